Background: an optimization exercise with open tools, aiming at small area, a short achievable clock period and few clock cycles. Do not read the settings as production practice.
Function was checked by simulation only, so behaviour that the tests miss may differ from the original.
Runs are listed by start time; runs that overlapped did not see each other's results, and the first one shown may already differ from the original design.
The series may have gaps, and a smaller design here may also do less where the tests do not look.
Power figures rest on the tool's default switching activity, not on a simulated workload.

$ cat design.v
package apdr_pkg;
  localparam logic [1:0] OP_WRITE = 2'd0;
  localparam logic [1:0] OP_RELAX = 2'd1;
  localparam logic [1:0] OP_READ  = 2'd2;
  localparam logic [6:0] PASS_LIMIT = 7'd64;
  typedef struct packed {
    logic [1:0] operation;
    logic [3:0] row;
    logic [3:0] col;
    logic [7:0] value;
  } in_item_t;
  typedef struct packed {
    logic [7:0] read_value;
    logic [6:0] pass_count;
  } out_item_t;
endpackage
module all_pairs_distance_relax_unit #(
  parameter int MAX_NODES = 16
) (
  input  logic      clk,
  input  logic      rst_n,
  input  logic      in_valid,
  output logic      in_stall,
  input  logic [17:0] in_data,
  output logic      out_valid,
  input  logic      out_stall,
  output logic [14:0] out_data,
  input  logic      cfg_wr_en,
  input  logic [4:0] cfg_wr_data
);
  apdr_pkg::in_item_t  in_item;
  assign in_item = apdr_pkg::in_item_t'(in_data);
  localparam int DEPTH = MAX_NODES * MAX_NODES;
  localparam int AW    = $clog2(DEPTH);
  localparam int IW    = $clog2(MAX_NODES);
  localparam int NW    = $clog2(MAX_NODES + 1);
  typedef enum logic [8:0] {
    S_IDLE = 9'b000000001,
    S_RDW  = 9'b000000010,
    S_XY   = 9'b000000100,
    S_XYL  = 9'b000001000,
    S_Z    = 9'b000010000,
    S_YZ   = 9'b000100000,
    S_XZ   = 9'b001000000,
    S_MIR  = 9'b010000000,
    S_FIN  = 9'b100000000
  } state_t;
  function automatic [AW-1:0] addr_of(input [7:0] r, input [7:0] c);
    addr_of = AW'(r * MAX_NODES + c);
  endfunction
  state_t          state_r, state_nxt;
  logic [IW-1:0]   x_r, x_nxt, y_r, y_nxt, z_r, z_nxt;
  logic [NW-1:0]   n_m1_r, n_m1_nxt;
  logic [6:0]      pass_r, pass_nxt;
  logic            changed_r, changed_nxt;
  logic [7:0]      dxy_r, dxy_nxt;
  logic [8:0]      sum_r, sum_nxt;
  logic [7:0]      res_read_r, res_read_nxt;
  logic [6:0]      res_pass_r, res_pass_nxt;
  apdr_pkg::in_item_t        item_r, item_nxt;
  logic            out_valid_r, out_valid_nxt;
  apdr_pkg::out_item_t       out_data_r, out_data_nxt;
  logic [4:0]      node_count_r;
  logic [7:0]      dist_mem [DEPTH];
  logic [7:0]      rdata_r;
  logic            rd_en, we;
  logic [AW-1:0]   raddr, waddr;
  logic [7:0]      wdata;
  logic [NW-1:0]   n_act;
  logic            in_rng, item_rng;
  logic            z_last, y_last, x_last;
  logic            adv_z, adv_y, z_wrap, y_step, y_wrap, x_wrap;
  logic [6:0]      pass_inc;
  assign n_act = ({3'b000, node_count_r} > 8'(MAX_NODES)) ? NW'(MAX_NODES)
                                                          : NW'(node_count_r);
  assign in_rng   = (8'(in_item.row) < 8'(MAX_NODES)) && (8'(in_item.col) < 8'(MAX_NODES));
  assign item_rng = (8'(item_r.row) < 8'(MAX_NODES)) && (8'(item_r.col) < 8'(MAX_NODES));
  assign z_last   = (NW'(z_r) == n_m1_r);
  assign y_last   = (NW'(y_r) == n_m1_r);
  assign x_last   = (NW'(x_r) == n_m1_r);
  assign pass_inc = pass_r + 7'd1;
  assign in_stall  = (state_r != S_IDLE);
  assign out_valid = out_valid_r;
  assign out_data  = out_data_r;
  always_comb begin
    state_nxt     = state_r;
    x_nxt         = x_r;
    y_nxt         = y_r;
    z_nxt         = z_r;
    n_m1_nxt      = n_m1_r;
    pass_nxt      = pass_r;
    changed_nxt   = changed_r;
    dxy_nxt       = dxy_r;
    sum_nxt       = sum_r;
    res_read_nxt  = res_read_r;
    res_pass_nxt  = res_pass_r;
    item_nxt      = item_r;
    out_valid_nxt = out_valid_r;
    out_data_nxt  = out_data_r;
    rd_en         = 1'b0;
    raddr         = '0;
    we            = 1'b0;
    waddr         = '0;
    wdata         = '0;
    adv_z         = 1'b0;
    adv_y         = 1'b0;
    if (out_valid_r && !out_stall) begin
      out_valid_nxt = 1'b0;
    end
    case (state_r)
      S_IDLE: begin
        if (in_valid) begin
          item_nxt     = in_item;
          res_read_nxt = '0;
          res_pass_nxt = '0;
          case (in_item.operation)
            apdr_pkg::OP_WRITE: begin
              we        = in_rng;
              waddr     = addr_of(8'(in_item.row), 8'(in_item.col));
              wdata     = in_item.value;
              state_nxt = S_FIN;
            end
            apdr_pkg::OP_RELAX: begin
              n_m1_nxt    = n_act - NW'(1);
              x_nxt       = '0;
              y_nxt       = '0;
              z_nxt       = '0;
              pass_nxt    = '0;
              changed_nxt = 1'b0;
              if (n_act < NW'(2)) begin
                res_pass_nxt = 7'd1;
                state_nxt    = S_FIN;
              end else begin
                state_nxt = S_XY;
              end
            end
            apdr_pkg::OP_READ: begin
              rd_en     = 1'b1;
              raddr     = addr_of(8'(in_item.row), 8'(in_item.col));
              state_nxt = S_RDW;
            end
            default: begin
              state_nxt = S_FIN;
            end
          endcase
        end
      end
      S_RDW: begin
        res_read_nxt = item_rng ? rdata_r : '0;
        state_nxt    = S_FIN;
      end
      S_XY: begin
        if (x_r == y_r) begin
          adv_y = 1'b1;
        end else begin
          rd_en     = 1'b1;
          raddr     = addr_of(8'(x_r), 8'(y_r));
          state_nxt = S_XYL;
        end
      end
      S_XYL: begin
        dxy_nxt   = rdata_r;
        z_nxt     = '0;
        state_nxt = S_Z;
      end
      S_Z: begin
        if ((z_r == x_r) || (z_r == y_r)) begin
          adv_z = 1'b1;
        end else begin
          rd_en     = 1'b1;
          raddr     = addr_of(8'(y_r), 8'(z_r));
          state_nxt = S_YZ;
        end
      end
      S_YZ: begin
        sum_nxt   = {1'b0, dxy_r} + {1'b0, rdata_r};
        rd_en     = 1'b1;
        raddr     = addr_of(8'(x_r), 8'(z_r));
        state_nxt = S_XZ;
      end
      S_XZ: begin
        if (sum_r < {1'b0, rdata_r}) begin
          we          = 1'b1;
          waddr       = addr_of(8'(x_r), 8'(z_r));
          wdata       = sum_r[7:0];
          changed_nxt = 1'b1;
          state_nxt   = S_MIR;
        end else begin
          adv_z = 1'b1;
        end
      end
      S_MIR: begin
        we    = 1'b1;
        waddr = addr_of(8'(z_r), 8'(x_r));
        wdata = sum_r[7:0];
        adv_z = 1'b1;
      end
      S_FIN: begin
        if (!out_valid_r || !out_stall) begin
          out_valid_nxt           = 1'b1;
          out_data_nxt.read_value = res_read_r;
          out_data_nxt.pass_count = res_pass_r;
          state_nxt               = S_IDLE;
        end
      end
      default: begin
        state_nxt = S_IDLE;
      end
    endcase
    z_wrap = adv_z && z_last;
    y_step = adv_y || z_wrap;
    y_wrap = y_step && y_last;
    x_wrap = y_wrap && x_last;
    if (adv_z) begin
      z_nxt = z_last ? '0 : z_r + IW'(1);
      if (!z_last) begin
        state_nxt = S_Z;
      end
    end
    if (y_step) begin
      y_nxt = y_last ? '0 : y_r + IW'(1);
      if (!y_last) begin
        state_nxt = S_XY;
      end
    end
    if (y_wrap) begin
      x_nxt = x_last ? '0 : x_r + IW'(1);
      if (!x_last) begin
        state_nxt = S_XY;
      end
    end
    if (x_wrap) begin
      pass_nxt = pass_inc;
      if (changed_r && (pass_inc < apdr_pkg::PASS_LIMIT)) begin
        changed_nxt = 1'b0;
        state_nxt   = S_XY;
      end else begin
        res_pass_nxt = pass_inc;
        state_nxt    = S_FIN;
      end
    end
  end
  always_ff @(posedge clk) begin
    if (!rst_n) begin
      state_r      <= S_IDLE;
      out_valid_r  <= 1'b0;
      node_count_r <= 5'd16;
    end else begin
      state_r     <= state_nxt;
      out_valid_r <= out_valid_nxt;
      if (cfg_wr_en) begin
        node_count_r <= cfg_wr_data;
      end
    end
  end
  always_ff @(posedge clk) begin
    x_r        <= x_nxt;
    y_r        <= y_nxt;
    z_r        <= z_nxt;
    n_m1_r     <= n_m1_nxt;
    pass_r     <= pass_nxt;
    changed_r  <= changed_nxt;
    dxy_r      <= dxy_nxt;
    sum_r      <= sum_nxt;
    res_read_r <= res_read_nxt;
    res_pass_r <= res_pass_nxt;
    item_r     <= item_nxt;
    out_data_r <= out_data_nxt;
  end
  always_ff @(posedge clk) begin
    if (we) begin
      dist_mem[waddr] <= wdata;
    end
  end
  always_ff @(posedge clk) begin
    if (rd_en) begin
      rdata_r <= dist_mem[raddr];
    end
  end
endmodule
$ cat run.sh
#!/bin/bash
# synth_recipe.tcl (not shown) runs the flow's synth.tcl, then flattens the netlist and writes it again
# the make line also repeats each setting of config.mk as NAME=value (left out here)
make -C /OpenROAD-flow-scripts/flow DESIGN_CONFIG=/design/flow/config.mk WORK_HOME=/design/flow/orfs CLKGATE_MAP_FILE= SYNTH_SCRIPT=/design/flow/synth_recipe.tcl finish
$ cat config.mk
export PLATFORM = sky130hd
export DESIGN_NAME = all_pairs_distance_relax_unit
export DESIGN_NICKNAME = all_pairs_distance_relax_unit
export VERILOG_FILES = /design/flow/design.v
export SDC_FILE = /design/flow/constraint.sdc
export NUM_CORES = 4
export LEC_CHECK = 0
export CAP_MARGIN = 20
export CORE_MARGIN = 2
export CORE_UTILIZATION = 40
export SLEW_MARGIN = 20
$ cat constraint.sdc
create_clock -name core_clock -period 7.0 [get_ports {clk}]
set_input_delay 1.4000 -clock core_clock [delete_from_list [all_inputs] [get_ports {clk}]]
set_output_delay 1.4000 -clock core_clock [all_outputs]
set_load 0.01 [all_outputs]
==> impl_metrics.json, run 1 <==
{
  "outcome": "no timing/DRC/antenna violations",
  "r2r-start": "state_r[7]",
  "die_x_microns": 470,
  "dp_hpwl_mm": 162,
  "postCtsSetupBuffers": 0,
  "cts.repair.resized": 0,
  "synth_edf_count": 2120,
  "hold_path_depth": 0,
  "cts_sinks": 2143,
  "swShare_pct": 21.7,
  "grt.overflow.total": 0,
  "finalWorstSetupSlack_ns": 0.784,
  "insertion_delay_ns": 0.87,
  "numPortBuffers": 44,
  "post-route-util_pct": 45.4,
  "seqPwrFrac_pct": 52.9,
  "wl_per_cell_microns": 27.0,
  "clk_path_buf_depth": 3,
  "r2r-end": "rdata_r[4]",
  "tightestPinTransition_ns": 1.27,
  "finalWirelength_mm": 264,
  "power_density_nw_per_um2": 271,
  "maxSlewHeadroom_pct": 15.4,
  "fmax_mhz": 161,
  "leakage_uw": 0.0320,
  "cts_tree": "built",
  "synth_common_cells": "edfxtp_1, nand2_1, nand3_1, nor2_1, a21oi_1",
  "area_delta_synth_final_pct": 13.1,
  "p_switching_uw": 5780,
  "yosysMostFrequentCell": "edfxtp_1",
  "die_h_microns": 470,
  "ys_seq_elements": 2143,
  "drc": 0,
  "hold_start": "res_read_r[4]",
  "nets": 6789,
  "syn_area_sq_um": 86900,
  "whs_ns": 0.419,
  "drive_gt1_share_pct": 8.70,
  "grt_pass1_vias": 54300,
  "syn_nets": 6719,
  "finalSetupViolCount": 0,
  "syn-instance-count": 6667,
  "vdd_drop_max_mv": 0.271,
  "finalHoldViolCount": 0,
  "clk_pin_slew_ns": 0.06,
  "rows": 171,
  "async_flop_share_pct": 0,
  "final_area_sq_um": 98300,
  "critPathLaunchType": "primary input",
  "vias": 57100,
  "ys.flop_type": "edfxtp_1",
  "synth_top_area_share_pct": 73.2,
  "internal_power_uw": 20800,
  "yosys.cell_types.count": 84,
  "syn_avg_cell_area_sq_um": 13.0,
  "dpl-instance-area_sq_um": 91400,
  "core_area_sq_um": 217000,
  "rsz0062_at_grt": "no",
  "gp_congestion": 0.921,
  "rr_worst_depth": 14,
  "maxSlewViolCount": 0,
  "die_area_sq_um": 221000,
  "antenna_left": 0,
  "setup_tns_ns": 0,
  "crit_start": "in_data[16]",
  "initial_utilization_pct": 40.1,
  "required_ns": 7.69,
  "arrival_ns": 6.90,
  "skew_ns": 0.0450,
  "yosys_warnings": 1,
  "cts_max_level": 4,
  "synth_area_leaders": "edfxtp_1, nand2_1, nand3_1, a21oi_1, nor2_1",
  "crit_type": "in2reg",
  "cp-end-kind": "flip-flop",
  "clockPowerShare_pct": 42.7,
  "antenna_found_initial": 13,
  "cts_made_buffers": 214,
  "period_needed_ns": 6.22,
  "ctsHoldBuffers": 0,
  "pin_count": 45,
  "grt_max_degree": 140,
  "fillCellCount": 19200,
  "synth_top_area_cell": "edfxtp_1",
  "drt_iter0_drc": 7596,
  "cts_root_buf": "clkbuf_16",
  "worst_hold_path.endpoint": "out_data_r[11]",
  "path_max_fanout": 32,
  "hold_path_class": "reg2reg",
  "worst-r2r-setup-slack_ns": 1.01,
  "via_per_inst": 5.84,
  "post-place-ws_ns": 0.234,
  "firstDrtPassIters": 6,
  "grt_usage_pct": 23.3,
  "cap_violations": 0,
  "ys_seq_area_share_pct": 73.8,
  "combPwrFrac_pct": 4.4,
  "min_period_over_period_pct": 88.8,
  "grt_pass1_wl_mm": 382
}
==> power by group through the flow <==
stage | Combinational, uW | Clock (uW) | Sequential (uW)
floorplan | 651 | 0 | 14300
detailed placement | 1150 | 0 | 14300
global placement | 1140 | 0 | 14300
CTS | 1160 | 11500 | 14100
global route | 1250 | 11900 | 14100
finish | 1180 | 11400 | 14100
==> cells by family after synthesis <==
| kind of cell | count (synthesis) | share of synthesized area (%) |
|---|---|---|
| AND/OR/NAND/NOR | 3009 | 14.7 |
| adder cells (fa/ha/maj) | 24 | 0.354 |
| AO/OA/AOI/OAI | 852 | 6.54 |
| flip-flops | 2143 | 73.8 |
| XOR/XNOR | 44 | 0.443 |
| multiplexers | 132 | 1.52 |
| buffers and inverters | 463 | 2.72 |
==> placed cells by master (no fill, tap or decap), drive strengths merged, types with 42 or more instances in the layout <==
cell type,count
edfxtp,2120
nand2,1779
nand3,616
nor2,355
a21oi,287
clkbuf,262
buf,243
a31oi,141
mux2i,131
clkinv,101
nand4,80
and3,65
a221oi,64
o21ai,64
a32oi,54
a22oi,46
clkdlybuf4s50,44
nor3,42
==> worst max path at each step <==
stage,end,slack (ns)
2_1_floorplan,dist_mem[0][0],0.13
3_3_place_gp,rdata_r[4],0.15
3_5_place_dp,rdata_r[4],0.23
4_1_cts,rdata_r[4],1.12
5_1_grt,rdata_r[4],0.73
6_report,rdata_r[4],0.78
==> layout make-up <==
class	instances	area, sq um	area share (%)
Antenna cell	2	5.00	0.00509
Clock buffer	262	5660	5.76
Clock inverter	136	1190	1.22
Inverter	30	113	0.115
Multi-Input combinational cell	4061	20700	21.1
Sequential cell	2143	64100	65.2
Tap cell	2854	3570	3.63
Timing Repair Buffer	287	2910	2.96
==> critical path, cell delays in order <==
cell and delay, ns:
clkdlybuf4s50_1 0.50, inv_1 0.07, ha_1 0.26, nand2_1 0.16
nor4_4 0.08, a32o_1 0.27, nor2b_4 0.79, buf_12 0.32
buf_4 0.29, buf_4 0.20, nand2_1 0.06, a31oi_1 0.16
a31oi_1 0.19, a21oi_1 0.25, o21ai_0 0.41, nor4_1 1.08
o21ai_0 0.18, o211ai_1 0.16
==> metrics by stage <==
stage | instances | total power, uW
final | 9775 | 26600
after global routing | 9773 | 27200
after CTS | 9772 | 26700
after detailed placement | 9374 | 15500
after global placement | 9374 | 15500
after floorplan | 6667 | 15000
==> metal layers <==
layer  share of wire [%]  up-vias  GRT usage, %  wire length [microns]
met4                 4.2        8          9.09                  11000
met1                  40    28600          31.8                 104000
met3                  11      553          5.74                  28400
met2                  45     3062          36.0                 120000
li1                    -    24800             -                      -
met5               0.023        -             0                     61
==> flip-flops by register name (all words and copies together) (netlist names), 8 cells and up <==
name and flops:
sum_r 9, rdata_r 8, res_read_r 8, out_data_r 15
dxy_r 8, dist_mem 2048, state_r 9
Testbench counts, summed over its fixed seeds: cycles 750,604.
==> inputs of run 2 (changes only) <==
==> design.v (replaced) <==
package apdr_pkg;
  localparam logic [1:0] OP_WRITE = 2'd0;
  localparam logic [1:0] OP_RELAX = 2'd1;
  localparam logic [1:0] OP_READ  = 2'd2;
  localparam logic [6:0] PASS_LIMIT = 7'd64;
  typedef struct packed {
    logic [1:0] operation;
    logic [3:0] row;
    logic [3:0] col;
    logic [7:0] value;
  } in_item_t;
  typedef struct packed {
    logic [7:0] read_value;
    logic [6:0] pass_count;
  } out_item_t;
endpackage
module all_pairs_distance_relax_unit #(
  parameter int MAX_NODES = 16
) (
  input  logic      clk,
  input  logic      rst_n,
  input  logic      in_valid,
  output logic      in_stall,
  input  logic [17:0] in_data,
  output logic      out_valid,
  input  logic      out_stall,
  output logic [14:0] out_data,
  input  logic      cfg_wr_en,
  input  logic [4:0] cfg_wr_data
);
  localparam int N = 16;
  apdr_pkg::in_item_t in_item;
  assign in_item = apdr_pkg::in_item_t'(in_data);
  typedef enum logic [2:0] {
    S_IDLE = 3'd0,
    S_RDM  = 3'd1,
    S_RF   = 3'd2,
    S_L    = 3'd3,
    S_S    = 3'd4,
    S_FL0  = 3'd5,
    S_FLE  = 3'd6
  } state_t;
  state_t          state_r;
  logic [4:0]      node_count_r;
  logic [3:0]      x_r, xp_r, t_r, nm1_r;
  logic [4:0]      n_r;
  logic [N-1:0]    t_oh_r, y_oh_r, zm_r;
  logic            tl_r, pv_r, changed_r;
  logic [6:0]      pass_r;
  logic [N-1:0]    mask_r, m_r;
  logic [N-1:0][7:0] r_r, p_r, rb_r;
  logic            bvalid_r;
  logic [3:0]      brow_r, rcol_r;
  logic            wpend_r;
  logic [3:0]      wrow_r, wcol_r;
  logic [7:0]      wval_r;
  logic            out_valid_r;
  logic [14:0]     out_data_r;
  assign in_stall  = (state_r != S_IDLE);
  assign out_valid = out_valid_r;
  assign out_data  = out_data_r;
  logic [N-1:0][N-1:0][7:0] memv;
  logic [N-1:0]       row_en;
  logic [N-1:0]       col_en;
  logic               row_wr;
  logic [N-1:0][7:0]  bbus;
  genvar gi, gj;
  generate
    for (gi = 0; gi < N; gi++) begin : g_row
      for (gj = 0; gj < N; gj++) begin : g_col
        logic [7:0] q;
        always_ff @(posedge clk) begin
          if (row_en[gi] && (row_wr || col_en[gj])) q <= bbus[gj];
        end
        assign memv[gi][gj] = q;
      end
    end
  endgenerate
  logic [N-1:0][7:0] port;
  always_comb begin
    port = '0;
    for (int i = 0; i < N; i++) begin
      if (t_oh_r[i]) port = port | memv[i];
    end
  end
  logic [7:0] p_t;
  logic       m_t;
  always_comb begin
    p_t = '0;
    for (int i = 0; i < N; i++) begin
      if (t_oh_r[i]) p_t = p_t | p_r[i];
    end
    m_t = |(t_oh_r & m_r);
  end
  logic [7:0]        ry;
  logic [N-1:0]      upd;
  logic [N-1:0][7:0] r_step;
  logic [N-1:0][8:0] dz;
  logic [N-1:0][7:0] sz;
  always_comb begin
    ry = '0;
    for (int i = 0; i < N; i++) begin
      if (y_oh_r[i]) ry = ry | r_r[i];
    end
    for (int z = 0; z < N; z++) begin
      dz[z] = {1'b0, r_r[z]} - {1'b0, rb_r[z]};
      sz[z] = ry + rb_r[z];
      upd[z] = zm_r[z] && !dz[z][8] && (ry < dz[z][7:0]);
      r_step[z] = upd[z] ? sz[z] : r_r[z];
    end
  end
  logic [4:0] n_act;
  assign n_act = (node_count_r > 5'd16) ? 5'd16 : node_count_r;
  logic       fetch_on;       
  logic       byp;            
  logic       pfw;            
  assign fetch_on = (state_r == S_RF) || (state_r == S_L) || (state_r == S_S);
  assign byp      = fetch_on && pv_r && (t_r == xp_r);
  assign pfw      = fetch_on && pv_r && m_t && !byp;
  logic [N-1:0][7:0] fetched;
  always_comb begin
    fetched = port;
    if (byp) begin
      fetched = p_r;
    end else if (pfw) begin
      for (int j = 0; j < N; j++) begin
        if (4'(j) == xp_r) fetched[j] = p_t;
      end
    end
  end
  logic [4:0] a1, a2;
  logic [3:0] succ_t;
  logic       succ_last;
  always_comb begin
    a1 = {1'b0, t_r} + 5'd1;
    a2 = (a1 == {1'b0, x_r}) ? a1 + 5'd1 : a1;
    if (a2 >= n_r) begin
      succ_t    = (x_r == nm1_r) ? 4'd0 : x_r + 4'd1;
      succ_last = 1'b1;
    end else begin
      succ_t    = a2[3:0];
      succ_last = 1'b0;
    end
  end
  logic [3:0]   ffs_m;
  logic [N-1:0] m_left;
  assign m_left = (state_r == S_FLE) ? (m_r & ~t_oh_r) : m_r;
  always_comb begin
    ffs_m = '0;
    for (int i = N - 1; i >= 0; i--) begin
      if (m_left[i]) ffs_m = 4'(i);
    end
  end
  logic [6:0] pass_inc;
  logic       any_upd;
  assign pass_inc = pass_r + 7'd1;
  assign any_upd  = |upd;
  function automatic [N-1:0] oh(input [3:0] v);
    oh = 16'd1 << v;
  endfunction
  always_comb begin
    row_en = '0;
    col_en = '0;
    row_wr = 1'b0;
    bbus   = {N{wval_r}};
    if (wpend_r) begin
      row_en = oh(wrow_r);
      col_en = oh(wcol_r);
    end else if (byp) begin
      row_en = t_oh_r;
      row_wr = 1'b1;
      bbus   = p_r;
    end else if (pfw) begin
      row_en = t_oh_r;
      col_en = oh(xp_r);
      bbus   = {N{p_t}};
    end else if (state_r == S_FL0) begin
      row_en = oh(xp_r);
      row_wr = 1'b1;
      bbus   = p_r;
    end else if (state_r == S_FLE) begin
      row_en = t_oh_r & m_r;
      col_en = oh(xp_r);
      bbus   = {N{p_t}};
    end
  end
  always_ff @(posedge clk) begin
    if (!rst_n) begin
      state_r      <= S_IDLE;
      out_valid_r  <= 1'b0;
      node_count_r <= 5'd16;
      bvalid_r     <= 1'b0;
      wpend_r      <= 1'b0;
    end else begin
      wpend_r <= 1'b0;
      if (out_valid_r && !out_stall) out_valid_r <= 1'b0;
      if (cfg_wr_en) node_count_r <= cfg_wr_data;
      case (state_r)
        S_IDLE: begin
          if (in_valid) begin
            case (in_item.operation)
              apdr_pkg::OP_WRITE: begin
                wpend_r     <= 1'b1;
                bvalid_r    <= 1'b0;
                out_valid_r <= 1'b1;
                out_data_r  <= '0;
              end
              apdr_pkg::OP_READ: begin
                if (bvalid_r && (brow_r == in_item.row)) begin
                  out_valid_r <= 1'b1;
                  out_data_r  <= {rb_r[in_item.col], 7'd0};
                end else begin
                  state_r <= S_RDM;
                end
              end
              apdr_pkg::OP_RELAX: begin
                if (n_act < 5'd2) begin
                  out_valid_r <= 1'b1;
                  out_data_r  <= {8'd0, 7'd1};
                end else begin
                  bvalid_r <= 1'b0;
                  state_r  <= S_RF;
                end
              end
              default: begin
                out_valid_r <= 1'b1;
                out_data_r  <= '0;
              end
            endcase
          end
        end
        S_RDM: begin
          bvalid_r    <= 1'b1;
          out_valid_r <= 1'b1;
          out_data_r  <= {port[rcol_r], 7'd0};
          state_r     <= S_IDLE;
        end
        S_RF: begin
          state_r <= S_L;
        end
        S_L: begin
          state_r <= S_S;
        end
        S_S: begin
          if (tl_r && (x_r == nm1_r)) begin
            if ((changed_r || any_upd) && (pass_inc < apdr_pkg::PASS_LIMIT)) begin
              state_r <= S_L;
            end else begin
              state_r <= S_FL0;
            end
          end else if (tl_r) begin
            state_r <= S_L;
          end
        end
        S_FL0: begin
          state_r <= S_FLE;
        end
        S_FLE: begin
          if (m_r == '0) begin
            out_valid_r <= 1'b1;
            out_data_r  <= {8'd0, pass_r};
            state_r     <= S_IDLE;
          end
        end
        default: state_r <= S_IDLE;
      endcase
    end
  end
  always_ff @(posedge clk) begin
    if (fetch_on || state_r == S_RDM) rb_r <= fetched;
    case (state_r)
      S_IDLE: begin
        if (in_valid) begin
          wrow_r <= in_item.row;
          wcol_r <= in_item.col;
          wval_r <= in_item.value;
          rcol_r <= in_item.col;
          t_r    <= in_item.row;
          t_oh_r <= oh(in_item.row);
          if (in_item.operation == apdr_pkg::OP_READ) brow_r <= in_item.row;
          if (in_item.operation == apdr_pkg::OP_RELAX) begin
            t_r       <= 4'd0;
            t_oh_r    <= oh(4'd0);
            tl_r      <= 1'b1;
            x_r       <= 4'd0;
            n_r       <= n_act;
            nm1_r     <= 4'(n_act - 5'd1);
            pass_r    <= '0;
            changed_r <= 1'b0;
            pv_r      <= 1'b0;
            m_r       <= '0;
          end
        end
      end
      S_RF: begin
        t_r    <= 4'd1;
        t_oh_r <= oh(4'd1);
        tl_r   <= 1'b0;
      end
      S_L: begin
        for (int z = 0; z < N; z++) begin
          r_r[z]  <= rb_r[z];
          zm_r[z] <= (5'(z) < n_r) && (4'(z) != x_r);
        end
        if (pv_r && m_r[x_r]) r_r[xp_r] <= p_r[x_r];
        mask_r <= '0;
        y_oh_r <= t_oh_r;
        t_r    <= succ_t;
        t_oh_r <= oh(succ_t);
        tl_r   <= succ_last;
      end
      S_S: begin
        r_r    <= r_step;
        mask_r <= mask_r | upd;
        if (any_upd) changed_r <= 1'b1;
        if (tl_r) begin
          p_r   <= r_step;
          m_r   <= mask_r | upd;
          xp_r  <= x_r;
          pv_r  <= 1'b1;
          x_r   <= t_r;
          t_r    <= (t_r == 4'd0) ? 4'd1 : 4'd0;
          t_oh_r <= (t_r == 4'd0) ? oh(4'd1) : oh(4'd0);
          tl_r   <= 1'b0;
          if (x_r == nm1_r) begin
            pass_r    <= pass_inc;
            changed_r <= 1'b0;
          end
        end else begin
          y_oh_r <= t_oh_r;
          t_r    <= succ_t;
          t_oh_r <= oh(succ_t);
          tl_r   <= succ_last;
        end
      end
      S_FL0: begin
        t_r    <= ffs_m;
        t_oh_r <= oh(ffs_m);
      end
      S_FLE: begin
        m_r    <= m_r & ~t_oh_r;
        t_r    <= ffs_m;
        t_oh_r <= oh(ffs_m);
      end
      default: ;
    endcase
  end
endmodule
==> run 2 against run 1 <==
Effect of this change:
- critical path depth is 6 lower
- non-clock buffer count decreased by 50
- worst hold slack gained 0.12 ns
- synthesized cell count up 26%
- sequential share of layout area fell by 6.8 points
- die area increased by 36%
- critical endpoint is now changed_r
==> impl_metrics.json, run 2 <==
{
  "ctsHoldBuffers": 0,
  "yosys_warnings": 1,
  "cts_max_level": 5,
  "gp_congestion": 1.05,
  "ys_seq_elements": 2589,
  "min_period_over_period_pct": 79.0,
  "maxSlewHeadroom_pct": 14.9,
  "antenna_found_initial": 56,
  "finalWirelength_mm": 489,
  "drive_gt1_share_pct": 12.1,
  "syn_nets": 8822,
  "top_register": "g_row.g_col.q",
  "synth_common_cells": "edfxtp_1, a22oi_1, nor2_1, ha_1, a21oi_1",
  "firstDrtPassIters": 9,
  "async_flop_share_pct": 0,
  "setup_tns_ns": 0,
  "crit_type": "reg2reg",
  "skew_ns": 0.0679,
  "tightestPinTransition_ns": 1.27,
  "via_per_inst": 6.61,
  "die_area_sq_um": 300000,
  "grt.overflow.total": 0,
  "power_density_nw_per_um2": 266,
  "required_ns": 7.60,
  "cts_made_buffers": 279,
  "syn-instance-count": 8386,
  "crit_chain": "a22o_1, a221oi_1, nand4_1, buf_4, ha_1, nand4_1, a211oi_1, o22ai_1, nor4_1, buf_4, and4_1, nor3_1",
  "combPwrFrac_pct": 8.9,
  "synth_edf_count": 2578,
  "cp_slowest_stage_delay_ns": 0.90,
  "cts.repair.resized": 0,
  "ys.flop_type": "edfxtp_1",
  "cts_sinks": 2589,
  "postCtsSetupBuffers": 0,
  "initial_utilization_pct": 40.2,
  "wl_per_cell_microns": 38.8,
  "die_h_microns": 548,
  "antenna_left": 0,
  "layout_commonest_cell": "edfxtp_1",
  "fillCellCount": 25600,
  "internal_power_uw": 26600,
  "pin_count": 45,
  "maxSlewViolCount": 0,
  "cp-end-kind": "flip-flop",
  "outcome": "no timing/DRC/antenna violations",
  "drt_iter0_drc": 14600,
  "synth_top_area_cell": "edfxtp_1",
  "grt_usage_pct": 31.7,
  "cts_tree": "built",
  "finalWorstSetupSlack_ns": 1.47,
  "clockPowerShare_pct": 41.5,
  "slowest_stage": "nand4_1",
  "critPathLaunchType": "flip-flop",
  "rsz0062_at_grt": "no",
  "grt_pass1_wl_mm": 656,
  "area_delta_synth_final_pct": 12.3,
  "vdd_drop_max_mv": 0.192,
  "finalSetupViolCount": 0,
  "ys_seq_area_share_pct": 65.6,
  "clk_path_buf_depth": 4,
  "yosys.cell_types.count": 83,
  "fmax_mhz": 181,
  "period_needed_ns": 5.53,
  "numPortBuffers": 44,
  "syn_area_sq_um": 118000,
  "finalHoldViolCount": 0,
  "yosysMostFrequentCell": "edfxtp_1",
  "grt_pass1_vias": 75800,
  "syn_avg_cell_area_sq_um": 14.1,
  "rows": 199,
  "largest_register_ffs": 2048,
  "swShare_pct": 24.6,
  "grt_max_degree": 129,
  "core_area_sq_um": 294000,
  "p_switching_uw": 8670,
  "clk_pin_slew_ns": 0.06,
  "dp_hpwl_mm": 328,
  "synth_top_area_share_pct": 65.5,
  "synth_area_leaders": "edfxtp_1, a22oi_1, ha_1, mux2_2, nor2_1",
  "insertion_delay_ns": 0.91,
  "leakage_uw": 0.0445,
  "cts_root_buf": "clkbuf_16",
  "post-place-ws_ns": 1.69,
  "seqPwrFrac_pct": 49.6,
  "path_max_fanout": 9,
  "drc": 0,
  "post-route-util_pct": 45.2,
  "vias": 83400,
  "hold_path_class": "reg2reg",
  "cap_violations": 0,
  "whs_ns": 0.536,
  "arrival_ns": 6.13,
  "nets": 8853,
  "layout_common_cells": "edfxtp_1, a22oi_1, nor2_1",
  "die_x_microns": 548
}
run 2: changes by cell type after synthesis, sizes merged, moves of 148 or more:
| cell | change |
|---|---|
| a22oi | +701 |
| clkbuf | +148 |
| o21ai | +189 |
| mux2 | +243 |
| a221oi | +166 |
| nand3 | -395 |
| nor2 | +371 |
| nand2 | -1488 |
| a21o | +229 |
| edfxtp | +458 |
| ha | +353 |
| a22o | +197 |
| inv | +274 |
run 2: per-layer routing:
layer  global-route usage, %  wire length [microns]
met5                  0.0475                    189
met3                    10.5                  65800
met1                    42.3                 185000
met4                    18.7                  33300
met2                    44.9                 205000
run 2: cells by family after synthesis:
logic type,Yosys count,share of synthesized area [%]
adders and majority gates,408,4.52
AOI/OAI and AO/OA,2324,14.1
DFF,2589,65.6
and+or+nand+nor,1571,6.02
buffers and inverters,791,2.65
muxes,471,5.38
xor gates and xnor gates,232,1.73
run 2: area by class of cell:
type	count	area (sq um)	share of cell area (%)
timing repair buffer	237	2230	1.68
clock inverter	132	1330	1.00
antenna	76	190	0.143
sequential	2589	77600	58.4
multi-input combinational	5006	38000	28.6
inverter	304	1150	0.863
clock buffer	348	7460	5.62
tap	3919	4900	3.69
run 2: final timing paths:
kind                            slack [ns]   endpoint  cells after the start      start
worst min register to register        0.54   bvalid_r                      2   bvalid_r
worst min-delay path                  0.54   bvalid_r                      2   bvalid_r
worst max register to register        1.47  changed_r                     12  y_oh_r[1]
worst max-delay path                  1.47  changed_r                     12  y_oh_r[1]
run 2: metrics by stage:
stage               total power [uW]  instance area (sq um)  std cells
global placement               20800                 124000      12000
global route                   36000                 133000      12600
detailed placement             20800                 124000      12000
finish                         35300                 133000      12600
CTS                            35200                 133000      12500
floorplan                      19400                 118000       8386
run 2: power by group through the flow:
stage / Combinational [uW] / Sequential [uW] / Clock (uW)
CTS: 3020 / 17500 / 14700
global route: 3240 / 17500 / 15300
detailed placement: 3010 / 17800 / 0
floorplan: 1710 / 17700 / 0
global placement: 2960 / 17800 / 0
finish: 3130 / 17500 / 14700
run 2: worst max-delay path, delay by kind of cell (launching register included):
| kind | cells | cell delay, ns |
|---|---|---|
| buffers and inverters | 2 | 0.71 |
| adder cells (fa/ha/maj) | 1 | 0.31 |
| flip-flops | 1 | 0.60 |
| AO/OA/AOI/OAI | 4 | 1.75 |
| AND/OR/NAND/NOR | 5 | 1.83 |
Testbench counts for the RTL of run 2, summed over its fixed seeds: cycles 32,025.
==> inputs of run 3 (changes only) <==
==> design.v (replaced) <==
package apdr_pkg;
  localparam logic [1:0] OP_WRITE = 2'd0;
  localparam logic [1:0] OP_RELAX = 2'd1;
  localparam logic [1:0] OP_READ  = 2'd2;
  localparam logic [6:0] PASS_LIMIT = 7'd64;
  typedef struct packed {
    logic [1:0] operation;
    logic [3:0] row;
    logic [3:0] col;
    logic [7:0] value;
  } in_item_t;
  typedef struct packed {
    logic [7:0] read_value;
    logic [6:0] pass_count;
  } out_item_t;
endpackage
module all_pairs_distance_relax_unit #(
  parameter int MAX_NODES = 16
) (
  input  logic      clk,
  input  logic      rst_n,
  input  logic      in_valid,
  output logic      in_stall,
  input  logic [17:0] in_data,
  output logic      out_valid,
  input  logic      out_stall,
  output logic [14:0] out_data,
  input  logic      cfg_wr_en,
  input  logic [4:0] cfg_wr_data
);
  localparam int N = 16;
  apdr_pkg::in_item_t in_item;
  assign in_item = apdr_pkg::in_item_t'(in_data);
  typedef enum logic [2:0] {
    S_IDLE = 3'd0,
    S_RDW  = 3'd1,
    S_RST  = 3'd2,
    S_RUN  = 3'd3,
    S_FL   = 3'd4
  } state_t;
  state_t          state_r;
  logic [4:0]      node_count_r;
  logic            out_valid_r;
  logic [14:0]     out_data_r;
  logic [3:0]      hd_r;
  logic [N-1:0]    hd_oh_r;
  logic [3:0]      x_r, xp_r, nm1_r;
  logic [4:0]      n_r;
  logic [N-1:0]    zm_r, mask_r, m_r;
  logic            pv_r, chg_r;
  logic [6:0]      pass_r;
  logic [N-1:0][7:0] r_r, n_q, p_r;
  logic [7:0]      ph_r;
  logic            mh_r, byp_r;
  logic [1:0][3:0]   b_row;
  logic [1:0][N-1:0] b_wv;
  logic [1:0]        b_rv;
  logic              mru_r;
  logic              hv_r;
  logic [3:0]        h_row, h_col, q_row, q_col;
  logic [7:0]        h_val;
  assign out_valid = out_valid_r;
  assign out_data  = out_data_r;
  logic [N-1:0][N-1:0][7:0] ring;
  logic [N-1:0][7:0]        tail_in;
  always_ff @(posedge clk) begin
    ring <= {tail_in, ring[N-1:1]};
  end
  logic [N-1:0][7:0] head;
  assign head = ring[0];
  logic [N-1:0]      xp_oh;
  logic [N-1:0][7:0] rowy;
  always_comb begin
    for (int j = 0; j < N; j++) begin
      xp_oh[j] = (4'(j) == xp_r);
      if (byp_r)                 rowy[j] = p_r[j];
      else if (mh_r && xp_oh[j]) rowy[j] = ph_r;
      else                       rowy[j] = head[j];
    end
  end
  logic [1:0] b_wany, b_fl;
  always_comb begin
    for (int k = 0; k < 2; k++) begin
      b_wany[k] = |b_wv[k];
      b_fl[k]   = b_wany[k] && (b_row[k] == hd_r);
    end
    for (int j = 0; j < N; j++) begin
      if (b_fl[0] && b_wv[0][j])      tail_in[j] = r_r[j];
      else if (b_fl[1] && b_wv[1][j]) tail_in[j] = n_q[j];
      else                            tail_in[j] = rowy[j];
    end
  end
  logic [7:0]        ry;
  logic              step;
  logic [N-1:0]      upd;
  logic [N-1:0][7:0] lane;
  logic [N-1:0][8:0] dz;
  logic [N-1:0][7:0] sz;
  logic [N-1:0]      mask_fin;
  always_comb begin
    ry = '0;
    for (int i = 0; i < N; i++) begin
      if (hd_oh_r[i]) ry = ry | r_r[i];
    end
    step = (state_r == S_RUN) && ({1'b0, hd_r} < n_r) && (hd_r != x_r);
    for (int z = 0; z < N; z++) begin
      dz[z]   = {1'b0, r_r[z]} - {1'b0, rowy[z]};
      sz[z]   = ry + rowy[z];
      upd[z]  = step && zm_r[z] && !dz[z][8] && (ry < dz[z][7:0]);
      lane[z] = upd[z] ? sz[z] : r_r[z];
    end
    mask_fin = mask_r | upd;
  end
  logic [4:0] n_act;
  assign n_act = (node_count_r > 5'd16) ? 5'd16 : node_count_r;
  logic       bnd;       
  logic [3:0] nx;        
  logic       last_x;
  assign bnd    = (hd_r == 4'd15);
  assign last_x = (x_r == nm1_r);
  assign nx     = last_x ? 4'd0 : x_r + 4'd1;
  logic [6:0] pass_inc;
  logic       chg_all, pass_more;
  assign pass_inc  = pass_r + 7'd1;
  assign chg_all   = chg_r || (|mask_r);
  assign pass_more = chg_all && (pass_inc < apdr_pkg::PASS_LIMIT);
  logic h_t0, h_t1, h_f0, h_f1, h_go0, h_go1, h_can;
  assign h_t0  = b_wany[0] && (b_row[0] == h_row);
  assign h_t1  = b_wany[1] && (b_row[1] == h_row);
  assign h_f0  = !b_wany[0];
  assign h_f1  = !b_wany[1];
  assign h_go0 = hv_r && (h_t0 || (!h_t1 && h_f0));
  assign h_go1 = hv_r && !h_go0 && (h_t1 || h_f1);
  assign h_can = h_go0 || h_go1;
  logic wbusy;           
  assign wbusy = hv_r || b_wany[0] || b_wany[1];
  assign in_stall = (state_r != S_IDLE) || (hv_r && !h_can);
  logic accept;
  assign accept = in_valid && !in_stall;
  logic rh0, rh1;
  assign rh0 = b_rv[0] && (b_row[0] == in_item.row);
  assign rh1 = b_rv[1] && (b_row[1] == in_item.row);
  logic [3:0] pf_row;
  logic       pf_go;
  assign pf_row = (mru_r ? b_row[1] : b_row[0]) + 4'd1;
  assign pf_go  = (state_r == S_IDLE) && !wbusy && b_rv[mru_r] && (hd_r == pf_row)
                  && !(b_rv[!mru_r] && (b_row[!mru_r] == pf_row));
  logic rd_cap;
  assign rd_cap = (state_r == S_RDW) && !wbusy && (hd_r == q_row);
  logic rst_go;
  assign rst_go = (state_r == S_RST) && !wbusy && (hd_r == 4'd0);
  function automatic [N-1:0] oh(input [3:0] v);
    oh = 16'd1 << v;
  endfunction
  always_ff @(posedge clk) begin
    if (!rst_n) begin
      state_r      <= S_IDLE;
      out_valid_r  <= 1'b0;
      node_count_r <= 5'd16;
      hd_r         <= 4'd0;
      hd_oh_r      <= 16'd1;
      pv_r         <= 1'b0;
      hv_r         <= 1'b0;
      b_wv         <= '0;
      b_rv         <= '0;
      mh_r         <= 1'b0;
      byp_r        <= 1'b0;
    end else begin
      hd_r    <= hd_r + 4'd1;
      hd_oh_r <= {hd_oh_r[N-2:0], hd_oh_r[N-1]};
      if (out_valid_r && !out_stall) out_valid_r <= 1'b0;
      if (cfg_wr_en) node_count_r <= cfg_wr_data;
      for (int k = 0; k < 2; k++) begin
        if (b_fl[k]) b_wv[k] <= '0;
      end
      if (h_go0) begin
        b_row[0] <= h_row;
        b_wv[0]  <= (b_fl[0] ? 16'd0 : b_wv[0]) | oh(h_col);
      end
      if (h_go1) begin
        b_row[1] <= h_row;
        b_wv[1]  <= (b_fl[1] ? 16'd0 : b_wv[1]) | oh(h_col);
      end
      if (h_can) hv_r <= 1'b0;
      if (pf_go) begin
        b_row[!mru_r] <= pf_row;
        b_rv[!mru_r]  <= 1'b1;
      end
      if ((state_r == S_RUN) && bnd) begin
        ph_r  <= lane[0];
        mh_r  <= mask_fin[0];
        byp_r <= (x_r == 4'd0);
      end else begin
        ph_r  <= '0;
        mh_r  <= 1'b0;
        for (int i = 0; i < N; i++) begin
          if (hd_oh_r[(i + N - 1) % N]) begin
            ph_r <= p_r[i];
            mh_r <= pv_r && m_r[i];
          end
        end
        byp_r <= pv_r && (xp_r == hd_r + 4'd1);
      end
      case (state_r)
        S_IDLE: begin
          if (accept) begin
            case (in_item.operation)
              apdr_pkg::OP_WRITE: begin
                hv_r        <= 1'b1;
                b_rv        <= '0;
                out_valid_r <= 1'b1;
                out_data_r  <= '0;
              end
              apdr_pkg::OP_READ: begin
                if (rh0 || rh1) begin
                  out_valid_r <= 1'b1;
                  out_data_r  <= {(rh0 ? r_r[in_item.col] : n_q[in_item.col]), 7'd0};
                  mru_r       <= rh1;
                end else begin
                  state_r <= S_RDW;
                end
              end
              apdr_pkg::OP_RELAX: begin
                if (n_act < 5'd2) begin
                  out_valid_r <= 1'b1;
                  out_data_r  <= {8'd0, 7'd1};
                end else begin
                  b_rv    <= '0;
                  state_r <= S_RST;
                end
              end
              default: begin
                out_valid_r <= 1'b1;
                out_data_r  <= '0;
              end
            endcase
          end
        end
        S_RDW: begin
          if (rd_cap) begin
            b_row[!mru_r] <= q_row;
            b_rv[!mru_r]  <= 1'b1;
            mru_r         <= !mru_r;
            out_valid_r   <= 1'b1;
            out_data_r    <= {head[q_col], 7'd0};
            state_r       <= S_IDLE;
          end
        end
        S_RST: begin
          if (rst_go) begin
            state_r <= S_RUN;
          end
        end
        S_RUN: begin
          if (bnd) begin
            pv_r <= 1'b1;
            if (last_x) begin
              if (!pass_more) begin
                if (mask_r == '0) begin
                  pv_r        <= 1'b0;
                  out_valid_r <= 1'b1;
                  out_data_r  <= {8'd0, pass_inc};
                  state_r     <= S_IDLE;
                end else begin
                  state_r <= S_FL;
                end
              end
            end
          end
        end
        S_FL: begin
          if (bnd) begin
            pv_r        <= 1'b0;
            out_valid_r <= 1'b1;
            out_data_r  <= {8'd0, pass_r};
            state_r     <= S_IDLE;
          end
        end
        default: state_r <= S_IDLE;
      endcase
    end
  end
  always_ff @(posedge clk) begin
    if (accept) begin
      h_row <= in_item.row;
      h_col <= in_item.col;
      h_val <= in_item.value;
      q_row <= in_item.row;
      q_col <= in_item.col;
    end
    if (state_r == S_RUN) begin
      if (bnd) begin
        for (int k = 0; k < N; k++) begin
          r_r[k] <= (hd_r == nx) ? rowy[k] : n_q[k];
          if (4'(k) == x_r) begin
            if (last_x) begin
              if (mask_fin[0]) r_r[k] <= lane[0];
              else r_r[k] <= n_q[k];
            end else if (k < N - 1) begin
              if (mask_fin[(k + 1) % N]) r_r[k] <= lane[(k + 1) % N];
            end
          end
        end
      end else begin
        r_r <= lane;
      end
      if (hd_r == nx) n_q <= rowy;
    end else begin
      if (rst_go || ((rd_cap || pf_go) && mru_r)) r_r <= head;
      if ((rd_cap || pf_go) && !mru_r) n_q <= head;
      if (h_go0) r_r[h_col] <= h_val;
      if (h_go1) n_q[h_col] <= h_val;
    end
    case (state_r)
      S_IDLE: begin
        if (accept && in_item.operation == apdr_pkg::OP_RELAX) begin
          n_r    <= n_act;
          nm1_r  <= 4'(n_act - 5'd1);
        end
      end
      S_RST: begin
        x_r    <= 4'd0;
        pass_r <= '0;
        chg_r  <= 1'b0;
        mask_r <= '0;
        for (int z = 0; z < N; z++) zm_r[z] <= (5'(z) < n_r) && (z != 0);
      end
      S_RUN: begin
        if (bnd) begin
          p_r    <= lane;
          m_r    <= mask_fin;
          xp_r   <= x_r;
          x_r    <= nx;
          mask_r <= '0;
          for (int z = 0; z < N; z++) zm_r[z] <= (5'(z) < n_r) && (4'(z) != nx);
          if (last_x) begin
            pass_r <= pass_inc;
            chg_r  <= 1'b0;
          end
        end else begin
          mask_r <= mask_fin;
          if (hd_r == 4'd0 && x_r != 4'd0) chg_r <= chg_r || (|m_r);
        end
      end
      default: ;
    endcase
  end
endmodule
==> run 3 against run 2 <==
Effect of this change:
- largest power group unchanged
- critical path depth is 15 higher
- global-route usage grew 7.9 points
- clock skew is 0.021 ns higher
- cell count rose by 2.3%
- worst hold slack got worse by 0.27 ns
==> impl_metrics.json, run 3 <==
{
  "outcome": "no timing/DRC/antenna violations",
  "multiInputGateArea_sq_um": 40500,
  "critPathLaunchType": "flip-flop",
  "antenna_found_initial": 106,
  "layout_common_cells": "dfxtp_1, nand2_1, a21oi_1",
  "ff_latch_area_sq_um": 56200,
  "post_synth_mux_area_share_pct": 8.93,
  "finalHoldViolCount": 0,
  "post-place-ws_ns": 0.325,
  "setup_tns_ns": 0,
  "initial_utilization_pct": 40.1,
  "cts_sinks": 2620,
  "grt_pass1_vias": 73600,
  "gp_congestion": 1.11,
  "clk_pin_slew_ns": 0.07,
  "yosys_warnings": 1,
  "layout_commonest_cell": "dfxtp_1",
  "top_register": "ring",
  "synth_comb_area_leader": "compound AO/OA/AOI/OAI gates",
  "cts_max_level": 5,
  "die_h_microns": 503,
  "firstDrtPassIters": 8,
  "finalSetupViolCount": 0,
  "ys.flop_type": "dfxtp_1",
  "syn_nets": 9400,
  "post-route-util_pct": 46.6,
  "largest_register_ffs": 2048,
  "vias": 80500,
  "drive_gt1_share_pct": 13.4,
  "hold_path_class": "reg2reg",
  "area_delta_synth_final_pct": 16.1,
  "synthSimpleGateAreaFrac_pct": 9.04,
  "grt_max_degree": 114,
  "finalWirelength_mm": 514,
  "postCtsSetupBuffers": 0,
  "maxSlewViolCount": 0,
  "synth_area_leaders": "dfxtp_1, edfxtp_1, mux2i_1, ha_1, a21oi_1",
  "ctsHoldBuffers": 0,
  "nets": 9734,
  "arrival_ns": 7.62,
  "drt_iter0_drc": 12400,
  "insertion_delay_ns": 0.96,
  "yosys.cell_types.count": 108,
  "syn_area_sq_um": 99500,
  "dp_hpwl_mm": 381,
  "finalWorstSetupSlack_ns": 0.240,
  "fillCellCount": 22800,
  "async_flop_share_pct": 0,
  "cts.repair.resized": 0,
  "pin_count": 45,
  "rows": 183,
  "whs_ns": 0.263,
  "syn-instance-count": 8966,
  "required_ns": 7.86,
  "syn_avg_cell_area_sq_um": 11.1,
  "clk_path_buf_depth": 4,
  "die_area_sq_um": 253000,
  "yosysMostFrequentCell": "dfxtp_1",
  "cts_made_buffers": 285,
  "ys_seq_area_share_pct": 56.5,
  "synth_xor_xnor_area_share_pct": 2.18,
  "antenna_left": 0,
  "cts_root_buf": "clkbuf_16",
  "grt_pass1_wl_mm": 674,
  "core_area_sq_um": 248000,
  "tightestPinTransition_ns": 1.27,
  "dpl-instance-area_sq_um": 106000,
  "skew_ns": 0.0887,
  "fmax_mhz": 148,
  "leakage_uw": 0.0468,
  "wl_per_cell_microns": 39.9,
  "vdd_drop_max_mv": 0.273,
  "final_area_sq_um": 116000,
  "cts_tree": "built",
  "drc": 0,
  "grt.overflow.total": 0,
  "path_max_fanout": 24,
  "rsz0062_at_grt": "no",
  "grt_usage_pct": 39.6,
  "power_density_nw_per_um2": 351,
  "synth_top_area_cell": "dfxtp_1",
  "maxSlewHeadroom_pct": 15.5,
  "cp-end-kind": "flip-flop",
  "synth_common_cells": "dfxtp_1, nand2_1, a21oi_1, o21ai_0, mux2i_1",
  "synth_top_area_share_pct": 45.1,
  "synth_edf_count": 377,
  "synth_fa_ha_area_share_pct": 5.35,
  "ys_seq_elements": 2620,
  "period_needed_ns": 6.76,
  "min_period_over_period_pct": 96.6,
  "die_x_microns": 503,
  "via_per_inst": 6.24,
  "numPortBuffers": 44,
  "crit_type": "reg2reg",
  "synth_compound_area_share_pct": 14.9,
  "cap_violations": 0
}
## run 3: critical path, stage by stage, from the launching register on
cell and delay, ns:
edfxtp_1 0.45, nor3b_1 0.24, buf_4 0.17, nand2_1 0.33, mux2i_1 0.22, o21ai_0 0.23
inv_1 0.13, ha_1 0.28, nor2b_1 0.13, o21ai_0 0.15, nand2b_1 0.12, a21o_1 0.19
a21o_1 0.19, a21o_1 0.18, a21oi_1 0.18, xor2_1 0.10, ha_1 0.31, o21ai_0 0.10
nor2_1 0.14, nor4b_1 0.10, and3_1 0.23, buf_4 0.17, a31oi_4 0.34, buf_4 0.62
nand2_1 0.15, a2111oi_1 0.97, nor2_1 0.11, nand4_1 0.13
## run 3: logic make-up (layout without fill, tap and decap cells)
kind of cell,Yosys count,in the layout
mux,734,734
simple gates,1924,1924
flops,2620,2620
buf+inv,752,1286
compound gates,2285,2285
fa+ha+maj,406,406
other cells,0,67
xor+xnor,245,245
## run 3: through the flow
step / instances / total power [uW]
floorplan: 8966 / 21600
global placement: 12300 / 25700
detailed placement: 12300 / 25700
CTS: 12800 / 40300
global route: 12800 / 41600
finish: 12900 / 40600
## run 3: area by class of cell
cell class / instances / share of cell area [%]
Multi-Input combinational cell: 5594 / 35.0
Tap cell: 3330 / 3.61
Timing Repair Buffer: 513 / 3.77
Sequential cell: 2620 / 48.7
Clock inverter: 109 / 0.846
Antenna cell: 67 / 0.145
Clock buffer: 378 / 6.97
Inverter: 286 / 0.938
## run 3: power by group
part / switching (uW) / internal (uW) / leakage [uW]
clock network: 6180 / 8430 / 0.00446
logic: 4970 / 3090 / 0.0205
registers: 1820 / 16100 / 0.0218
total: 13000 / 27600 / 0.0468
## run 3: layer usage
| metal | vias up | part of all wire, % | GRT usage (%) |
|---|---|---|---|
| met1 | 39600 | 39 | 50.8 |
| met4 | 46 | 9.3 | 30.9 |
| met5 | - | 0.053 | 0 |
| met2 | 6117 | 39 | 54.2 |
| li1 | 33000 | - | - |
| met3 | 1779 | 12 | 13.5 |
## run 3: final timing paths
check	slack (ns)	from	cells after the start	endpoint
hold / removal	0.26	ring[1848]	0	ring[1720]
hold reg to reg	0.26	ring[1848]	0	ring[1720]
setup reg to reg	0.24	xp_r[0]	27	r_r[79]
setup / recovery	0.24	xp_r[0]	27	r_r[79]
Testbench counts for the RTL of run 3, summed over its fixed seeds: cycles 33,432.
==> inputs of run 4 (changes only) <==
--- a/design.v
+++ b/design.v
@@ -39,5 +39,6 @@
     S_FL   = 3'd4
   } state_t;
-  state_t          state_r;
+  state_t          state_r, state_nx;
+  logic            idle_r, run_r, run_bnd_r, fl_bnd_r;
   logic [4:0]      node_count_r;
   logic            out_valid_r;
@@ -51,9 +52,10 @@
   logic [6:0]      pass_r;
   logic [N-1:0][7:0] r_r, n_q, p_r;
-  logic [7:0]      ph_r;
-  logic            mh_r, byp_r;
+  logic [N-1:0]    xp_oh_r, x_oh_r;
+  logic [3:0]      nx_r;
+  logic            last_x_r, step_r, cap_r;
   logic [1:0][3:0]   b_row;
   logic [1:0][N-1:0] b_wv;
-  logic [1:0]        b_rv;
+  logic [1:0]        b_rv, b_wany_r;
   logic              mru_r;
   logic              hv_r;
@@ -64,23 +66,15 @@
   logic [N-1:0][N-1:0][7:0] ring;
   logic [N-1:0][7:0]        tail_in;
+  logic [N-1:0][7:0] head_in;
   always_ff @(posedge clk) begin
-    ring <= {tail_in, ring[N-1:1]};
+    ring <= {tail_in, ring[N-1:2], head_in};
   end
-  logic [N-1:0][7:0] head;
+  logic [N-1:0][7:0] head, rowy;
   assign head = ring[0];
-  logic [N-1:0]      xp_oh;
-  logic [N-1:0][7:0] rowy;
-  always_comb begin
-    for (int j = 0; j < N; j++) begin
-      xp_oh[j] = (4'(j) == xp_r);
-      if (byp_r)                 rowy[j] = p_r[j];
-      else if (mh_r && xp_oh[j]) rowy[j] = ph_r;
-      else                       rowy[j] = head[j];
-    end
-  end
+  assign rowy = ring[0];
   logic [1:0] b_wany, b_fl;
   always_comb begin
     for (int k = 0; k < 2; k++) begin
-      b_wany[k] = |b_wv[k];
+      b_wany[k] = b_wany_r[k];
       b_fl[k]   = b_wany[k] && (b_row[k] == hd_r);
     end
@@ -91,24 +85,116 @@
     end
   end
-  logic [7:0]        ry;
+  function automatic logic sum_lt(input logic [7:0] a, input logic [7:0] b,
+                                  input logic [7:0] c);
+    logic [8:0] xs, yc, g, p;
+    logic [8:0] g1, p1;
+    logic       g2a, p2a, g2b, p2b, g30;
+    xs[8] = 1'b1;
+    yc[0] = 1'b1;
+    for (int i = 0; i < 8; i++) begin
+      xs[i]     = a[i] ^ b[i] ^ ~c[i];
+      yc[i + 1] = (a[i] & b[i]) | (a[i] & ~c[i]) | (b[i] & ~c[i]);
+    end
+    g = xs & yc;
+    p = xs | yc;
+    for (int i = 0; i < 8; i += 2) begin
+      g1[i + 1] = g[i + 1] | (p[i + 1] & g[i]);
+      p1[i + 1] = p[i + 1] & p[i];
+      g1[i]     = g[i];
+      p1[i]     = p[i];
+    end
+    g1[8] = g[8];
+    p1[8] = p[8];
+    g2a = g1[3] | (p1[3] & g1[1]);
+    p2a = p1[3] & p1[1];
+    g2b = g1[7] | (p1[7] & g1[5]);
+    p2b = p1[7] & p1[5];
+    g30 = g2b | (p2b & g2a);
+    sum_lt = !(g1[8] | (p1[8] & g30));
+  endfunction
+  logic [7:0]        ry_r;
   logic              step;
   logic [N-1:0]      upd;
-  logic [N-1:0][7:0] lane;
-  logic [N-1:0][8:0] dz;
   logic [N-1:0][7:0] sz;
   logic [N-1:0]      mask_fin;
+  logic [N-1:0]      hd1_oh;
+  logic [7:0]        ry_lane;
   always_comb begin
-    ry = '0;
-    for (int i = 0; i < N; i++) begin
-      if (hd_oh_r[i]) ry = ry | r_r[i];
-    end
-    step = (state_r == S_RUN) && ({1'b0, hd_r} < n_r) && (hd_r != x_r);
+    step = step_r;
     for (int z = 0; z < N; z++) begin
-      dz[z]   = {1'b0, r_r[z]} - {1'b0, rowy[z]};
-      sz[z]   = ry + rowy[z];
-      upd[z]  = step && zm_r[z] && !dz[z][8] && (ry < dz[z][7:0]);
-      lane[z] = upd[z] ? sz[z] : r_r[z];
+      sz[z]  = ry_r + rowy[z];
+      upd[z] = step && zm_r[z] && sum_lt(ry_r, rowy[z], r_r[z]);
     end
     mask_fin = mask_r | upd;
+    hd1_oh = {hd_oh_r[N-2:0], hd_oh_r[N-1]};
+    ry_lane = '0;
+    for (int i = 0; i < N; i++) begin
+      if (hd1_oh[i]) ry_lane = ry_lane | (upd[i] ? sz[i] : r_r[i]);
+    end
+  end
+  logic run_bnd;
+  assign run_bnd = run_bnd_r;
+  logic [7:0]        ph1;
+  logic              mh1, byp1;
+  logic [N-1:0]      h_sel;
+  logic [N-1:0][7:0] h_src, h_base;
+  always_comb begin
+    ph1 = '0;
+    mh1 = 1'b0;
+    for (int i = 0; i < N; i++) begin
+      if (hd_oh_r[(i + N - 1) % N]) begin
+        ph1 = ph1 | p_r[i];
+        mh1 = mh1 | m_r[i];
+      end
+    end
+    byp1 = |(xp_oh_r & {hd_oh_r[N-2:0], hd_oh_r[N-1]});
+    for (int j = 0; j < N; j++) begin
+      h_base[j] = ring[1][j];
+      h_sel[j]  = 1'b0;
+      h_src[j]  = sz[0];
+      if (run_bnd) begin
+        if (x_oh_r[0]) begin
+          h_base[j] = r_r[j];
+          h_sel[j]  = upd[j];
+          h_src[j]  = sz[j];
+        end else if (x_oh_r[j]) begin
+          if (mask_r[0]) h_base[j] = r_r[0];
+          h_sel[j] = upd[0];
+        end
+      end else if (pv_r && !fl_bnd_r) begin
+        if (byp1)                   h_base[j] = p_r[j];
+        else if (xp_oh_r[j] && mh1) h_base[j] = ph1;
+      end
+      head_in[j] = h_sel[j] ? h_src[j] : h_base[j];
+    end
+  end
+  logic [N-1:0]      r_sel;
+  logic [N-1:0][7:0] r_src, r_base, r_d;
+  always_comb begin
+    for (int k = 0; k < N; k++) begin
+      r_sel[k]  = 1'b0;
+      r_src[k]  = sz[k];
+      r_base[k] = r_r[k];
+      if (run_r) begin
+        if (bnd) begin
+          r_base[k] = cap_r ? rowy[k] : n_q[k];
+          if (x_oh_r[k]) begin
+            if (last_x) begin
+              if (mask_r[0]) r_base[k] = r_r[0];
+            end else if (k < N - 1) begin
+              if (mask_r[(k + 1) % N]) r_base[k] = r_r[(k + 1) % N];
+              r_sel[k] = upd[(k + 1) % N];
+              r_src[k] = sz[(k + 1) % N];
+            end
+          end
+        end else begin
+          r_sel[k] = upd[k];
+        end
+      end else begin
+        if (rst_go || ((rd_cap || pf_go) && mru_r)) r_base[k] = head[k];
+        if (h_go0 && (4'(k) == h_col))              r_base[k] = h_val;
+      end
+      r_d[k] = r_sel[k] ? r_src[k] : r_base[k];
+    end
   end
   logic [4:0] n_act;
@@ -117,7 +203,9 @@
   logic [3:0] nx;        
   logic       last_x;
-  assign bnd    = (hd_r == 4'd15);
-  assign last_x = (x_r == nm1_r);
-  assign nx     = last_x ? 4'd0 : x_r + 4'd1;
+  logic [3:0] nx_nx;     
+  assign bnd    = hd_oh_r[N-1];
+  assign last_x = last_x_r;
+  assign nx     = nx_r;
+  assign nx_nx  = (nx_r == nm1_r) ? 4'd0 : nx_r + 4'd1;
   logic [6:0] pass_inc;
   logic       chg_all, pass_more;
@@ -135,5 +223,5 @@
   logic wbusy;           
   assign wbusy = hv_r || b_wany[0] || b_wany[1];
-  assign in_stall = (state_r != S_IDLE) || (hv_r && !h_can);
+  assign in_stall = !idle_r || (hv_r && !h_can);
   logic accept;
   assign accept = in_valid && !in_stall;
@@ -144,5 +232,5 @@
   logic       pf_go;
   assign pf_row = (mru_r ? b_row[1] : b_row[0]) + 4'd1;
-  assign pf_go  = (state_r == S_IDLE) && !wbusy && b_rv[mru_r] && (hd_r == pf_row)
+  assign pf_go  = idle_r && !wbusy && b_rv[mru_r] && (hd_r == pf_row)
                   && !(b_rv[!mru_r] && (b_row[!mru_r] == pf_row));
   logic rd_cap;
@@ -150,4 +238,22 @@
   logic rst_go;
   assign rst_go = (state_r == S_RST) && !wbusy && (hd_r == 4'd0);
+  always_comb begin
+    state_nx = state_r;
+    case (state_r)
+      S_IDLE: begin
+        if (accept) begin
+          if ((in_item.operation == apdr_pkg::OP_READ) && !(rh0 || rh1)) state_nx = S_RDW;
+          if ((in_item.operation == apdr_pkg::OP_RELAX) && !(n_act < 5'd2)) state_nx = S_RST;
+        end
+      end
+      S_RDW: if (rd_cap) state_nx = S_IDLE;
+      S_RST: if (rst_go) state_nx = S_RUN;
+      S_RUN: begin
+        if (bnd && last_x && !pass_more) state_nx = (mask_r == '0) ? S_IDLE : S_FL;
+      end
+      S_FL: if (bnd) state_nx = S_IDLE;
+      default: state_nx = S_IDLE;
+    endcase
+  end
   function automatic [N-1:0] oh(input [3:0] v);
     oh = 16'd1 << v;
@@ -156,4 +262,8 @@
     if (!rst_n) begin
       state_r      <= S_IDLE;
+      idle_r       <= 1'b1;
+      run_r        <= 1'b0;
+      run_bnd_r    <= 1'b0;
+      fl_bnd_r     <= 1'b0;
       out_valid_r  <= 1'b0;
       node_count_r <= 5'd16;
@@ -163,22 +273,31 @@
       hv_r         <= 1'b0;
       b_wv         <= '0;
+      b_wany_r     <= '0;
       b_rv         <= '0;
-      mh_r         <= 1'b0;
-      byp_r        <= 1'b0;
     end else begin
       hd_r    <= hd_r + 4'd1;
       hd_oh_r <= {hd_oh_r[N-2:0], hd_oh_r[N-1]};
+      state_r   <= state_nx;
+      idle_r    <= (state_nx == S_IDLE);
+      run_r     <= (state_nx == S_RUN);
+      run_bnd_r <= (state_nx == S_RUN) && hd_oh_r[N-2];
+      fl_bnd_r  <= (state_nx == S_FL) && hd_oh_r[N-2];
       if (out_valid_r && !out_stall) out_valid_r <= 1'b0;
       if (cfg_wr_en) node_count_r <= cfg_wr_data;
       for (int k = 0; k < 2; k++) begin
-        if (b_fl[k]) b_wv[k] <= '0;
+        if (b_fl[k]) begin
+          b_wv[k]     <= '0;
+          b_wany_r[k] <= 1'b0;
+        end
       end
       if (h_go0) begin
-        b_row[0] <= h_row;
-        b_wv[0]  <= (b_fl[0] ? 16'd0 : b_wv[0]) | oh(h_col);
+        b_row[0]    <= h_row;
+        b_wv[0]     <= (b_fl[0] ? 16'd0 : b_wv[0]) | oh(h_col);
+        b_wany_r[0] <= 1'b1;
       end
       if (h_go1) begin
-        b_row[1] <= h_row;
-        b_wv[1]  <= (b_fl[1] ? 16'd0 : b_wv[1]) | oh(h_col);
+        b_row[1]    <= h_row;
+        b_wv[1]     <= (b_fl[1] ? 16'd0 : b_wv[1]) | oh(h_col);
+        b_wany_r[1] <= 1'b1;
       end
       if (h_can) hv_r <= 1'b0;
@@ -187,19 +306,4 @@
         b_rv[!mru_r]  <= 1'b1;
       end
-      if ((state_r == S_RUN) && bnd) begin
-        ph_r  <= lane[0];
-        mh_r  <= mask_fin[0];
-        byp_r <= (x_r == 4'd0);
-      end else begin
-        ph_r  <= '0;
-        mh_r  <= 1'b0;
-        for (int i = 0; i < N; i++) begin
-          if (hd_oh_r[(i + N - 1) % N]) begin
-            ph_r <= p_r[i];
-            mh_r <= pv_r && m_r[i];
-          end
-        end
-        byp_r <= pv_r && (xp_r == hd_r + 4'd1);
-      end
       case (state_r)
         S_IDLE: begin
@@ -218,5 +322,4 @@
                   mru_r       <= rh1;
                 end else begin
-                  state_r <= S_RDW;
                 end
               end
@@ -227,5 +330,4 @@
                 end else begin
                   b_rv    <= '0;
-                  state_r <= S_RST;
                 end
               end
@@ -244,10 +346,8 @@
             out_valid_r   <= 1'b1;
             out_data_r    <= {head[q_col], 7'd0};
-            state_r       <= S_IDLE;
           end
         end
         S_RST: begin
           if (rst_go) begin
-            state_r <= S_RUN;
           end
         end
@@ -261,7 +361,5 @@
                   out_valid_r <= 1'b1;
                   out_data_r  <= {8'd0, pass_inc};
-                  state_r     <= S_IDLE;
                 end else begin
-                  state_r <= S_FL;
                 end
               end
@@ -274,8 +372,7 @@
             out_valid_r <= 1'b1;
             out_data_r  <= {8'd0, pass_r};
-            state_r     <= S_IDLE;
           end
         end
-        default: state_r <= S_IDLE;
+        default: ;
       endcase
     end
@@ -289,27 +386,24 @@
       q_col <= in_item.col;
     end
-    if (state_r == S_RUN) begin
-      if (bnd) begin
-        for (int k = 0; k < N; k++) begin
-          r_r[k] <= (hd_r == nx) ? rowy[k] : n_q[k];
-          if (4'(k) == x_r) begin
-            if (last_x) begin
-              if (mask_fin[0]) r_r[k] <= lane[0];
-              else r_r[k] <= n_q[k];
-            end else if (k < N - 1) begin
-              if (mask_fin[(k + 1) % N]) r_r[k] <= lane[(k + 1) % N];
-            end
-          end
-        end
-      end else begin
-        r_r <= lane;
-      end
-      if (hd_r == nx) n_q <= rowy;
+    r_r <= r_d;
+    if (run_r) begin
+      if (cap_r) n_q <= rowy;
     end else begin
-      if (rst_go || ((rd_cap || pf_go) && mru_r)) r_r <= head;
       if ((rd_cap || pf_go) && !mru_r) n_q <= head;
-      if (h_go0) r_r[h_col] <= h_val;
       if (h_go1) n_q[h_col] <= h_val;
     end
+    begin
+      logic       run_nx;
+      logic [3:0] x_nx, nx_nxt, hd_nxt;
+      run_nx = rst_go || ((state_r == S_RUN) && !(bnd && last_x && !pass_more));
+      x_nx   = rst_go ? 4'd0 : (((state_r == S_RUN) && bnd) ? nx_r : x_r);
+      nx_nxt = rst_go ? 4'd1 : (((state_r == S_RUN) && bnd) ? nx_nx : nx_r);
+      hd_nxt = hd_r + 4'd1;
+      step_r <= run_nx && ({1'b0, hd_nxt} < n_r) && (hd_nxt != x_nx);
+      cap_r  <= (hd_nxt == nx_nxt);
+    end
+    if (rst_go)                          ry_r <= rowy[1];
+    else if (run_bnd_r)                  ry_r <= r_d[0];
+    else                                 ry_r <= ry_lane;
     case (state_r)
       S_IDLE: begin
@@ -321,4 +415,7 @@
       S_RST: begin
         x_r    <= 4'd0;
+        x_oh_r <= 16'd1;
+        nx_r   <= 4'd1;
+        last_x_r <= 1'b0;
         pass_r <= '0;
         chg_r  <= 1'b0;
@@ -326,10 +423,16 @@
         for (int z = 0; z < N; z++) zm_r[z] <= (5'(z) < n_r) && (z != 0);
       end
-      S_RUN: begin
-        if (bnd) begin
-          p_r    <= lane;
+      default: ;
+    endcase
+    if (run_r) begin
+        if (run_bnd_r) begin
+          for (int k = 0; k < N; k++) p_r[k] <= upd[k] ? sz[k] : r_r[k];
           m_r    <= mask_fin;
           xp_r   <= x_r;
+          xp_oh_r <= oh(x_r);
           x_r    <= nx;
+          x_oh_r <= oh(nx);
+          nx_r   <= nx_nx;
+          last_x_r <= (nx_r == nm1_r);
           mask_r <= '0;
           for (int z = 0; z < N; z++) zm_r[z] <= (5'(z) < n_r) && (4'(z) != nx);
@@ -342,7 +445,5 @@
           if (hd_r == 4'd0 && x_r != 4'd0) chg_r <= chg_r || (|m_r);
         end
-      end
-      default: ;
-    endcase
+    end
   end
 endmodule
==> run 4 against run 3 <==
Effect of this change:
- still clean
- register-to-register slack improved by 0.84 ns
- clock power increased by 5%
- first-iteration DRC count increased by 7.2%
- critical path type unchanged
- largest power group unchanged
==> impl_metrics.json, run 4 <==
{
  "outcome": "no timing/DRC/antenna violations",
  "power_density_nw_per_um2": 324,
  "tightestPinTransition_ns": 1.43,
  "combPwrFrac_pct": 13.2,
  "firstDrtPassIters": 8,
  "worst-r2r-setup-slack_ns": 1.08,
  "antenna_left": 0,
  "cts_max_level": 5,
  "grt_pass1_wl_mm": 701,
  "rows": 183,
  "clockPowerShare_pct": 41.2,
  "path_max_fanout": 7,
  "yosys.cell_types.count": 102,
  "core_area_sq_um": 249000,
  "synth_top_area_cell": "dfxtp_1",
  "min_period_over_period_pct": 84.5,
  "async_flop_share_pct": 0,
  "cp-end-kind": "flip-flop",
  "period_needed_ns": 5.92,
  "setup_tns_ns": 0,
  "syn_avg_cell_area_sq_um": 11.1,
  "final_area_sq_um": 116000,
  "ys_seq_area_share_pct": 57.7,
  "cts_tree": "built",
  "clk_path_buf_depth": 4,
  "drt_iter0_drc": 13300,
  "syn_nets": 9357,
  "grt_max_degree": 174,
  "r2r-start": "ry_r[2]",
  "required_ns": 7.83,
  "cts_made_buffers": 291,
  "yosys_warnings": 1,
  "yosysMostFrequentCell": "dfxtp_1",
  "largest_register_ffs": 2048,
  "area_delta_synth_final_pct": 15.2,
  "synth_area_leaders": "dfxtp_1, edfxtp_1, a21oi_1, mux2i_1, fa_1",
  "vias": 83600,
  "finalHoldViolCount": 0,
  "clk_pin_slew_ns": 0.07,
  "crit_type": "reg2reg",
  "crit_chain": "inv_1, buf_4, fa_1, and3_1, a2111oi_1, a211oi_1, o221ai_1, buf_4, mux2_2, a22oi_1, nand3_1, nor2_1, nand4_1, o221a_2",
  "crit_path_frequent_cell": "buf_4",
  "insertion_delay_ns": 0.99,
  "hold_path_class": "reg2reg",
  "top_register": "ring",
  "antenna_found_initial": 101,
  "rsz0062_at_grt": "no",
  "synth_top_area_share_pct": 43.6,
  "arrival_ns": 6.74,
  "ys_seq_elements": 2659,
  "r2r-end": "ry_r[3]",
  "finalWirelength_mm": 538,
  "grt_usage_pct": 40.8,
  "vdd_drop_max_mv": 0.275,
  "layout_common_cells": "dfxtp_1, a21oi_1, nand2_1",
  "synth_common_cells": "dfxtp_1, a21oi_1, nand2_1, nor2_1, edfxtp_1",
  "drive_gt1_share_pct": 12.8,
  "grt_pass1_vias": 75100,
  "synth_edf_count": 473,
  "layout_commonest_cell": "dfxtp_1",
  "grt.overflow.total": 0,
  "crit_family": "compound AO/OA/AOI/OAI gates",
  "swShare_pct": 29.0,
  "seqPwrFrac_pct": 45.6,
  "critPathLaunchType": "flip-flop",
  "crit_cells": 14,
  "postCtsSetupBuffers": 0,
  "crit_start": "ry_r[2]",
  "cts_sinks": 2659,
  "dpl-instance-area_sq_um": 106000,
  "slowest_stage": "o221ai_1",
  "die_h_microns": 505,
  "drc": 0,
  "via_per_inst": 6.52,
  "initial_utilization_pct": 40.3,
  "p_switching_uw": 10900,
  "internal_power_uw": 26600,
  "die_x_microns": 505,
  "cts_root_buf": "clkbuf_16",
  "numPortBuffers": 44,
  "die_area_sq_um": 255000,
  "finalNonFillerCells": 12800,
  "ctsHoldBuffers": 0,
  "cap_violations": 0,
  "leakage_uw": 0.0447,
  "rr_worst_depth": 14,
  "pin_count": 45,
  "syn_area_sq_um": 100000,
  "nets": 9483,
  "wl_per_cell_microns": 42.0,
  "cp_slowest_stage_delay_ns": 0.83,
  "maxSlewViolCount": 0,
  "maxSlewHeadroom_pct": 4.69,
  "syn-instance-count": 9032,
  "cp-endpoint": "ry_r[3]",
  "fmax_mhz": 169,
  "critPathBufInv": 3,
  "dp_hpwl_mm": 379,
  "finalSetupViolCount": 0,
  "skew_ns": 0.0816,
  "gp_congestion": 1.12,
  "ys.flop_type": "dfxtp_1",
  "placedCellCount": 12200,
  "cts.repair.resized": 0
}
[run 4: stage by stage]
step                      total power, uW  worst slack (ns)  utilization [%]  hold slack [ns]
after floorplan                     19000             0.493                -            0.310
after global routing                38100              1.23             46.4            0.286
after global placement              21900              1.44             42.4            0.310
after detailed placement            21900              1.52             42.5            0.312
final                               37500              1.08             46.4            0.285
after CTS                           37200              1.49             46.3            0.281
[run 4: how the worst min path moves through the flow]
stage	from	slack, ns	depth (start not counted)	to
final	ring[1205]	0.28	0	ring[1077]
after global routing	ring[1071]	0.29	0	ring[943]
after CTS	ring[1964]	0.28	0	ring[1836]
after detailed placement	ring[272]	0.31	0	ring[144]
after global placement	ring[1212]	0.31	0	ring[1084]
after floorplan	ring[1128]	0.31	0	ring[1000]
[run 4: power by group through the flow]
stage	clock network (uW)	logic, uW	registers (uW)
after floorplan	0	2290	16700
after global placement	0	4570	17400
after detailed placement	0	4560	17300
after CTS	15600	4590	17000
after global routing	16200	4880	17000
final	15400	4960	17100
[run 4: per-layer routing]
metal	GRT usage (%)	up-vias	part of all wire, %	wire (microns)
met4	36.0	60	11	58300
li1	-	33100	-	-
met5	1.18	-	0.15	805
met3	15.4	2249	13	70600
met2	55.4	7360	39	211000
met1	50.1	40800	37	197000
[run 4: cell type report]
type                       instances  area, sq um
inverter                         281         1060
multi-input combinational       5547        39500
sequential                      2659        58000
clock inverter                   117         1210
timing repair buffer             378         3090
tap                             3330         4170
antenna                          108          270
fill                           22900       133000
clock buffer                     391         8390
[run 4: kinds of logic (layout without fill, tap and decap cells)]
| kind of cell | after synthesis | after routing | share of synthesized area (%) |
|---|---|---|---|
| other | 0 | 108 | 0 |
| multiplexers | 691 | 691 | 8.56 |
| AND/OR/NAND/NOR | 1936 | 1936 | 8.65 |
| buffers and inverters | 826 | 1167 | 3.22 |
| AO/OA/AOI/OAI | 2475 | 2475 | 15.7 |
| XOR/XNOR | 129 | 129 | 1.14 |
| flip-flops | 2659 | 2659 | 57.7 |
| adder cells (fa/ha/maj) | 316 | 316 | 4.97 |
Testbench counts for the RTL of run 4, summed over its fixed seeds: cycles 33,432.
==> inputs of run 5 (changes only) <==
--- a/design.v
+++ b/design.v
@@ -85,32 +85,4 @@
     end
   end
-  function automatic logic sum_lt(input logic [7:0] a, input logic [7:0] b,
-                                  input logic [7:0] c);
-    logic [8:0] xs, yc, g, p;
-    logic [8:0] g1, p1;
-    logic       g2a, p2a, g2b, p2b, g30;
-    xs[8] = 1'b1;
-    yc[0] = 1'b1;
-    for (int i = 0; i < 8; i++) begin
-      xs[i]     = a[i] ^ b[i] ^ ~c[i];
-      yc[i + 1] = (a[i] & b[i]) | (a[i] & ~c[i]) | (b[i] & ~c[i]);
-    end
-    g = xs & yc;
-    p = xs | yc;
-    for (int i = 0; i < 8; i += 2) begin
-      g1[i + 1] = g[i + 1] | (p[i + 1] & g[i]);
-      p1[i + 1] = p[i + 1] & p[i];
-      g1[i]     = g[i];
-      p1[i]     = p[i];
-    end
-    g1[8] = g[8];
-    p1[8] = p[8];
-    g2a = g1[3] | (p1[3] & g1[1]);
-    p2a = p1[3] & p1[1];
-    g2b = g1[7] | (p1[7] & g1[5]);
-    p2b = p1[7] & p1[5];
-    g30 = g2b | (p2b & g2a);
-    sum_lt = !(g1[8] | (p1[8] & g30));
-  endfunction
   logic [7:0]        ry_r;
   logic              step;
@@ -119,17 +91,27 @@
   logic [N-1:0]      mask_fin;
   logic [N-1:0]      hd1_oh;
-  logic [7:0]        ry_lane;
+  logic [7:0]        ry_lane, ry_s1, ry_r1;
+  logic              ry_u1;
+  logic [N-1:0][8:0] dz;
   always_comb begin
     step = step_r;
     for (int z = 0; z < N; z++) begin
+      dz[z]  = {1'b0, r_r[z]} - {1'b0, rowy[z]};
       sz[z]  = ry_r + rowy[z];
-      upd[z] = step && zm_r[z] && sum_lt(ry_r, rowy[z], r_r[z]);
+      upd[z] = step && zm_r[z] && !dz[z][8] && (ry_r < dz[z][7:0]);
     end
     mask_fin = mask_r | upd;
     hd1_oh = {hd_oh_r[N-2:0], hd_oh_r[N-1]};
-    ry_lane = '0;
+    ry_s1 = '0;
+    ry_r1 = '0;
+    ry_u1 = 1'b0;
     for (int i = 0; i < N; i++) begin
-      if (hd1_oh[i]) ry_lane = ry_lane | (upd[i] ? sz[i] : r_r[i]);
+      if (hd1_oh[i]) begin
+        ry_s1 = ry_s1 | sz[i];
+        ry_r1 = ry_r1 | r_r[i];
+        ry_u1 = ry_u1 | upd[i];
+      end
     end
+    ry_lane = ry_u1 ? ry_s1 : ry_r1;
   end
   logic run_bnd;
@@ -223,5 +205,22 @@
   logic wbusy;           
   assign wbusy = hv_r || b_wany[0] || b_wany[1];
-  assign in_stall = !idle_r || (hv_r && !h_can);
+  logic       in_stall_r;
+  logic       hv_nx;
+  logic [3:0] h_row_nx;
+  logic [1:0] b_wany_nx;
+  logic [1:0][3:0] b_row_nx;
+  logic       h_t0_nx, h_t1_nx, h_can_nx;
+  always_comb begin
+    hv_nx    = (hv_r && !h_can) || (accept && (in_item.operation == apdr_pkg::OP_WRITE));
+    h_row_nx = accept ? in_item.row : h_row;
+    for (int k = 0; k < 2; k++) begin
+      b_wany_nx[k] = (b_wany_r[k] && !b_fl[k]) || ((k == 0) ? h_go0 : h_go1);
+      b_row_nx[k]  = ((k == 0) ? h_go0 : h_go1) ? h_row : b_row[k];
+    end
+    h_t0_nx  = b_wany_nx[0] && (b_row_nx[0] == h_row_nx);
+    h_t1_nx  = b_wany_nx[1] && (b_row_nx[1] == h_row_nx);
+    h_can_nx = h_t0_nx || h_t1_nx || !b_wany_nx[0] || !b_wany_nx[1];
+  end
+  assign in_stall = in_stall_r;
   logic accept;
   assign accept = in_valid && !in_stall;
@@ -263,4 +262,5 @@
       state_r      <= S_IDLE;
       idle_r       <= 1'b1;
+      in_stall_r   <= 1'b0;
       run_r        <= 1'b0;
       run_bnd_r    <= 1'b0;
@@ -279,4 +279,5 @@
       hd_oh_r <= {hd_oh_r[N-2:0], hd_oh_r[N-1]};
       state_r   <= state_nx;
+      in_stall_r <= (state_nx != S_IDLE) || (hv_nx && !h_can_nx);
       idle_r    <= (state_nx == S_IDLE);
       run_r     <= (state_nx == S_RUN);
--- a/config.mk
+++ b/config.mk
@@ -9,3 +9,6 @@
 export CORE_MARGIN = 2
 export CORE_UTILIZATION = 40
+export CTS_CLUSTER_DIAMETER = 100
+export CTS_CLUSTER_SIZE = 30
+export SETUP_SLACK_MARGIN = 2.0
 export SLEW_MARGIN = 20
==> run 5 against run 4 <==
Effect of this change:
- setup slack improved by 0.49 ns
- largest power group unchanged
- largest cell class unchanged
- critical endpoint is now ry_r[7]
- cell area is 1.1% higher
- area after synthesis increased by 4.4%
- power down 5.1%
==> impl_metrics.json, run 5 <==
{
  "grt_max_degree": 169,
  "cts_root_buf": "clkbuf_16",
  "critPathLaunchType": "flip-flop",
  "core_area_sq_um": 260000,
  "initial_utilization_pct": 40.3,
  "area_delta_synth_final_pct": 11.6,
  "ys_seq_area_share_pct": 55.4,
  "skew_ns": 0.0976,
  "antenna_left": 0,
  "fillCellCount": 24500,
  "vias": 88800,
  "path_max_fanout": 9,
  "drive_gt1_share_pct": 12.6,
  "nets": 10100,
  "synth_fa_ha_area_share_pct": 5.10,
  "required_ns": 7.76,
  "yosysMostFrequentCell": "dfxtp_1",
  "crit_type": "reg2reg",
  "synthSimpleGateAreaFrac_pct": 8.11,
  "die_h_microns": 516,
  "async_flop_share_pct": 0,
  "fmax_mhz": 184,
  "cts_made_buffers": 139,
  "outcome": "no timing/DRC/antenna violations",
  "rows": 187,
  "leakage_uw": 0.0459,
  "maxSlewViolCount": 0,
  "top_register": "ring",
  "die_area_sq_um": 266000,
  "grt_usage_pct": 42.9,
  "finalWirelength_mm": 588,
  "grt.overflow.total": 0,
  "cap_violations": 0,
  "layout_common_cells": "dfxtp_1, a21oi_1, nand2_1",
  "wl_per_cell_microns": 44.0,
  "cts_sinks": 2664,
  "drt_iter0_drc": 15800,
  "ys_seq_elements": 2664,
  "ys.flop_type": "dfxtp_1",
  "yosys_warnings": 1,
  "finalHoldViolCount": 0,
  "setup_tns_ns": 0,
  "largest_register_ffs": 2048,
  "syn-instance-count": 9574,
  "syn_area_sq_um": 105000,
  "synth_top_area_cell": "dfxtp_1",
  "synth_compound_area_share_pct": 16.1,
  "clk_pin_slew_ns": 0.12,
  "insertion_delay_ns": 0.93,
  "period_needed_ns": 5.43,
  "arrival_ns": 6.19,
  "clk_path_buf_depth": 4,
  "post-route-util_pct": 45.0,
  "synth_top_area_share_pct": 41.8,
  "cts_tree": "built",
  "firstDrtPassIters": 9,
  "syn_nets": 10000,
  "finalNonFillerCells": 13400,
  "min_period_over_period_pct": 77.6,
  "gp_congestion": 1.15,
  "synth_common_cells": "dfxtp_1, a21oi_1, nand2_1, mux2i_1, nor2_1",
  "synth_xor_xnor_area_share_pct": 2.07,
  "cp-end-kind": "flip-flop",
  "layout_commonest_cell": "dfxtp_1",
  "antenna_found_initial": 154,
  "placedCellCount": 13000,
  "finalSetupViolCount": 0,
  "grt_pass1_wl_mm": 761,
  "power_density_nw_per_um2": 304,
  "maxSlewHeadroom_pct": 9.81,
  "pin_count": 45,
  "die_x_microns": 516,
  "via_per_inst": 6.65,
  "vdd_drop_max_mv": 0.313,
  "yosys.cell_types.count": 96,
  "syn_avg_cell_area_sq_um": 10.9,
  "post_synth_mux_area_share_pct": 9.87,
  "dp_hpwl_mm": 424,
  "hold_path_class": "reg2reg",
  "grt_pass1_vias": 79900,
  "synth_comb_area_leader": "compound AO/OA/AOI/OAI gates",
  "rsz0062_at_grt": "yes",
  "synth_edf_count": 473,
  "tightestPinTransition_ns": 1.35,
  "drc": 0,
  "synth_area_leaders": "dfxtp_1, edfxtp_1, mux2i_1, ha_1, a21oi_1",
  "cts_max_level": 4,
  "numPortBuffers": 44
}
run 5: cell types whose count changed in the layout (fill, tap and decap cells not counted), moves of 108 or more:
cell	before	now
a22oi_1	59	217
buf_4	322	466
clkbuf_16	303	142
o21ai_0	350	487
ha_1	150	370
a21oi_1	1044	708
fa_1	144	26
mux2i_1	435	609
o211ai_1	39	147
nand3_1	273	140
run 5: area by class of cell:
class / count / area (sq um) / share of cell area (%)
Multi-Input combinational cell: 6012 / 44100 / 37.7
Clock buffer: 161 / 3640 / 3.12
Tap cell: 3496 / 4370 / 3.74
Clock inverter: 49 / 733 / 0.627
Timing Repair Buffer: 533 / 4330 / 3.70
Sequential cell: 2664 / 58200 / 49.8
Inverter: 343 / 1320 / 1.13
Antenna cell: 95 / 238 / 0.203
run 5: cell families (layout without fill, tap and decap cells):
family,after synthesis,count (layout)
buffers and inverters,898,1086
multiplexers,874,874
adder cells (fa/ha/maj),408,408
AND/OR/NAND/NOR,1866,1866
other,0,95
AO/OA/AOI/OAI,2618,2618
flip-flops,2664,2664
XOR/XNOR,246,246
run 5: timing repair:
| item | 4_1_cts | 5_1_grt |
|---|---|---|
| hold buffers | 0 | 0 |
| setup endpoints to repair | 264 | 192 |
| hold endpoints to repair | 0 | 0 |
| pin swaps | 7 | 37 |
| setup buffers | 23 | 57 |
| cloned | 1 | 1 |
| resized for setup | 53 | 101 |
run 5: power breakdown:
part | internal [uW] | leakage [uW] | total (uW) | switching [uW]
registers | 16300 | 0.0223 | 17800 | 1510
clock network | 3990 | 0.00211 | 9450 | 5460
logic | 2490 | 0.0215 | 8310 | 5820
run 5: worst paths after layout:
| kind | startpoint | endpoint | slack (ns) | depth (start not counted) |
|---|---|---|---|---|
| worst max register to register | ry_r[1] | ry_r[7] | 1.57 | 11 |
| worst min register to register | ring[763] | ring[635] | 0.30 | 0 |
| worst max-delay path | ry_r[1] | ry_r[7] | 1.57 | 11 |
| worst min-delay path | ring[763] | ring[635] | 0.30 | 0 |
run 5: metrics by stage:
stage               area, sq um  total power (uW)  hold WS, ns  setup WS, ns
finish                   117000             35600        0.297          1.57
global route             117000             36000        0.294          1.87
CTS                      116000             34900        0.287          1.94
detailed placement       111000             25600        0.312          1.42
global placement         111000             25600        0.310          1.47
floorplan                105000             20900        0.310          2.33
run 5: layer usage:
| layer | track usage, % | wire length (microns) | vias to the layer above |
|---|---|---|---|
| met1 | 53.0 | 219000 | 43600 |
| met4 | 36.6 | 62100 | 82 |
| met5 | 0.475 | 909 | - |
| li1 | - | - | 35100 |
| met2 | 58.2 | 229000 | 7641 |
| met3 | 16.4 | 77300 | 2450 |
run 5: critical path: stages, from the launching register on:
cell and delay (ns):
dfxtp_2 0.85, buf_4 0.55, ha_1 0.32, a21oi_1 0.31, o211ai_1 0.18, o41ai_1 0.74, xnor2_1 0.27, nor2_1 0.18
a21oi_1 0.65, o221ai_1 0.68, nor4_1 0.45, o211ai_1 0.11
Testbench counts for the RTL of run 5, summed over its fixed seeds: cycles 33,432.
==> inputs of run 6 (changes only) <==
--- a/design.v
+++ b/design.v
@@ -37,5 +37,6 @@
     S_RST  = 3'd2,
     S_RUN  = 3'd3,
-    S_FL   = 3'd4
+    S_FL   = 3'd4,
+    S_RSW  = 3'd5
   } state_t;
   state_t          state_r, state_nx;
@@ -91,5 +92,5 @@
   logic [N-1:0]      mask_fin;
   logic [N-1:0]      hd1_oh;
-  logic [7:0]        ry_lane, ry_s1, ry_r1;
+  logic [7:0]        ry_lane, ry_s1, ry_r1, ry_h1;
   logic              ry_u1;
   logic [N-1:0][8:0] dz;
@@ -103,14 +104,15 @@
     mask_fin = mask_r | upd;
     hd1_oh = {hd_oh_r[N-2:0], hd_oh_r[N-1]};
-    ry_s1 = '0;
+    ry_h1 = '0;
     ry_r1 = '0;
     ry_u1 = 1'b0;
     for (int i = 0; i < N; i++) begin
       if (hd1_oh[i]) begin
-        ry_s1 = ry_s1 | sz[i];
+        ry_h1 = ry_h1 | rowy[i];
         ry_r1 = ry_r1 | r_r[i];
         ry_u1 = ry_u1 | upd[i];
       end
     end
+    ry_s1   = ry_r + ry_h1;
     ry_lane = ry_u1 ? ry_s1 : ry_r1;
   end
@@ -174,5 +176,5 @@
         end
       end else begin
-        if (rst_go || ((rd_cap || pf_go) && mru_r)) r_base[k] = head[k];
+        if (rst_go || ((cap_any || pf_go) && mru_r)) r_base[k] = head[k];
         if (h_go0 && (4'(k) == h_col))              r_base[k] = h_val;
       end
@@ -225,14 +227,23 @@
   logic accept;
   assign accept = in_valid && !in_stall;
-  logic rh0, rh1;
-  assign rh0 = b_rv[0] && (b_row[0] == in_item.row);
-  assign rh1 = b_rv[1] && (b_row[1] == in_item.row);
+  logic       rhm, rho, rsw_r;
+  logic [3:0] col_sel;
+  logic [7:0] rd_data;
+  assign rhm = b_rv[mru_r] && (b_row[mru_r] == in_item.row);
+  assign rho = b_rv[!mru_r] && (b_row[!mru_r] == in_item.row);
+  assign col_sel = rsw_r ? q_col : in_item.col;
+  assign rd_data = mru_r ? n_q[col_sel] : r_r[col_sel];
   logic [3:0] pf_row;
   logic       pf_go;
   assign pf_row = (mru_r ? b_row[1] : b_row[0]) + 4'd1;
-  assign pf_go  = idle_r && !wbusy && b_rv[mru_r] && (hd_r == pf_row)
+  assign pf_go  = (idle_r || rsw_r) && !wbusy && b_rv[mru_r] && (hd_r == pf_row)
                   && !(b_rv[!mru_r] && (b_row[!mru_r] == pf_row));
-  logic rd_cap;
-  assign rd_cap = (state_r == S_RDW) && !wbusy && (hd_r == q_row);
+  logic rd_cap, rd_late;
+  assign rd_cap  = (state_r == S_RDW) && !wbusy && (hd_r == q_row) && !rd_late;
+  assign rd_late = (state_r == S_RDW) && b_rv[!mru_r] && (b_row[!mru_r] == q_row);
+  logic rd_head, cap_any;
+  assign rd_head = accept && (in_item.operation == apdr_pkg::OP_READ) && !rhm && !rho
+                   && !wbusy && (in_item.row == hd_r);
+  assign cap_any = rd_cap || rd_head;
   logic rst_go;
   assign rst_go = (state_r == S_RST) && !wbusy && (hd_r == 4'd0);
@@ -242,9 +253,11 @@
       S_IDLE: begin
         if (accept) begin
-          if ((in_item.operation == apdr_pkg::OP_READ) && !(rh0 || rh1)) state_nx = S_RDW;
+          if ((in_item.operation == apdr_pkg::OP_READ) && !rhm)
+            state_nx = (rho || rd_head) ? S_RSW : S_RDW;
           if ((in_item.operation == apdr_pkg::OP_RELAX) && !(n_act < 5'd2)) state_nx = S_RST;
         end
       end
-      S_RDW: if (rd_cap) state_nx = S_IDLE;
+      S_RDW: if (rd_cap || rd_late) state_nx = S_RSW;
+      S_RSW: state_nx = S_IDLE;
       S_RST: if (rst_go) state_nx = S_RUN;
       S_RUN: begin
@@ -262,4 +275,5 @@
       state_r      <= S_IDLE;
       idle_r       <= 1'b1;
+      rsw_r        <= 1'b0;
       in_stall_r   <= 1'b0;
       run_r        <= 1'b0;
@@ -279,4 +293,5 @@
       hd_oh_r <= {hd_oh_r[N-2:0], hd_oh_r[N-1]};
       state_r   <= state_nx;
+      rsw_r     <= (state_nx == S_RSW);
       in_stall_r <= (state_nx != S_IDLE) || (hv_nx && !h_can_nx);
       idle_r    <= (state_nx == S_IDLE);
@@ -318,9 +333,13 @@
               end
               apdr_pkg::OP_READ: begin
-                if (rh0 || rh1) begin
+                out_data_r <= {rd_data, 7'd0};
+                if (rhm) begin
                   out_valid_r <= 1'b1;
-                  out_data_r  <= {(rh0 ? r_r[in_item.col] : n_q[in_item.col]), 7'd0};
-                  mru_r       <= rh1;
-                end else begin
+                end else if (rho) begin
+                  mru_r <= !mru_r;
+                end else if (rd_head) begin
+                  b_row[!mru_r] <= in_item.row;
+                  b_rv[!mru_r]  <= 1'b1;
+                  mru_r         <= !mru_r;
                 end
               end
@@ -345,7 +364,10 @@
             b_rv[!mru_r]  <= 1'b1;
             mru_r         <= !mru_r;
-            out_valid_r   <= 1'b1;
-            out_data_r    <= {head[q_col], 7'd0};
           end
+          if (rd_late) mru_r <= !mru_r;
+        end
+        S_RSW: begin
+          out_valid_r <= 1'b1;
+          out_data_r  <= {rd_data, 7'd0};
         end
         S_RST: begin
@@ -391,5 +413,5 @@
       if (cap_r) n_q <= rowy;
     end else begin
-      if ((rd_cap || pf_go) && !mru_r) n_q <= head;
+      if ((cap_any || pf_go) && !mru_r) n_q <= head;
       if (h_go1) n_q[h_col] <= h_val;
     end
--- a/config.mk
+++ b/config.mk
@@ -8,7 +8,8 @@
 export CAP_MARGIN = 20
 export CORE_MARGIN = 2
-export CORE_UTILIZATION = 40
-export CTS_CLUSTER_DIAMETER = 100
-export CTS_CLUSTER_SIZE = 30
-export SETUP_SLACK_MARGIN = 2.0
+export CORE_UTILIZATION = 35
+export CTS_CLUSTER_DIAMETER = 80
+export CTS_CLUSTER_SIZE = 24
+export PLACE_DENSITY = 0.5
+export SETUP_SLACK_MARGIN = 2.5
 export SLEW_MARGIN = 20
==> run 6 against run 5 <==
Effect of this change:
- largest cell class unchanged
- largest power group unchanged
- still clean
- sequential share of layout area decreased by 0.47 points
- global-route usage decreased by 5.8 points
- critical endpoint is now ring[126]
- wire length decreased by 1.8%
- sequential power about the same
==> impl_metrics.json, run 6 <==
{
  "firstDrtPassIters": 9,
  "path_max_fanout": 10,
  "rsz0062_at_grt": "yes",
  "vias": 87600,
  "cts_sinks": 2665,
  "syn_area_sq_um": 104000,
  "grt_max_degree": 105,
  "top_register": "ring",
  "cts_made_buffers": 180,
  "synth_area_leaders": "dfxtp_1, edfxtp_1, a21oi_1, mux2i_1, ha_1",
  "ctsHoldBuffers": 0,
  "crit_type": "reg2reg",
  "drc": 0,
  "cts_tree": "built",
  "ys.flop_type": "dfxtp_1",
  "numPortBuffers": 44,
  "via_per_inst": 6.33,
  "clk_pin_slew_ns": 0.09,
  "yosys_warnings": 1,
  "syn-instance-count": 9615,
  "min_period_over_period_pct": 67.4,
  "fmax_mhz": 212,
  "outcome": "no timing/DRC/antenna violations",
  "die_h_microns": 548,
  "insertion_delay_ns": 0.97,
  "post-place-ws_ns": 1.39,
  "antenna_found_initial": 134,
  "finalWirelength_mm": 577,
  "maxSlewViolCount": 0,
  "finalHoldViolCount": 0,
  "multiInputGateArea_sq_um": 43200,
  "dp_hpwl_mm": 412,
  "core_area_sq_um": 294000,
  "synth_top_area_share_pct": 42.3,
  "fillCellCount": 28400,
  "drive_gt1_share_pct": 12.8,
  "pin_count": 45,
  "yosys.cell_types.count": 99,
  "layout_commonest_cell": "dfxtp_1",
  "yosysMostFrequentCell": "dfxtp_1",
  "ff_latch_area_sq_um": 58300,
  "maxSlewHeadroom_pct": 6.54,
  "synth_edf_count": 473,
  "rows": 199,
  "worst-r2r-setup-slack_ns": 2.28,
  "drt_iter0_drc": 14700,
  "placedCellCount": 13300,
  "hold_path_class": "reg2reg",
  "whs_ns": 0.297,
  "wl_per_cell_microns": 41.7,
  "async_flop_share_pct": 0,
  "cts_root_buf": "clkbuf_16",
  "ys_seq_area_share_pct": 56.0,
  "area_delta_synth_final_pct": 14.0,
  "tightestPinTransition_ns": 1.40,
  "finalNonFillerCells": 13800,
  "synth_common_cells": "dfxtp_1, a21oi_1, nand2_1, mux2i_1, edfxtp_1",
  "syn_nets": 10100,
  "finalSetupViolCount": 0,
  "ys_seq_elements": 2665,
  "finalWorstSetupSlack_ns": 2.28,
  "critPathLaunchType": "flip-flop",
  "initial_utilization_pct": 35.2,
  "grt.overflow.total": 0,
  "layout_common_cells": "dfxtp_1, a21oi_1, nand2_1",
  "period_needed_ns": 4.72,
  "largest_register_ffs": 2048,
  "grt_pass1_wl_mm": 749,
  "antenna_left": 0,
  "power_density_nw_per_um2": 293,
  "leakage_uw": 0.0462,
  "grt_usage_pct": 37.1,
  "cts_max_level": 4,
  "required_ns": 7.84,
  "skew_ns": 0.0738,
  "setup_tns_ns": 0,
  "cp-end-kind": "flip-flop",
  "gp_congestion": 1.11,
  "synth_top_area_cell": "dfxtp_1",
  "cap_violations": 0,
  "die_area_sq_um": 301000,
  "vdd_drop_max_mv": 0.207,
  "die_x_microns": 548,
  "syn_avg_cell_area_sq_um": 10.8,
  "grt_pass1_vias": 78900,
  "nets": 10200,
  "clk_path_buf_depth": 4,
  "arrival_ns": 5.56
}
==> run 6: cells by family (layout without fill, tap and decap cells) <==
kind of cell | after synthesis | count (layout) | share of synthesized area, %
AO/OA/AOI/OAI | 2855 | 2855 | 17.8
flip-flops | 2665 | 2665 | 56.0
other | 0 | 65 | 0
XOR/XNOR | 282 | 282 | 2.38
multiplexers | 654 | 654 | 7.22
buffers and inverters | 909 | 1143 | 3.37
AND/OR/NAND/NOR | 1832 | 1834 | 7.95
adder cells (fa/ha/maj) | 418 | 418 | 5.28
==> run 6: stage by stage <==
step | cell area (sq um) | power [uW] | util (%)
final | 118000 | 34600 | 40.2
after global routing | 118000 | 35400 | 40.1
after CTS | 117000 | 34300 | 39.7
after detailed placement | 110000 | 23000 | 37.4
after global placement | 110000 | 23000 | 37.4
after floorplan | 104000 | 19800 | -
==> run 6: final cells by class <==
class	count	share of cell area (%)
Sequential cell	2665	49.3
Multi-Input combinational cell	6043	36.6
Tap cell	3919	4.15
Clock buffer	203	3.94
Timing Repair Buffer	529	3.71
Clock inverter	88	1.13
Inverter	323	1.08
Antenna cell	65	0.138
==> run 6: layer usage <==
metal  GRT usage [%]  vias to the layer above  part of all wire [%]
met1            47.2                    43200                    39
met3            12.8                     2008                    13
met2            50.5                     7002                    39
li1                -                    35300                     -
met4            30.0                       66                   9.5
met5               0                        -                 0.094
==> run 6: what timing repair did <==
item / in CTS / in global routing
setup endpoints to repair: 488 / 420
resized for setup: 122 / 173
pin swaps: 13 / 21
setup buffers: 65 / 62
hold endpoints to repair: 0 / 0
cloned: 1 / 4
==> run 6: final timing paths <==
kind / start / to / cells past startpoint
worst max register to register: xp_oh_r[1] / ring[126] / 12
worst max-delay path: xp_oh_r[1] / ring[126] / 12
worst min register to register: ring[1952] / ring[1824] / 0
worst min-delay path: ring[1952] / ring[1824] / 0
==> run 6: worst max-delay path, cell delays in order, from the launching register on <==
cell	delay (ns)
edfxtp_1	0.48
a22o_1	0.27
a221oi_1	0.55
nand4_1	0.61
buf_6	0.37
buf_4	0.20
a31oi_4	0.61
buf_4	0.71
a22o_1	0.29
a22oi_1	0.10
nor2_1	0.14
a21oi_1	0.06
mux2i_1	0.20
==> run 6: power breakdown <==
| group | internal, uW | switching [uW] |
|---|---|---|
| Combinational | 1780 | 3890 |
| Sequential | 16300 | 1320 |
| Clock | 5260 | 6080 |
| Total | 23300 | 11300 |
Testbench counts for the RTL of run 6, summed over its fixed seeds: cycles 33,408.
==> inputs of run 7 (changes only) <==
--- a/config.mk
+++ b/config.mk
@@ -8,8 +8,7 @@
 export CAP_MARGIN = 20
 export CORE_MARGIN = 2
-export CORE_UTILIZATION = 35
+export CORE_UTILIZATION = 40
 export CTS_CLUSTER_DIAMETER = 80
 export CTS_CLUSTER_SIZE = 24
-export PLACE_DENSITY = 0.5
-export SETUP_SLACK_MARGIN = 2.5
+export SETUP_SLACK_MARGIN = 2.0
 export SLEW_MARGIN = 20
==> run 7 against run 6 <==
Effect of this change:
- still clean
- utilization grew 4.6 points
- sequential share of layout area up 1.1 points
- sequential power hardly changed
- via count rose by 0.60%
- power is 2.4% lower
- largest cell class unchanged
- highest routed layer unchanged
==> impl_metrics.json, run 7 <==
{
  "skew_ns": 0.0787,
  "rsz0062_at_grt": "yes",
  "grt.overflow.total": 0,
  "top_register": "ring",
  "tightestPinTransition_ns": 1.41,
  "initial_utilization_pct": 40.3,
  "cts_max_level": 4,
  "drive_gt1_share_pct": 10.1,
  "yosys_warnings": 1,
  "dp_hpwl_mm": 385,
  "clockPowerShare_pct": 31.6,
  "layout_commonest_cell": "dfxtp_1",
  "die_area_sq_um": 263000,
  "grt_pass1_wl_mm": 714,
  "period_needed_ns": 5.11,
  "cp-end-kind": "flip-flop",
  "layout_common_cells": "dfxtp_1, a21oi_1, nand2_1",
  "insertion_delay_ns": 0.93,
  "crit_family": "compound AO/OA/AOI/OAI gates",
  "combPwrFrac_pct": 15.5,
  "clk_path_buf_depth": 3,
  "wl_per_cell_microns": 41.2,
  "cp_slowest_stage_delay_ns": 0.93,
  "synth_edf_count": 473,
  "area_delta_synth_final_pct": 11.2,
  "finalSetupViolCount": 0,
  "leakage_uw": 0.0452,
  "required_ns": 7.77,
  "clk_pin_slew_ns": 0.10,
  "critPathBufInv": 1,
  "finalWirelength_mm": 542,
  "core_area_sq_um": 257000,
  "grt_pass1_vias": 79400,
  "internal_power_uw": 22900,
  "syn-instance-count": 9615,
  "crit_chain": "buf_4, mux2i_1, xor2_1, nor3b_2, a31o_2, o211ai_4, nand2_2, nand2_4, a31oi_1, a221o_1",
  "ctsHoldBuffers": 0,
  "min_period_over_period_pct": 72.9,
  "fmax_mhz": 196,
  "grt_usage_pct": 40.0,
  "drc": 0,
  "synth_top_area_share_pct": 42.3,
  "async_flop_share_pct": 0,
  "swShare_pct": 32.3,
  "cap_violations": 0,
  "dpl-instance-area_sq_um": 109000,
  "path_max_fanout": 66,
  "setup_tns_ns": 0,
  "cts_tree": "built",
  "vdd_drop_max_mv": 0.273,
  "syn_area_sq_um": 104000,
  "crit_type": "reg2reg",
  "syn_avg_cell_area_sq_um": 10.8,
  "via_per_inst": 6.69,
  "outcome": "no timing/DRC/antenna violations",
  "cts_made_buffers": 166,
  "rows": 186,
  "total_power_uw": 33800,
  "grt_max_degree": 113,
  "final_area_sq_um": 115000,
  "pin_count": 45,
  "p_switching_uw": 10900,
  "antenna_found_initial": 125,
  "maxSlewHeadroom_pct": 5.26,
  "ys.flop_type": "dfxtp_1",
  "finalHoldViolCount": 0,
  "ys_seq_elements": 2665,
  "slowest_stage": "a31oi_1",
  "nets": 10100,
  "cts_sinks": 2665,
  "vias": 88100,
  "cts_root_buf": "clkbuf_16",
  "gp_congestion": 1.17,
  "maxSlewViolCount": 0,
  "synth_top_area_cell": "dfxtp_1",
  "die_h_microns": 513,
  "ys_seq_area_share_pct": 56.0,
  "syn_nets": 10100,
  "die_x_microns": 513,
  "synth_common_cells": "dfxtp_1, a21oi_1, nand2_1, mux2i_1, edfxtp_1",
  "power_density_nw_per_um2": 293,
  "arrival_ns": 5.87,
  "largest_register_ffs": 2048,
  "synth_area_leaders": "dfxtp_1, edfxtp_1, a21oi_1, mux2i_1, ha_1",
  "yosys.cell_types.count": 99,
  "hold_path_class": "reg2reg",
  "critPathLaunchType": "flip-flop",
  "antenna_left": 0,
  "seqPwrFrac_pct": 52.9,
  "drt_iter0_drc": 15300,
  "yosysMostFrequentCell": "dfxtp_1",
  "numPortBuffers": 44,
  "firstDrtPassIters": 9
}
run 7: worst paths after layout:
kind                to  depth (start not counted)       start  slack [ns]
max reg2reg   n_q[106]                         10       mru_r        1.89
min reg2reg  ring[944]                          0  ring[1072]        0.29
min          ring[944]                          0  ring[1072]        0.29
max           n_q[106]                         10       mru_r        1.89
run 7: per-stage QoR:
step | utilization, % | std cells | hold slack, ns | setup WS [ns]
after floorplan | - | 9615 | 0.310 | 2.57
after global placement | 42.3 | 12800 | 0.310 | 1.52
after detailed placement | 42.3 | 12800 | 0.312 | 1.51
after CTS | 44.6 | 13100 | 0.297 | 2.02
after global routing | 44.8 | 13100 | 0.306 | 1.91
final | 44.8 | 13200 | 0.294 | 1.89
run 7: power by group through the flow:
stage | clock network [uW] | registers, uW | logic [uW]
final | 10700 | 17900 | 5240
after global routing | 11400 | 17700 | 5280
after CTS | 10900 | 17700 | 4820
after detailed placement | 0 | 18000 | 4790
after global placement | 0 | 18100 | 4740
after floorplan | 0 | 17000 | 2760
run 7: final cells by class:
class                   instances  area, sq um
fillers                     24000       142000
flip-flops and latches       2665        58200
multi-input cells            6041        42600
clock buffers                 189         4310
well taps                    3384         4230
repair buffers                412         3300
clock inverters                78         1280
inverters                     323         1240
diodes                         78          195
run 7: timing repair:
item | CTS | global route
hold endpoints to repair | 0 | 0
gates cloned | 0 | 0
endpoints found under the setup margin | 76 | 259
pin swaps | 2 | 4
setup buffers | 9 | 29
resized for setup | 17 | 43
run 7: layer usage:
layer,track usage [%],vias to the layer above,share of wire (%)
met2,52.8,8052,38
met1,47.7,42600,36
li1,-,35000,-
met5,0.731,-,0.088
met4,34.9,40,11
met3,19.4,2486,15
run 7: cells by family (layout without fill, tap and decap cells):
| kind of cell | count (synthesis) | count (layout) | synth area share, % |
|---|---|---|---|
| muxes | 654 | 654 | 7.22 |
| and+or+nand+nor | 1832 | 1832 | 7.95 |
| AOI/OAI and AO/OA | 2855 | 2855 | 17.8 |
| DFF | 2665 | 2665 | 56.0 |
| buffers and inverters | 909 | 1002 | 3.37 |
| other | 0 | 78 | 0 |
| xor gates and xnor gates | 282 | 282 | 2.38 |
| adders and majority gates | 418 | 418 | 5.28 |
==> inputs of run 8 (changes only) <==
--- a/design.v
+++ b/design.v
@@ -119,18 +119,33 @@
   logic run_bnd;
   assign run_bnd = run_bnd_r;
-  logic [7:0]        ph1;
-  logic              mh1, byp1;
+  logic [7:0]        ph1_r, ph1_n;
+  logic              mh1_r, byp1_r, mh1_n, byp1_n, pv_n;
+  logic [N-1:0]      hd2_oh;
   logic [N-1:0]      h_sel;
   logic [N-1:0][7:0] h_src, h_base;
   always_comb begin
-    ph1 = '0;
-    mh1 = 1'b0;
-    for (int i = 0; i < N; i++) begin
-      if (hd_oh_r[(i + N - 1) % N]) begin
-        ph1 = ph1 | p_r[i];
-        mh1 = mh1 | m_r[i];
+    pv_n = pv_r;
+    if (run_bnd) pv_n = !(last_x && !pass_more && (mask_r == '0));
+    if (fl_bnd_r) pv_n = 1'b0;
+    hd2_oh = {hd_oh_r[N-3:0], hd_oh_r[N-1:N-2]};
+    ph1_n  = '0;
+    mh1_n  = 1'b0;
+    byp1_n = 1'b0;
+    if (run_bnd) begin
+      ph1_n  = upd[1] ? sz[1] : r_r[1];
+      mh1_n  = pv_n && mask_fin[1];
+      byp1_n = pv_n && x_oh_r[1];
+    end else begin
+      for (int i = 0; i < N; i++) begin
+        if (hd2_oh[i]) begin
+          ph1_n = ph1_n | p_r[i];
+          mh1_n = mh1_n | m_r[i];
+        end
       end
+      mh1_n  = pv_n && mh1_n;
+      byp1_n = pv_n && (|(xp_oh_r & hd2_oh));
     end
-    byp1 = |(xp_oh_r & {hd_oh_r[N-2:0], hd_oh_r[N-1]});
+  end
+  always_comb begin
     for (int j = 0; j < N; j++) begin
       h_base[j] = ring[1][j];
@@ -146,7 +161,7 @@
           h_sel[j] = upd[0];
         end
-      end else if (pv_r && !fl_bnd_r) begin
-        if (byp1)                   h_base[j] = p_r[j];
-        else if (xp_oh_r[j] && mh1) h_base[j] = ph1;
+      end else begin
+        if (byp1_r)                   h_base[j] = p_r[j];
+        else if (xp_oh_r[j] && mh1_r) h_base[j] = ph1_r;
       end
       head_in[j] = h_sel[j] ? h_src[j] : h_base[j];
@@ -275,4 +290,6 @@
       state_r      <= S_IDLE;
       idle_r       <= 1'b1;
+      mh1_r        <= 1'b0;
+      byp1_r       <= 1'b0;
       rsw_r        <= 1'b0;
       in_stall_r   <= 1'b0;
@@ -293,4 +310,7 @@
       hd_oh_r <= {hd_oh_r[N-2:0], hd_oh_r[N-1]};
       state_r   <= state_nx;
+      ph1_r     <= ph1_n;
+      mh1_r     <= mh1_n;
+      byp1_r    <= byp1_n;
       rsw_r     <= (state_nx == S_RSW);
       in_stall_r <= (state_nx != S_IDLE) || (hv_nx && !h_can_nx);
--- a/config.mk
+++ b/config.mk
@@ -8,7 +8,8 @@
 export CAP_MARGIN = 20
 export CORE_MARGIN = 2
-export CORE_UTILIZATION = 40
+export CORE_UTILIZATION = 35
 export CTS_CLUSTER_DIAMETER = 80
 export CTS_CLUSTER_SIZE = 24
-export SETUP_SLACK_MARGIN = 2.0
+export PLACE_DENSITY = 0.5
+export SETUP_SLACK_MARGIN = 2.5
 export SLEW_MARGIN = 20
==> run 8 against run 7 <==
Effect of this change:
- still clean
- critical endpoint is now ring[2031]
- cell area is 3.2% higher
- die area is 14% higher
- sequential cell count is 10 higher
==> impl_metrics.json, run 8 <==
{
  "outcome": "no timing/DRC/antenna violations",
  "area_delta_synth_final_pct": 14.6,
  "finalHoldViolCount": 0,
  "finalNonFillerCells": 14000,
  "setup_tns_ns": 0,
  "synth_top_area_share_pct": 42.3,
  "syn_nets": 10100,
  "yosys.cell_types.count": 101,
  "maxSlewHeadroom_pct": 8.96,
  "synth_edf_count": 481,
  "grt_usage_pct": 36.6,
  "antenna_left": 0,
  "cts_made_buffers": 180,
  "syn_area_sq_um": 104000,
  "numPortBuffers": 44,
  "critPathBufInv": 0,
  "critPathLaunchType": "flip-flop",
  "clk_pin_slew_ns": 0.10,
  "core_area_sq_um": 296000,
  "grt_pass1_wl_mm": 742,
  "finalWirelength_mm": 570,
  "layout_common_cells": "dfxtp_1, a21oi_1, nand2_1",
  "grt_max_degree": 145,
  "clk_path_buf_depth": 4,
  "fmax_mhz": 215,
  "synth_area_leaders": "dfxtp_1, edfxtp_1, mux2i_1, a21oi_1, ha_1",
  "pin_count": 45,
  "syn-instance-count": 9662,
  "finalSetupViolCount": 0,
  "period_needed_ns": 4.66,
  "synth_top_area_cell": "dfxtp_1",
  "min_period_over_period_pct": 66.5,
  "grt.overflow.total": 0,
  "ys_seq_area_share_pct": 56.2,
  "firstDrtPassIters": 7,
  "layout_commonest_cell": "dfxtp_1",
  "rsz0062_at_grt": "yes",
  "crit_family": "simple AND/OR/NAND/NOR gates",
  "grt_pass1_vias": 79300,
  "vias": 88600,
  "top_register": "ring",
  "vdd_drop_max_mv": 0.208,
  "yosys_warnings": 1,
  "cp-end-kind": "flip-flop",
  "power_density_nw_per_um2": 290,
  "cts_tree": "built",
  "post-place-ws_ns": 1.24,
  "crit_chain": "xor2_1, nor4_1, and2_2, nand2_1, mux2i_1, a21oi_1",
  "arrival_ns": 5.35,
  "dp_hpwl_mm": 408,
  "required_ns": 7.70,
  "drt_iter0_drc": 14900,
  "placedCellCount": 13400,
  "die_h_microns": 549,
  "fillCellCount": 28600,
  "slowest_stage": "a21oi_1",
  "yosysMostFrequentCell": "dfxtp_1",
  "dpl-instance-area_sq_um": 110000,
  "initial_utilization_pct": 35.1,
  "largest_register_ffs": 2048,
  "antenna_found_initial": 113,
  "cts_sinks": 2675,
  "wl_per_cell_microns": 40.7,
  "async_flop_share_pct": 0,
  "cts_root_buf": "clkbuf_16",
  "ctsHoldBuffers": 0,
  "drc": 0,
  "maxSlewViolCount": 0,
  "via_per_inst": 6.33,
  "cts_max_level": 4,
  "final_area_sq_um": 119000,
  "gp_congestion": 1.16,
  "cap_violations": 0,
  "total_power_uw": 34500,
  "syn_avg_cell_area_sq_um": 10.8,
  "rows": 200,
  "drive_gt1_share_pct": 13.5,
  "insertion_delay_ns": 0.96,
  "cp_slowest_stage_delay_ns": 0.98,
  "ys_seq_elements": 2675,
  "tightestPinTransition_ns": 1.37,
  "die_x_microns": 549,
  "finalWorstSetupSlack_ns": 2.34,
  "die_area_sq_um": 301000,
  "crit_type": "reg2reg",
  "ys.flop_type": "dfxtp_1",
  "synth_common_cells": "dfxtp_1, a21oi_1, nand2_1, mux2i_1, o21ai_0",
  "leakage_uw": 0.0473,
  "skew_ns": 0.0724,
  "hold_path_class": "reg2reg",
  "path_max_fanout": 16,
  "nets": 10300
}
run 8: cells by family after synthesis:
logic type,share of synthesized area [%]
XOR/XNOR,2.37
buffers and inverters,3.24
AND/OR/NAND/NOR,7.90
flip-flops,56.2
AO/OA/AOI/OAI,16.6
adder cells (fa/ha/maj),5.27
multiplexers,8.37
run 8: final timing paths:
check,startpoint,end,slack [ns],cells past startpoint
setup / recovery,hd_r[3],ring[2031],2.34,6
hold / removal,ring[426],ring[298],0.30,0
setup reg to reg,hd_r[3],ring[2031],2.34,6
hold reg to reg,ring[426],ring[298],0.30,0
run 8: per-stage QoR:
stage	util (%)	hold slack (ns)
2_1_floorplan	-	0.310
3_3_place_gp	37.2	0.310
3_5_place_dp	37.2	0.312
4_1_cts	39.7	0.295
5_1_grt	40.1	0.310
6_report	40.2	0.302
run 8: layout make-up:
cell class | instances | area, sq um | share of cell area, %
flip-flops and latches | 2675 | 58600 | 49.2
multi-input cells | 6109 | 43400 | 36.4
well taps | 3939 | 4930 | 4.14
repair buffers | 564 | 4710 | 3.96
clock buffers | 201 | 4650 | 3.90
inverters | 319 | 1280 | 1.08
clock inverters | 83 | 1250 | 1.05
diodes | 113 | 283 | 0.238
run 8: worst reg2reg max path, stage by stage, from the launching register on:
cell and delay [ns]:
dfxtp_1 0.75, xor2_1 0.19, nor4_1 0.75, and2_2 0.94
nand2_1 0.57, mux2i_1 0.23, a21oi_1 0.98
run 8: per-layer routing:
metal | GRT usage, % | routed length (microns) | vias to the layer above
met5 | 0.174 | 335 | -
met4 | 32.0 | 58900 | 44
met3 | 12.9 | 75600 | 2206
met2 | 48.8 | 220000 | 7468
met1 | 46.4 | 215000 | 43500
li1 | - | - | 35400
run 8: power by group:
part	total, uW	leakage (uW)	internal, uW	switching [uW]
clock network	11200	0.00284	5190	6060
registers	17800	0.0224	16400	1410
logic	5410	0.0220	1730	3680
run 8: repair_timing:
action | CTS | global route
pin swaps | 24 | 91
resized for setup | 188 | 159
setup buffers | 97 | 68
setup endpoints to repair | 550 | 413
gates cloned | 2 | 3
Testbench counts for the RTL of run 8, summed over its fixed seeds: cycles 33,408.
==> inputs of run 9 (changes only) <==
--- a/config.mk
+++ b/config.mk
@@ -12,4 +12,4 @@
 export CTS_CLUSTER_SIZE = 24
 export PLACE_DENSITY = 0.5
-export SETUP_SLACK_MARGIN = 2.5
+export SETUP_SLACK_MARGIN = 2.75
 export SLEW_MARGIN = 20
==> run 9 against run 8 <==
Effect of this change:
- cell area increased by 2.5%
- sequential share of layout area decreased by 1.2 points
- worst hold slack worse by 0.027 ns
- power hardly changed
- largest power group unchanged
==> impl_metrics.json, run 9 <==
{
  "yosysMostFrequentCell": "dfxtp_1",
  "syn-instance-count": 9662,
  "crit_path_frequent_cell": "inv_2",
  "gp_congestion": 1.12,
  "yosys.cell_types.count": 101,
  "die_h_microns": 549,
  "outcome": "no timing/DRC/antenna violations",
  "post-route-util_pct": 41.2,
  "crit_family": "compound AO/OA/AOI/OAI gates",
  "worst-r2r-setup-slack_ns": 2.37,
  "largest_register_ffs": 2048,
  "syn_nets": 10100,
  "cts_max_level": 4,
  "layout_commonest_cell": "dfxtp_1",
  "pin_count": 45,
  "nets": 10500,
  "tightestPinTransition_ns": 1.37,
  "required_ns": 7.83,
  "die_x_microns": 549,
  "cts_sinks": 2675,
  "path_max_fanout": 4,
  "cp-end-kind": "flip-flop",
  "synth_area_leaders": "dfxtp_1, edfxtp_1, mux2i_1, a21oi_1, ha_1",
  "synth_top_area_share_pct": 42.3,
  "rows": 200,
  "finalHoldViolCount": 0,
  "antenna_left": 0,
  "drc": 0,
  "final_area_sq_um": 122000,
  "grt_pass1_vias": 78800,
  "ys_seq_elements": 2675,
  "power_density_nw_per_um2": 283,
  "critPathLaunchType": "flip-flop",
  "synth_top_area_cell": "dfxtp_1",
  "crit_type": "reg2reg",
  "numPortBuffers": 44,
  "critPathBufInv": 4,
  "setup_tns_ns": 0,
  "synth_common_cells": "dfxtp_1, a21oi_1, nand2_1, mux2i_1, o21ai_0",
  "arrival_ns": 5.46,
  "rsz0062_at_grt": "yes",
  "wl_per_cell_microns": 41.0,
  "layout_common_cells": "dfxtp_1, a21oi_1, nand2_1",
  "total_power_uw": 34500,
  "finalWorstSetupSlack_ns": 2.37,
  "firstDrtPassIters": 10,
  "area_delta_synth_final_pct": 17.5,
  "top_register": "ring",
  "post-place-ws_ns": 1.37,
  "die_area_sq_um": 301000,
  "vias": 89000,
  "cts_made_buffers": 175,
  "maxSlewViolCount": 0,
  "cts_tree": "built",
  "slowest_stage": "edfxtp_1",
  "dp_hpwl_mm": 409,
  "finalSetupViolCount": 0,
  "fmax_mhz": 216,
  "ctsHoldBuffers": 0,
  "synth_edf_count": 481,
  "crit_chain": "inv_2, ha_4, inv_2, fa_2, a211oi_2, nor2_1, o21a_1, nor2_2, xor2_1, ha_1, a21o_1, a2111oi_4, o41ai_4, buf_4, a2bb2oi_4, buf_6, nand3_2, o211ai_1, a311o_1, a221o_1",
  "leakage_uw": 0.0485,
  "insertion_delay_ns": 0.97,
  "antenna_found_initial": 134,
  "vdd_drop_max_mv": 0.223,
  "period_needed_ns": 4.63,
  "via_per_inst": 6.28,
  "drive_gt1_share_pct": 16.4,
  "ys_seq_area_share_pct": 56.2,
  "syn_avg_cell_area_sq_um": 10.8,
  "cap_violations": 0,
  "grt_pass1_wl_mm": 749,
  "min_period_over_period_pct": 66.1,
  "maxSlewHeadroom_pct": 8.35,
  "grt.overflow.total": 0,
  "finalWirelength_mm": 580,
  "drt_iter0_drc": 14700,
  "grt_usage_pct": 37.1,
  "ys.flop_type": "dfxtp_1",
  "async_flop_share_pct": 0,
  "initial_utilization_pct": 35.1,
  "skew_ns": 0.0896,
  "clk_path_buf_depth": 4,
  "yosys_warnings": 1,
  "cp_slowest_stage_delay_ns": 0.50,
  "dpl-instance-area_sq_um": 110000,
  "cts_root_buf": "clkbuf_16",
  "clk_pin_slew_ns": 0.09,
  "core_area_sq_um": 296000,
  "syn_area_sq_um": 104000,
  "grt_max_degree": 129,
  "hold_path_class": "reg2reg"
}
[run 9: cell counts after synthesis]
Identical to the previous run, type by type.
[run 9: cell families (layout without fill, tap and decap cells)]
kind of cell | count (synthesis) | in the layout | share of synthesized area [%]
AOI/OAI and AO/OA | 2763 | 2765 | 16.6
adders and majority gates | 418 | 418 | 5.27
DFF | 2675 | 2675 | 56.2
muxes | 769 | 769 | 8.37
and+or+nand+nor | 1877 | 1878 | 7.90
other | 0 | 94 | 0
buffers and inverters | 880 | 1337 | 3.24
xor gates and xnor gates | 280 | 280 | 2.37
[run 9: final cells by class]
class | count | area [sq um]
timing repair buffer | 739 | 6880
clock buffer | 200 | 4590
inverter | 319 | 1290
multi-input combinational | 6110 | 44400
tap | 3939 | 4930
fill | 28300 | 174000
clock inverter | 79 | 1060
sequential | 2675 | 58600
antenna | 94 | 235
[run 9: path summary, 6_finish.rpt]
path                                 start         end  depth (start not counted)
worst min-delay path            ring[1790]  ring[1662]                          0
worst min register to register  ring[1790]  ring[1662]                          0
worst max-delay path                r_r[8]     ry_r[6]                         20
worst max register to register      r_r[8]     ry_r[6]                         20
[run 9: where the power goes]
part	switching, uW	total (uW)	internal, uW	leakage, uW
Clock	5990	11000	5000	0.00275
Sequential	1440	17900	16400	0.0224
Combinational	3800	5640	1840	0.0234
Total	11200	34500	23300	0.0485
[run 9: worst register-to-register path, stage by stage, from the launching register on]
cell	delay, ns
edfxtp_1	0.50
inv_2	0.13
ha_4	0.14
inv_2	0.04
fa_2	0.33
a211oi_2	0.26
nor2_1	0.08
o21a_1	0.20
nor2_2	0.11
xor2_1	0.20
ha_1	0.30
a21o_1	0.23
a2111oi_4	0.38
o41ai_4	0.23
buf_4	0.22
a2bb2oi_4	0.18
buf_6	0.17
nand3_2	0.06
o211ai_1	0.10
a311o_1	0.36
a221o_1	0.31
[run 9: per-stage QoR]
stage	instances	hold WS (ns)
after floorplan	9662	0.310
after global placement	13400	0.310
after detailed placement	13400	0.312
after CTS	13900	0.287
after global routing	14100	0.292
final	14200	0.276
[run 9: layer usage]
layer  vias up  wire (microns)  GRT usage, %  share of wire [%]
met4        32           58300          30.8                 10
met5         -             355         0.301              0.061
met1     43600          220000          46.8                 38
met3      2150           78900          14.4                 14
met2      7477          222000          49.2                 38
li1      35700               -             -                  -
[run 9: timing repair]
action,CTS,global route
gates cloned,4,15
setup endpoints to repair,638,443
setup buffers,185,156
pin swaps,79,110
resized for setup,323,416
hold endpoints to repair,0,0

[re-timing with driven ports]
The results above use ideal ports. As a check the final layouts listed here were re-extracted and re-timed, cells and wires unchanged.
Step 1 (the two cells are an assumption about what drives the block):
set clk [get_ports {clk}]
set_driving_cell -lib_cell sky130_fd_sc_hd__clkbuf_16 $clk
set_driving_cell -lib_cell sky130_fd_sc_hd__buf_2 [delete_from_list [all_inputs] $clk]
Step 2, shift: input delay + t, output delay - t, t = (earliest + latest rising clock arrival at the registers) / 2. This alone moves slack from input paths to output paths.
Three values: no drivers, after step 1, after step 2; two values: the first two.
| run | t, ns | setup WS [ns] | clock arrival spread, ns | slew at the worst register clock pin (ns) |
|---|---|---|---|---|
| run 1 | 0.947 | 0.784 / 0.850 / -0.097 | 0.047 / 0.048 | 0.07 / 0.07 |
| run 2 | 0.984 | 1.472 / 1.472 / 1.472 | 0.070 / 0.070 | 0.07 / 0.07 |
| run 3 | 1.018 | 0.240 / 0.240 / 0.240 | 0.099 / 0.099 | 0.07 / 0.07 |
| run 4 | 1.051 | 1.082 / 1.082 / 1.082 | 0.081 / 0.081 | 0.08 / 0.08 |
| run 5 | 0.984 | 1.570 / 1.570 / 1.505 | 0.098 / 0.097 | 0.12 / 0.12 |
| run 6 | 1.037 | 2.284 / 2.284 / 1.466 | 0.079 / 0.078 | 0.10 / 0.10 |
| run 7 | 0.994 | 1.895 / 1.895 / 1.309 | 0.084 / 0.085 | 0.12 / 0.12 |
| run 8 | 1.024 | 2.343 / 2.343 / 1.762 | 0.073 / 0.073 | 0.10 / 0.10 |
| run 9 | 1.032 | 2.374 / 2.374 / 1.714 | 0.102 / 0.102 | 0.10 / 0.10 |
Met with ideal ports but missed after step 2: setup timing in run 1. For run 1, which loses most, drivers alone change the setup slack by +0.066 ns; drivers and shift together by -0.881 ns.
